From an optimization exercise on the open Yosys and OpenROAD flow, aimed at small area; shortcuts taken in it are not production practice. Only simulation tests tie the RTL to the original design; equivalence was not proved. Order is by start time. A run may have started before the one above it ended, and the first run may already hold edits. Some runs may be left out. An edit can pass the tests and still lose a function that they never use.

### flow/config.mk
export PLATFORM = sky130hd
export DESIGN_NAME = mat_engine_top
export DESIGN_NICKNAME = mat_engine_top
export VERILOG_FILES = /design/flow/design.v
export SDC_FILE = /design/flow/constraint.sdc
export NUM_CORES = 4
export LEC_CHECK = 0
export CAP_MARGIN = 20
export CORE_MARGIN = 2
export CORE_UTILIZATION = 60
export PLACE_DENSITY = 0.75
export SLEW_MARGIN = 20
### flow/constraint.sdc
create_clock -name core_clock -period 10.0 [get_ports {clk}]
set_input_delay 2.0000 -clock core_clock [delete_from_list [all_inputs] [get_ports {clk}]]
set_output_delay 2.0000 -clock core_clock [all_outputs]
set_load 0.01 [all_outputs]
### flow/design.v
`timescale 1ns/1ps
package mat_cfg_pkg;
    localparam int MAT_N  = 4;
    localparam int IDX_W  = 2;
    localparam int ADDR_W = 4;
    localparam int OPND_W = 8;
    localparam int ACC_W  = 20;
    typedef logic signed [OPND_W-1:0] operand_t;
    typedef logic signed [ACC_W-1:0]  acc_t;
    typedef logic [MAT_N*OPND_W-1:0] opnd_row_t;
    typedef logic [MAT_N*ACC_W-1:0] acc_row_t;
endpackage
`timescale 1ns/1ps
package mat_ctrl_pkg;
    typedef enum logic [1:0] {
        OP_NOP    = 2'd0,
        OP_LOAD_A = 2'd1,
        OP_LOAD_B = 2'd2,
        OP_START  = 2'd3
    } host_op_e;
    typedef enum logic [1:0] {
        EX_IDLE,
        EX_MAC,
        EX_STORE
    } exec_state_e;
endpackage
`timescale 1ns/1ps
`timescale 1ns/1ps
`timescale 1ns/1ps
`timescale 1ns/1ps
`timescale 1ns/1ps
module mat_engine_top (
    input  logic        clk,
    input  logic        rst_n,
    input  logic        cmd_valid,
    input  logic [1:0]  cmd_op,
    input  logic [3:0]  cmd_addr,
    input  logic [7:0]  cmd_data,
    input  logic [3:0]  rd_addr,
    output logic [19:0] rd_data,
    output logic        busy,
    output logic        done
);
    localparam int CW = 17;
    logic       act;       
    logic [7:0] step;      
    logic [3:0] ph;        
    logic       clr;       
    logic       last;
    logic       take;
    logic       start;
    assign last  = (step == 8'd191);
    assign take  = cmd_valid && (!act || last);
    assign start = take && (cmd_op == 2'd3);
    always_ff @(posedge clk or negedge rst_n) begin
        if (!rst_n) begin
            act  <= 1'b0;
            busy <= 1'b0;
            done <= 1'b0;
            step <= '0;
            ph   <= '0;
            clr  <= 1'b1;
        end else begin
            clr  <= 1'b0;
            ph   <= ph + 1'b1;
            busy <= act && !last;
            if (start) begin
                act  <= 1'b1;
                step <= '0;
                done <= 1'b0;
            end else if (act) begin
                step <= step + 1'b1;
                if (last) begin
                    act  <= 1'b0;
                    done <= 1'b1;
                end
            end
        end
    end
    logic [7:0] mat_a [16];
    logic [7:0] mat_b [16];
    logic [7:0] wd;
    assign wd = clr ? 8'd0 : cmd_data;
    always_ff @(posedge clk) begin
        for (int i = 0; i < 16; i++) begin
            if (clr || (take && cmd_op == 2'd1 && cmd_addr == 4'(i))) mat_a[i] <= wd;
            if (clr || (take && cmd_op == 2'd2 && cmd_addr == 4'(i))) mat_b[i] <= wd;
        end
    end
    logic [1:0]        k;
    logic [1:0]        slc;
    logic signed [7:0] a_op;
    logic [7:0]        b_op;
    logic signed [3:0] sv;
    logic signed [11:0] prod;
    logic [CW-1:0]     ring [16];
    logic [CW-1:0]     base;
    logic [CW-1:0]     nxt;
    assign k    = step[5:4];
    assign slc  = step[7:6];
    assign a_op = mat_a[{ph[3:2], k}];
    assign b_op = mat_b[{k, ph[1:0]}];
    always_comb begin
        case (slc)
            2'd0:    sv = {b_op[7], b_op[7], b_op[7], b_op[6]};
            2'd1:    sv = {1'b0, b_op[5:3]};
            default: sv = {1'b0, b_op[2:0]};
        endcase
    end
    assign prod = a_op * sv;
    always_comb begin
        if (k != 2'd0)       base = ring[0];
        else if (slc != 2'd0) base = {ring[0][CW-4:0], 3'b000};
        else                 base = '0;
    end
    assign nxt = base + CW'(prod);
    always_ff @(posedge clk) begin
        for (int i = 0; i < 15; i++) ring[i] <= ring[i+1];
        ring[15] <= act ? nxt : ring[0];
    end
    logic [3:0]    rpos;
    logic [CW-1:0] rv;
    assign rpos = rd_addr - ph;
    assign rv   = ring[rpos];
    assign rd_data = {{3{rv[CW-1] & (|rv[CW-2:0])}}, rv};
endmodule
### flow/run.sh
#!/bin/bash
# synth_recipe.tcl (not shown) runs the flow's synth.tcl, then flattens the netlist and writes it again
# the make line also repeats each setting of config.mk as NAME=value (left out here)
make -C /OpenROAD-flow-scripts/flow DESIGN_CONFIG=/design/flow/config.mk WORK_HOME=/design/flow/orfs CLKGATE_MAP_FILE= SYNTH_SCRIPT=/design/flow/synth_recipe.tcl finish
==> results.json, run 1 <==
{
  "synth-edff-count": 256,
  "drc": 0,
  "drive_gt1_frac": 0.118,
  "drv_cap": 0,
  "netlist_area_um2": 20700,
  "clock_sinks": 544,
  "grt_pass1_wl_mm": 80.9,
  "vias": 13700,
  "drt-total-wl_mm": 53.2,
  "wl_per_cell_um": 25.1,
  "synth-seq-cells": 544,
  "die_area_um2": 35900,
  "worst_slew_pin_slew_ns": 1.20,
  "ios": 43,
  "crit_fanout": 15,
  "clock_skew_ns": 0.0149,
  "grt_setup_unrepaired": "false",
  "synth_common_cells": "dfxtp_1 (272), edfxtp_1 (256), nand2_1 (103)",
  "endpoint_kind": "primary output",
  "drt_iter0_markers": 1457,
  "clockBufferDepth": 3,
  "min_to": "ring[8][8]",
  "path_clk_slew_ns": 0.07,
  "hpwl_mm": 35.0,
  "reg2reg_to": "ring[15][16]",
  "layout.nets": 1712,
  "crit_type": "in2out",
  "reg2regPathDepth": 31,
  "synthTopCellsByArea": "edfxtp_1 (37%), dfxtp_1 (26%), ha_1 (2.5%), a22oi_1 (2.4%), fa_1 (1.9%)",
  "cp.arrival_ns": 7.07,
  "timing.rr.start": "ph[1]",
  "hold_viol_final": 0,
  "initial_core_util": 0.613,
  "yosys_warnings": 4,
  "critPathMaxStageDelay_ns": 0.94,
  "placement.io_buffers": 42,
  "worstSkewPairLatency_ns": 0.59,
  "gp_congestion": 0.895,
  "period_needed_ns": 9.07,
  "ys_dominant_reg_cell": "dfxtp_1",
  "worstPathRequired_ns": 8.00,
  "synth_top_area_share": 0.372,
  "crit_top_cell": "inv_1",
  "yosys.area.top_type": "edfxtp_1",
  "grt_usage": 0.299,
  "synth_nets": 1662,
  "die_h_um": 190,
  "cts_resized": 0,
  "slew_headroom": 0.193,
  "r2r_slack_ns": 1.30,
  "gr-total-overflow": 0,
  "drt_first_pass_iters": 5,
  "status": "no timing/DRC/antenna violations",
  "numCtsBuffers": 51,
  "finalCritPeriodShare": 0.907,
  "area_delta_synth_final_pct": 13.4,
  "crit_family": "buffers and inverters",
  "synth.most_common_cell": "dfxtp_1",
  "avgSynthCellArea_um2": 13.1,
  "antenna_found_initial": 0,
  "post-place-cells": 2023,
  "ant_nets": 0,
  "fin_cells": 2118,
  "ctsHoldBuffers": 0,
  "worstPathCellList": "clkdlybuf4s50_1 > inv_1 > ha_1 > inv_1 > fa_1 > inv_1 > nand2_1 > nor3_2 > buf_4 > a222oi_1 > nand3_1 > o22a_1 > nor4_1 > nand3_1 > o31a_1 > clkdlybuf4s50_1",
  "grt_pass1_vias": 13600,
  "cts_tree": "done",
  "viasPerCell": 6.45,
  "antenna_cells": 0,
  "tns_ns": 0,
  "crit_buf_inv": 6,
  "hold_depth": 0,
  "postCtsSetupBuffers": 0,
  "max_freq_ghz": 0.110,
  "synthArstFlopShare": 0.0294,
  "hold_start": "ring[9][8]",
  "postSynthCellCount": 1579,
  "core_area_um2": 33700,
  "die_x_um": 190,
  "synth_cell_types": 81,
  "hold_path.class": "reg2reg",
  "cp-start-kind": "primary input",
  "cp_slowest_cell": "fa_1",
  "holdWs_ns": 0.344,
  "grt_max_degree": 49,
  "htree_levels": 2,
  "row_count": 67,
  "setup_violations": 0,
  "synth.yosys.seq_area_share": 0.655,
  "slew_viol_final": 0,
  "cts_root_buffer": "clkbuf_16"
}
-- sequential cells by signal (all words and copies together) (netlist names) --
register / cells
act: 1
busy: 1
clr: 1
done: 1
mat_a: 128
mat_b: 128
ph: 4
ring: 272
step: 8
-- layout make-up --
class / instances / area [um^2]
fillers: 2317 / 10300
repair buffers: 81 / 713
clock inverters: 30 / 298
multi-input cells: 920 / 6780
flip-flops and latches: 544 / 13500
clock buffers: 64 / 1420
inverters: 31 / 116
well taps: 448 / 561
-- how the worst max path moves through the flow --
stage	start	endpoint	slack, ns	depth (start not counted)
after floorplan	ph[1]	ring[15][16]	2.38	34
after global placement	rd_addr[0]	rd_data[19]	1.14	16
after detailed placement	rd_addr[0]	rd_data[18]	1.06	16
after CTS	rd_addr[0]	rd_data[19]	0.97	15
after global routing	ph[1]	ring[15][16]	0.68	32
final	rd_addr[0]	rd_data[19]	0.93	16
-- layer usage --
metal	wire length (um)	global-route usage	vias up
met5	0	0	-
li1	-	-	6096
met2	25100	0.476	707
met1	21100	0.391	6709
met3	4280	0.0585	151
met4	2700	0.160	0
-- worst register-to-register path, delay by kind of cell, from the launching register on --
kind                     cells  cell delay (ns)
AO/OA/AOI/OAI               13             2.59
XOR/XNOR                     1             0.60
adder cells (fa/ha/maj)      7             3.01
buffers and inverters        4             0.73
flip-flops                   1             0.42
multiplexers                 1             0.34
AND/OR/NAND/NOR              5             0.92
-- placed cells by master, fill, tap and decap left out, types with 27 or more instances in the layout --
cell type and instances:
nand2_1 103, inv_1 30, clkdlybuf4s50_1 42, a22o_1 31, dfxtp_1 272, ha_1 42
edfxtp_1 256, a221oi_1 27, buf_4 38, nor2_1 89, a22oi_1 65, o21ai_0 40
a21oi_1 76, clkbuf_16 53, nand3_1 40
-- metrics by stage --
stage                     area (um^2)   util  setup slack [ns]
after floorplan                 20700      -              2.38
after global placement          21700  0.643              1.14
after detailed placement        21700  0.643              1.06
after CTS                       23400  0.694             0.968
after global routing            23400  0.695             0.682
final                           23400  0.695             0.933
-- cells by family after synthesis --
group	Yosys count	share of synthesized area
flip-flops	544	0.655
AO/OA/AOI/OAI	412	0.147
AND/OR/NAND/NOR	352	0.0810
buffers and inverters	115	0.0229
adder cells (fa/ha/maj)	62	0.0448
multiplexers	54	0.0319
XOR/XNOR	39	0.0173
other	1	0.000182
Power of run 1 is not shown: the default activity estimate is doubtful for this run.
==> inputs of run 2 (changes only) <==
==> flow/design.v (replaced) <==
`timescale 1ns/1ps
package mat_cfg_pkg;
    localparam int MAT_N  = 4;
    localparam int IDX_W  = 2;
    localparam int ADDR_W = 4;
    localparam int OPND_W = 8;
    localparam int ACC_W  = 20;
    typedef logic signed [OPND_W-1:0] operand_t;
    typedef logic signed [ACC_W-1:0]  acc_t;
    typedef logic [MAT_N*OPND_W-1:0] opnd_row_t;
    typedef logic [MAT_N*ACC_W-1:0] acc_row_t;
endpackage
`timescale 1ns/1ps
package mat_ctrl_pkg;
    typedef enum logic [1:0] {
        OP_NOP    = 2'd0,
        OP_LOAD_A = 2'd1,
        OP_LOAD_B = 2'd2,
        OP_START  = 2'd3
    } host_op_e;
    typedef enum logic [1:0] {
        EX_IDLE,
        EX_MAC,
        EX_STORE
    } exec_state_e;
endpackage
`timescale 1ns/1ps
`timescale 1ns/1ps
`timescale 1ns/1ps
`timescale 1ns/1ps
`timescale 1ns/1ps
module mat_engine_top (
    input  logic        clk,
    input  logic        rst_n,
    input  logic        cmd_valid,
    input  logic [1:0]  cmd_op,
    input  logic [3:0]  cmd_addr,
    input  logic [7:0]  cmd_data,
    input  logic [3:0]  rd_addr,
    output logic [19:0] rd_data,
    output logic        busy,
    output logic        done
);
    localparam int CW = 17;
    logic       act;       
    logic [7:0] step;      
    logic [3:0] ph;        
    logic       clr;       
    logic       last;
    logic       cmd_vld_q;
    logic [1:0] cmd_op_q;
    logic [3:0] cmd_addr_q;
    logic [7:0] cmd_data_q;
    logic       take;
    logic       start;
    assign last  = (step == 8'd191);
    assign take  = cmd_vld_q && !busy;
    assign start = take && (cmd_op_q == 2'd3);
    always_ff @(posedge clk or negedge rst_n) begin
        if (!rst_n) begin
            act        <= 1'b0;
            busy       <= 1'b0;
            done       <= 1'b0;
            step       <= '0;
            ph         <= '0;
            clr        <= 1'b1;
            cmd_vld_q  <= 1'b0;
            cmd_data_q <= '0;
        end else begin
            clr        <= 1'b0;
            ph         <= ph + 1'b1;
            cmd_vld_q  <= cmd_valid;
            cmd_data_q <= cmd_data;
            if (start) begin
                act  <= 1'b1;
                busy <= 1'b1;
                step <= '0;
                done <= 1'b0;
            end else if (act) begin
                step <= step + 1'b1;
                if (last) begin
                    act  <= 1'b0;
                    busy <= 1'b0;
                    done <= 1'b1;
                end
            end
        end
    end
    always_ff @(posedge clk) begin
        cmd_op_q   <= cmd_op;
        cmd_addr_q <= cmd_addr;
    end
    logic [7:0] ring_a [16];
    logic [7:0] ring_b [16];
    logic [7:0] wd;
    logic [3:0] wplace;
    logic       wr_a;
    logic       wr_b;
    assign wd     = cmd_data_q;
    assign wplace = {cmd_addr_q[1:0], cmd_addr_q[3:2]} + ~ph;
    assign wr_a   = take && (cmd_op_q == 2'd1);
    assign wr_b   = take && (cmd_op_q == 2'd2);
    always_ff @(posedge clk) begin
        for (int i = 0; i < 16; i++) begin
            ring_a[i] <= (clr || (wr_a && wplace == 4'(i))) ? wd : ring_a[(i + 1) % 16];
            ring_b[i] <= (clr || (wr_b && wplace == 4'(i))) ? wd : ring_b[(i + 1) % 16];
        end
    end
    logic [1:0]    k;
    logic [1:0]    slc;
    logic [1:0]    a_tap;
    logic [7:0]    a_op;
    logic [7:0]    b_op;
    logic          s0, s1, s2, neg;
    logic [7:0]    x, y, z;
    logic [10:0]   p;
    logic [CW-1:0] ring_c [16];
    logic [CW-1:0] base;
    logic [CW-1:0] nxt;
    assign k     = step[5:4];
    assign slc   = step[7:6];
    assign a_tap = k - ph[3:2];
    assign a_op  = ring_a[{a_tap, 2'b00}];
    always_comb begin
        case ({k, ph[1:0]})
            4'b00_00, 4'b01_01, 4'b10_10, 4'b11_11: b_op = ring_b[0];
            4'b01_00, 4'b10_01, 4'b11_10:           b_op = ring_b[1];
            4'b10_00, 4'b11_01:                     b_op = ring_b[2];
            4'b11_00:                               b_op = ring_b[3];
            4'b00_01, 4'b01_10, 4'b10_11:           b_op = ring_b[15];
            4'b00_10, 4'b01_11:                     b_op = ring_b[14];
            default:                                b_op = ring_b[13];
        endcase
    end
    always_comb begin
        case (slc)
            2'd0:    begin s2 = 1'b0;    s1 = b_op[7]; s0 = b_op[6]; neg = 1'b1; end
            2'd1:    begin s2 = b_op[5]; s1 = b_op[4]; s0 = b_op[3]; neg = 1'b0; end
            default: begin s2 = b_op[2]; s1 = b_op[1]; s0 = b_op[0]; neg = 1'b0; end
        endcase
    end
    assign x = a_op & {8{s0}};
    assign y = (a_op & {8{s1}}) ^ {8{neg}};
    assign z = a_op & {8{s2}};
    assign p = 11'({~x[7], x[6:0]}) + 11'({~y[7], y[6:0], 1'b0}) + 11'({~z[7], z[6:0], 2'b00});
    always_comb begin
        if (k != 2'd0)        base = ring_c[0];
        else if (slc != 2'd0) base = {ring_c[0][CW-4:0], 3'b000};
        else                  base = CW'(16);
    end
    assign nxt = base + CW'(p);
    always_ff @(posedge clk) begin
        for (int i = 0; i < 15; i++) ring_c[i] <= ring_c[i+1];
        ring_c[15] <= act ? nxt : ring_c[0];
    end
    logic [3:0]    rplace;
    logic [CW-1:0] rv;
    assign rplace  = {rd_addr[1:0], rd_addr[3:2]} - ph;
    assign rv      = ring_c[rplace];
    assign rd_data = {{3{rv[CW-1] & (|rv[CW-2:0])}}, rv};
endmodule
--- a/flow/config.mk
+++ b/flow/config.mk
@@ -10,2 +10,5 @@
 export CORE_UTILIZATION = 60
+export CTS_BUF_LIST = sky130_fd_sc_hd__clkbuf_8
+export CTS_CLUSTER_DIAMETER = 60
+export CTS_CLUSTER_SIZE = 18
 export PLACE_DENSITY = 0.75
==> run 2 against run 1 <==
Against the previous run: still clean on timing, DRC and antenna; sequential share of layout area decreased by 4.3 points; clock skew increased by 0.019 ns; die area decreased by 4.1%; cell area decreased by 9.6%; cell count decreased by 3.5%; first-iteration DRC count decreased by 44%; synthesized cell count decreased by 0.38%; non-clock buffer count decreased by 25; register-to-register slack improved by 2.3 ns; highest routed layer unchanged.
==> results.json, run 2 <==
{
  "critPathMaxStageDelay_ns": 1.00,
  "layout.nets": 1654,
  "drt_iter0_markers": 812,
  "hold_viol_final": 0,
  "clock_skew_ns": 0.0341,
  "synth_common_cells": "dfxtp_1 (534), mux2_2 (273), a21oi_1 (70)",
  "min_to": "ring_c[9][12]",
  "grt_pass1_vias": 11900,
  "netlist_area_um2": 19800,
  "antenna_found_initial": 0,
  "synth-seq-cells": 559,
  "synth_top_area_share": 0.540,
  "synthTopCellsByArea": "dfxtp_1 (54%), mux2_2 (16%), mux4_2 (3.6%), dfrtp_1 (3.0%), mux2i_1 (2.2%)",
  "grt_pass1_wl_mm": 66.4,
  "timing.rr.start": "ph[1]",
  "setup_violations": 0,
  "initial_core_util": 0.608,
  "max_freq_ghz": 0.115,
  "vias": 11900,
  "placement.io_buffers": 42,
  "hpwl_mm": 28.6,
  "clockBufferDepth": 3,
  "grt_usage": 0.248,
  "worstSkewPairLatency_ns": 0.59,
  "crit_type": "in2out",
  "synthArstFlopShare": 0.0447,
  "die_h_um": 186,
  "worst_slew_pin_slew_ns": 1.14,
  "row_count": 66,
  "hold_start": "ring_c[10][12]",
  "cp_slowest_cell": "fa_4",
  "setup_ws_ns": 1.31,
  "endpoint_kind": "primary output",
  "die_area_um2": 34400,
  "period_needed_ns": 8.69,
  "gr-total-overflow": 0,
  "r2r_slack_ns": 3.65,
  "worstPathRequired_ns": 8.00,
  "status": "no timing/DRC/antenna violations",
  "grt_max_degree": 67,
  "cts_root_buffer": "clkbuf_8",
  "synth.yosys.seq_area_share": 0.572,
  "ios": 43,
  "largest_reg_flops": 272,
  "reg2reg_to": "ring_c[15][14]",
  "grt_setup_unrepaired": "false",
  "area_delta_synth_final_pct": 7.01,
  "yosys_warnings": 4,
  "path_clk_slew_ns": 0.11,
  "ant_nets": 0,
  "viasPerCell": 5.80,
  "crit_fanout": 33,
  "drt_first_pass_iters": 5,
  "cts_tree": "done",
  "numCtsBuffers": 37,
  "drc": 0,
  "reg_top3": "ring_c x272, ring_a x128, ring_b x128",
  "ctsHoldBuffers": 0,
  "die_x_um": 186,
  "mostFrequentLayoutCell": "dfxtp_1",
  "nFillCells": 2524,
  "hold_path.class": "reg2reg",
  "wl_per_cell_um": 20.6,
  "reg2regPathDepth": 24,
  "postSynthCellCount": 1573,
  "cp-start-kind": "primary input",
  "worstPathCellList": "clkdlybuf4s50_1 > inv_1 > ha_4 > inv_1 > fa_4 > buf_4 > nor2b_1 > buf_4 > o2bb2ai_1 > nand2_1 > a41oi_1 > mux2_2 > nor4_1 > or4bb_1 > o31a_1 > clkdlybuf4s50_1",
  "final_core_utilization": 0.651,
  "core_area_um2": 32500,
  "synth_cell_types": 76,
  "regMostFlops": "ring_c",
  "drt-total-wl_mm": 42.0,
  "tns_ns": 0,
  "antenna_cells": 0,
  "synth_nets": 1639,
  "yosys.area.top_type": "dfxtp_1",
  "synth.most_common_cell": "dfxtp_1",
  "drv_cap": 0,
  "final_cell_mix": "dfxtp_1 (534), mux2_2 (273), a21oi_1 (70), nand2_1 (69), nor2_1 (60)",
  "slew_headroom": 0.237,
  "slew_viol_final": 0,
  "place_ws_ns": 1.30,
  "finalCritPeriodShare": 0.869,
  "htree_levels": 2,
  "gp_congestion": 0.851,
  "postCtsSetupBuffers": 0,
  "synth-edff-count": 0,
  "cts_resized": 0,
  "avgSynthCellArea_um2": 12.6,
  "hold_depth": 0,
  "cp.arrival_ns": 6.69,
  "ys_dominant_reg_cell": "dfxtp_1",
  "drive_gt1_frac": 0.242,
  "clock_sinks": 559
}
[run 2: changes by cell type after synthesis, sizes merged, moves of 28 or more]
| cell | change |
|---|---|
| mux2 | +250 |
| edfxtp | -256 |
| dfxtp | +262 |
| nor2 | -28 |
| a22oi | -43 |
| nand2 | -33 |
[run 2: kinds of logic (layout without fill, tap and decap cells)]
group	after synthesis	after routing	share of synthesized area
buffers and inverters	118	147	0.0254
xor gates and xnor gates	39	39	0.0180
and+or+nand+nor	240	240	0.0575
muxes	351	351	0.216
AOI/OAI and AO/OA	220	220	0.0765
DFF	559	559	0.572
other	1	1	0.000190
adders and majority gates	45	45	0.0349
[run 2: area by class of cell]
type / count / area, um^2 / share of cell area
Inverter: 38 / 143 / 0.00674
Clock inverter: 14 / 65.1 / 0.00307
Sequential cell: 559 / 11300 / 0.535
Clock buffer: 39 / 537 / 0.0253
Timing Repair Buffer: 56 / 538 / 0.0254
Tap cell: 442 / 553 / 0.0261
Multi-Input combinational cell: 896 / 8020 / 0.379
[run 2: metrics by stage]
step           cell area (um^2)  cells  hold WS, ns
2_1_floorplan             19800   1573        0.324
3_3_place_gp              20600   1991        0.328
3_5_place_dp              20600   1991        0.332
4_1_cts                   21200   2044        0.346
5_1_grt                   21200   2044        0.347
6_report                  21200   2044        0.347
[run 2: how the worst max path moves through the flow]
stage / start / end / slack, ns / cells past startpoint
after global placement: rd_addr[2] / rd_data[19] / 1.35 / 15
after CTS: rd_addr[2] / rd_data[19] / 1.29 / 16
final: rd_addr[2] / rd_data[19] / 1.31 / 16
after detailed placement: rd_addr[2] / rd_data[19] / 1.30 / 16
after floorplan: rd_addr[2] / rd_data[18] / 2.79 / 14
after global routing: rd_addr[2] / rd_data[19] / 1.11 / 15
[run 2: critical path: cells and delay by family]
kind                     cells  cell delay (ns)
multiplexers                 1             0.29
AND/OR/NAND/NOR              4             1.03
buffers and inverters        6             1.68
adder cells (fa/ha/maj)      2             1.14
AO/OA/AOI/OAI                3             0.53
[run 2: per-layer routing]
| layer | vias to the layer above | track usage | part of all wire |
|---|---|---|---|
| met1 | 5861 | 0.329 | 0.44 |
| li1 | 5633 | - | - |
| met2 | 289 | 0.424 | 0.48 |
| met4 | 0 | 0.0759 | 0.028 |
| met5 | - | 0 | 0 |
| met3 | 70 | 0.0321 | 0.045 |
Power of run 2 is not shown: the default activity estimate is doubtful for this run.
==> inputs of run 3 (changes only) <==
==> flow/flow/run.sh (new file) <==
#!/bin/bash
# Standard layout, kept whole; copies of the scripts it was given for reference.
cp standard.sh config.mk out/ 2>/dev/null
bash standard.sh > standard.log 2>&1
==> flow/standard.sh (new file) <==
#!/bin/bash
# synth_recipe.tcl (not shown) runs the flow's synth.tcl, then flattens the netlist and writes it again
# the make line also repeats each setting of config.mk as NAME=value (left out here)
make -C /OpenROAD-flow-scripts/flow DESIGN_CONFIG=/design/flow/config.mk WORK_HOME=/design/flow/orfs CLKGATE_MAP_FILE= SYNTH_SCRIPT=/design/flow/synth_recipe.tcl "${@:-finish}"
removed: flow/run.sh
==> run 3 against run 2 <==
Against the previous run: still clean on timing, DRC and antenna; clock skew did not move; flip-flop and latch count stayed put; fmax did not move; critical path type unchanged; critical endpoint unchanged.
==> results.json, run 3 <==
{
  "status": "no timing/DRC/antenna violations",
  "endpoint_kind": "primary output",
  "postCtsSetupBuffers": 0,
  "yosys_warnings": 4,
  "postSynthCellCount": 1573,
  "die_h_um": 186,
  "netlist_area_um2": 19800,
  "crit_buf_inv": 6,
  "drive_gt1_frac": 0.242,
  "synth_common_cells": "dfxtp_1 (534), mux2_2 (273), a21oi_1 (70)",
  "core_area_um2": 32500,
  "clockBufferDepth": 3,
  "ctsHoldBuffers": 0,
  "initial_core_util": 0.608,
  "final_cell_mix": "dfxtp_1 (534), mux2_2 (273), a21oi_1 (70), nand2_1 (69), nor2_1 (60)",
  "grt_usage": 0.248,
  "seq_area_um2": 11300,
  "synth_top_area_share": 0.540,
  "crit_family": "buffers and inverters",
  "cp.depth": 16,
  "placement.io_buffers": 42,
  "clock_skew_ns": 0.0341,
  "critPathMaxStageDelay_ns": 1.00,
  "layout.nets": 1654,
  "die_x_um": 186,
  "ios": 43,
  "period_needed_ns": 8.69,
  "drc": 0,
  "post-place-cells": 1991,
  "max_freq_ghz": 0.115,
  "cts_resized": 0,
  "reg2regPathDepth": 24,
  "mostFrequentLayoutCell": "dfxtp_1",
  "drt_iter0_markers": 812,
  "synth-seq-cells": 559,
  "synth-edff-count": 0,
  "regMostFlops": "ring_c",
  "synth.yosys.seq_area_share": 0.572,
  "antenna_found_initial": 0,
  "cts_tree": "done",
  "synthArstFlopShare": 0.0447,
  "worstPathCellList": "clkdlybuf4s50_1 > inv_1 > ha_4 > inv_1 > fa_4 > buf_4 > nor2b_1 > buf_4 > o2bb2ai_1 > nand2_1 > a41oi_1 > mux2_2 > nor4_1 > or4bb_1 > o31a_1 > clkdlybuf4s50_1",
  "largest_reg_flops": 272,
  "worstSkewPairLatency_ns": 0.59,
  "row_count": 66,
  "yosys.area.top_type": "dfxtp_1",
  "slew_viol_final": 0,
  "vias": 11900,
  "ant_nets": 0,
  "multi_input_area_um2": 8020,
  "area_delta_synth_final_pct": 7.01,
  "clock_sinks": 559,
  "dpl_cell_area_um2": 20600,
  "nFillCells": 2524,
  "gr-total-overflow": 0,
  "drv_cap": 0,
  "fin_cells": 2044,
  "worst_slew_pin_slew_ns": 1.14,
  "cp-start-kind": "primary input",
  "tns_ns": 0,
  "crit_type": "in2out",
  "synth_nets": 1639,
  "hold_path.class": "reg2reg",
  "numCtsBuffers": 37,
  "synthTopCellsByArea": "dfxtp_1 (54%), mux2_2 (16%), mux4_2 (3.6%), dfrtp_1 (3.0%), mux2i_1 (2.2%)",
  "slew_headroom": 0.237,
  "drt-total-wl_mm": 42.0,
  "setup_violations": 0,
  "final_area_um2": 21200,
  "r2r_slack_ns": 3.65,
  "gp_congestion": 0.851,
  "path_clk_slew_ns": 0.11,
  "critical_path.startpoint": "rd_addr[2]",
  "avgSynthCellArea_um2": 12.6,
  "cp_slowest_cell": "fa_4",
  "htree_levels": 2,
  "grt_pass1_vias": 11900,
  "drt_first_pass_iters": 5,
  "worstPathRequired_ns": 8.00,
  "synth_cell_types": 76,
  "grt_max_degree": 67,
  "hold_viol_final": 0,
  "timing.rr.start": "ph[1]",
  "synth.most_common_cell": "dfxtp_1",
  "finalCritPeriodShare": 0.869,
  "final_core_utilization": 0.651,
  "crit_fanout": 33,
  "antenna_cells": 0,
  "crit_end": "rd_data[19]",
  "hpwl_mm": 28.6,
  "grt_setup_unrepaired": "false",
  "cp.arrival_ns": 6.69,
  "cts_root_buffer": "clkbuf_8",
  "wl_per_cell_um": 20.6,
  "ys_dominant_reg_cell": "dfxtp_1",
  "grt_pass1_wl_mm": 66.4,
  "reg2reg_to": "ring_c[15][14]",
  "reg_top3": "ring_c x272, ring_a x128, ring_b x128",
  "die_area_um2": 34400,
  "viasPerCell": 5.80
}
-- run 3: kinds of logic (layout without fill, tap and decap cells) --
| logic type | count (synthesis) | in the layout | synth area share |
|---|---|---|---|
| simple gates | 240 | 240 | 0.0575 |
| flops | 559 | 559 | 0.572 |
| xor+xnor | 39 | 39 | 0.0180 |
| compound gates | 220 | 220 | 0.0765 |
| fa+ha+maj | 45 | 45 | 0.0349 |
| buf+inv | 118 | 147 | 0.0254 |
| other cells | 1 | 1 | 0.000190 |
| mux | 351 | 351 | 0.216 |
-- run 3: worst min-delay path by stage --
stage,cells past startpoint,end,slack (ns),start
floorplan,0,ring_c[0][12],0.32,ring_c[1][12]
global placement,0,ring_c[1][4],0.33,ring_c[2][4]
detailed placement,0,ring_c[13][12],0.33,ring_c[14][12]
CTS,0,ring_c[4][15],0.35,ring_c[5][15]
global route,0,ring_c[4][15],0.35,ring_c[5][15]
finish,0,ring_c[9][12],0.35,ring_c[10][12]
-- run 3: per-layer routing --
| layer | up-vias | routed length [um] | track usage |
|---|---|---|---|
| met1 | 5861 | 18700 | 0.329 |
| met2 | 289 | 20300 | 0.424 |
| li1 | 5633 | - | - |
| met5 | - | 0 | 0 |
| met3 | 70 | 1900 | 0.0321 |
| met4 | 0 | 1180 | 0.0759 |
-- run 3: layout make-up --
class / count / share of cell area
multi-input combinational: 896 / 0.379
inverter: 38 / 0.00674
timing repair buffer: 56 / 0.0254
clock inverter: 14 / 0.00307
tap: 442 / 0.0261
sequential: 559 / 0.535
clock buffer: 39 / 0.0253
-- run 3: through the flow --
step	hold slack (ns)	setup slack, ns
floorplan	0.324	2.79
global placement	0.328	1.35
detailed placement	0.332	1.30
CTS	0.346	1.29
global route	0.347	1.11
finish	0.347	1.31
Power of run 3 is not shown: the default activity estimate is doubtful for this run.
==> inputs of run 4 (changes only) <==
==> flow/design.v (replaced) <==
`timescale 1ns/1ps
package mat_cfg_pkg;
    localparam int MAT_N  = 4;
    localparam int IDX_W  = 2;
    localparam int ADDR_W = 4;
    localparam int OPND_W = 8;
    localparam int ACC_W  = 20;
    typedef logic signed [OPND_W-1:0] operand_t;
    typedef logic signed [ACC_W-1:0]  acc_t;
    typedef logic [MAT_N*OPND_W-1:0] opnd_row_t;
    typedef logic [MAT_N*ACC_W-1:0] acc_row_t;
endpackage
`timescale 1ns/1ps
package mat_ctrl_pkg;
    typedef enum logic [1:0] {
        OP_NOP    = 2'd0,
        OP_LOAD_A = 2'd1,
        OP_LOAD_B = 2'd2,
        OP_START  = 2'd3
    } host_op_e;
    typedef enum logic [1:0] {
        EX_IDLE,
        EX_MAC,
        EX_STORE
    } exec_state_e;
endpackage
`timescale 1ns/1ps
`timescale 1ns/1ps
`timescale 1ns/1ps
`timescale 1ns/1ps
`timescale 1ns/1ps
module mat_engine_top (
    input  logic        clk,
    input  logic        rst_n,
    input  logic        cmd_valid,
    input  logic [1:0]  cmd_op,
    input  logic [3:0]  cmd_addr,
    input  logic [7:0]  cmd_data,
    input  logic [3:0]  rd_addr,
    output logic [19:0] rd_data,
    output logic        busy,
    output logic        done
);
    localparam int CW = 17;
    logic       act;       
    logic [7:0] step;      
    logic [7:0] step_inc;
    logic [3:0] ph;        
    logic [3:0] ph_inc;
    logic       clr;       
    logic       last;
    logic       cmd_vld_q;
    logic [1:0] cmd_op_q;
    logic [3:0] cmd_addr_q;
    logic [7:0] cmd_data_q;
    logic       take;
    logic       start;
    assign last  = (step == 8'd191);
    assign take  = cmd_vld_q && !busy;
    assign start = take && (cmd_op_q == 2'd3);
    mat_inc #(.W(8)) u_step_inc (.a(step), .y(step_inc));
    mat_inc #(.W(4)) u_ph_inc   (.a(ph),   .y(ph_inc));
    always_ff @(posedge clk or negedge rst_n) begin
        if (!rst_n) begin
            act        <= 1'b0;
            busy       <= 1'b0;
            done       <= 1'b0;
            step       <= '0;
            ph         <= '0;
            clr        <= 1'b1;
            cmd_vld_q  <= 1'b0;
            cmd_data_q <= '0;
        end else begin
            clr        <= 1'b0;
            ph         <= ph_inc;
            cmd_vld_q  <= cmd_valid;
            cmd_data_q <= cmd_data;
            if (start) begin
                act  <= 1'b1;
                busy <= 1'b1;
                step <= '0;
                done <= 1'b0;
            end else if (act) begin
                step <= step_inc;
                if (last) begin
                    act  <= 1'b0;
                    busy <= 1'b0;
                    done <= 1'b1;
                end
            end
        end
    end
    always_ff @(posedge clk) begin
        cmd_op_q   <= cmd_op;
        cmd_addr_q <= cmd_addr;
    end
    logic [7:0]   ring_a [16];
    logic [7:0]   ring_b [16];
    logic [127:0] ring_a_flat;
    logic [127:0] ring_b_flat;
    logic [3:0]   wplace;
    logic         wr_a;
    logic         wr_b;
    mat_add #(.W(4)) u_wplace (.a({cmd_addr_q[1:0], cmd_addr_q[3:2]}), .b(~ph), .ci(1'b0), .y(wplace));
    assign wr_a = take && (cmd_op_q == 2'd1);
    assign wr_b = take && (cmd_op_q == 2'd2);
    always_ff @(posedge clk) begin
        for (int i = 0; i < 16; i++) begin
            ring_a[i] <= (clr || (wr_a && wplace == 4'(i))) ? cmd_data_q : ring_a[(i + 1) % 16];
            ring_b[i] <= (clr || (wr_b && wplace == 4'(i))) ? cmd_data_q : ring_b[(i + 1) % 16];
        end
    end
    always_comb begin
        for (int i = 0; i < 16; i++) begin
            ring_a_flat[i*8 +: 8] = ring_a[i];
            ring_b_flat[i*8 +: 8] = ring_b[i];
        end
    end
    logic [CW-1:0]    ring_c [16];
    logic [16*CW-1:0] ring_c_flat;
    logic [CW-1:0]    nxt;
    mat_mac u_mac (
        .ring_a (ring_a_flat),
        .ring_b (ring_b_flat),
        .c_in   (ring_c[0]),
        .ph     (ph),
        .act    (act),
        .k      (step[5:4]),
        .slc    (step[7:6]),
        .c_out  (nxt)
    );
    always_ff @(posedge clk) begin
        for (int i = 0; i < 15; i++) ring_c[i] <= ring_c[i+1];
        ring_c[15] <= nxt;
    end
    always_comb begin
        for (int i = 0; i < 16; i++) ring_c_flat[i*CW +: CW] = ring_c[i];
    end
    mat_rd_port u_rd (
        .ring_c  (ring_c_flat),
        .rd_addr (rd_addr),
        .ph      (ph),
        .rd_data (rd_data)
    );
endmodule
module mat_mac (
    input  logic [127:0] ring_a,
    input  logic [127:0] ring_b,
    input  logic [16:0]  c_in,
    input  logic [3:0]   ph,
    input  logic         act,
    input  logic [1:0]   k,
    input  logic [1:0]   slc,
    output logic [16:0]  c_out
);
    logic [1:0]  a_tap;
    logic [7:0]  a_op;
    logic [7:0]  b_op;
    logic        s0, s1, s2, neg;
    logic [7:0]  x, y, z;
    logic [16:0] base;
    logic [16:0] u0, u1, u2, sa, ca, sb, cb;
    mat_add #(.W(2)) u_a_tap (.a(k), .b(~ph[3:2]), .ci(1'b1), .y(a_tap));
    assign a_op = ring_a[{a_tap, 2'b00}*8 +: 8];
    always_comb begin
        case ({k, ph[1:0]})
            4'b00_00, 4'b01_01, 4'b10_10, 4'b11_11: b_op = ring_b[0*8 +: 8];
            4'b01_00, 4'b10_01, 4'b11_10:           b_op = ring_b[1*8 +: 8];
            4'b10_00, 4'b11_01:                     b_op = ring_b[2*8 +: 8];
            4'b11_00:                               b_op = ring_b[3*8 +: 8];
            4'b00_01, 4'b01_10, 4'b10_11:           b_op = ring_b[15*8 +: 8];
            4'b00_10, 4'b01_11:                     b_op = ring_b[14*8 +: 8];
            default:                                b_op = ring_b[13*8 +: 8];
        endcase
    end
    always_comb begin
        s0 = 1'b0; s1 = 1'b0; s2 = 1'b0; neg = 1'b0;
        if (act) begin
            case (slc)
                2'd0:    begin s1 = b_op[7]; s0 = b_op[6]; neg = 1'b1; end
                2'd1:    begin s2 = b_op[5]; s1 = b_op[4]; s0 = b_op[3]; end
                default: begin s2 = b_op[2]; s1 = b_op[1]; s0 = b_op[0]; end
            endcase
        end
    end
    always_comb begin
        if (k != 2'd0 || !act) base = c_in;
        else if (slc != 2'd0)  base = {c_in[13:0], 3'b000};
        else                   base = 17'd16;
    end
    assign x  = a_op & {8{s0}};
    assign y  = (a_op & {8{s1}}) ^ {8{neg}};
    assign z  = a_op & {8{s2}};
    assign u0 = 17'({act & ~x[7], x[6:0]});
    assign u1 = 17'({act & ~y[7], y[6:0], 1'b0});
    assign u2 = 17'({act & ~z[7], z[6:0], 2'b00});
    assign sa = base ^ u0 ^ u1;
    assign ca = {(base[15:0] & u0[15:0]) | (base[15:0] & u1[15:0]) | (u0[15:0] & u1[15:0]), 1'b0};
    assign sb = sa ^ ca ^ u2;
    assign cb = {(sa[15:0] & ca[15:0]) | (sa[15:0] & u2[15:0]) | (ca[15:0] & u2[15:0]), 1'b0};
    mat_add #(.W(17)) u_sum (.a(sb), .b(cb), .ci(1'b0), .y(c_out));
endmodule
module mat_rd_port (
    input  logic [16*17-1:0] ring_c,
    input  logic [3:0]       rd_addr,
    input  logic [3:0]       ph,
    output logic [19:0]      rd_data
);
    logic [3:0]  rplace;
    logic [16:0] rv;
    mat_add #(.W(4)) u_rplace (.a({rd_addr[1:0], rd_addr[3:2]}), .b(~ph), .ci(1'b1), .y(rplace));
    assign rv      = ring_c[rplace*17 +: 17];
    assign rd_data = {{3{rv[16] & (|rv[15:0])}}, rv};
endmodule
module mat_add #(parameter int W = 4) (
    input  logic [W-1:0] a,
    input  logic [W-1:0] b,
    input  logic         ci,
    output logic [W-1:0] y
);
    logic [W:0] c;
    always_comb begin
        c[0] = ci;
        for (int i = 0; i < W; i++) begin
            y[i]   = a[i] ^ b[i] ^ c[i];
            c[i+1] = (a[i] & b[i]) | (a[i] & c[i]) | (b[i] & c[i]);
        end
    end
endmodule
module mat_inc #(parameter int W = 4) (
    input  logic [W-1:0] a,
    output logic [W-1:0] y
);
    logic [W:0] c;
    always_comb begin
        c[0] = 1'b1;
        for (int i = 0; i < W; i++) begin
            y[i]   = a[i] ^ c[i];
            c[i+1] = a[i] & c[i];
        end
    end
endmodule
==> flow/run.sh (new file) <==
#!/bin/bash
# synth_recipe.tcl (not shown) runs the flow's synth.tcl, then flattens the netlist and writes it again
# the make line also repeats each setting of config.mk as NAME=value (left out here)
make -C /OpenROAD-flow-scripts/flow DESIGN_CONFIG=/design/flow/config.mk WORK_HOME=/design/flow/orfs CLKGATE_MAP_FILE= SYNTH_SCRIPT=/design/flow/synth_recipe.tcl finish
removed: flow/flow/run.sh
removed: flow/standard.sh
==> run 4 against run 3 <==
Against the previous run: die area is 2.5% lower; global-route usage fell by 3.5 points; cell area down 2.3%; first-iteration DRC count is 35% lower; non-clock buffer count down 5; synthesized cell count decreased by 15%; routed wire length down 17%; clock-buffer cell count is 6 higher; register-to-register slack got worse by 2.0 ns; still clean on timing, DRC and antenna; sequential share of layout area up 1.2 points; largest cell class unchanged; utilization grew 0.50 points.
==> results.json, run 4 <==
{
  "grt_pass1_vias": 10300,
  "crit_type": "reg2reg",
  "numCtsBuffers": 39,
  "postCtsSetupBuffers": 0,
  "die_area_um2": 33600,
  "regMostFlops": "ring_c",
  "drc": 0,
  "layout.nets": 1422,
  "clock_sinks": 559,
  "final_cell_mix": "dfxtp_1 (534), mux2_2 (257), mux4_2 (78), mux2i_1 (63), inv_1 (47)",
  "worstPathRequired_ns": 10.51,
  "slew_headroom": 0.311,
  "drt-total-wl_mm": 34.7,
  "drt_iter0_markers": 530,
  "viasPerCell": 5.59,
  "yosys.area.top_type": "dfxtp_1",
  "drv_cap": 0,
  "grt_usage": 0.213,
  "netlist_area_um2": 19300,
  "clockBufferDepth": 3,
  "cts_root_buffer": "clkbuf_8",
  "cts_resized": 0,
  "max_freq_ghz": 0.120,
  "synth_nets": 1403,
  "worst_slew_pin_slew_ns": 1.03,
  "synth.most_common_cell": "dfxtp_1",
  "synthTopCellsByArea": "dfxtp_1 (55%), mux2_2 (15%), mux4_2 (9.1%), mux2i_1 (3.3%), dfrtp_1 (3.1%)",
  "synth_common_cells": "dfxtp_1 (534), mux2_2 (257), mux4_2 (78)",
  "yosys_warnings": 13,
  "hold_path.class": "reg2reg",
  "worstSkewPairLatency_ns": 0.58,
  "vias": 9914,
  "synthArstFlopShare": 0.0447,
  "ios": 43,
  "core_area_um2": 31600,
  "cp.arrival_ns": 8.88,
  "crit_top_cell": "fa_1",
  "slew_viol_final": 0,
  "tns_ns": 0,
  "drt_first_pass_iters": 5,
  "clock_skew_ns": 0.0359,
  "drive_gt1_frac": 0.316,
  "period_needed_ns": 8.36,
  "cp_slowest_cell": "a2111oi_4",
  "setup_violations": 0,
  "ys_dominant_reg_cell": "dfxtp_1",
  "wl_per_cell_um": 19.6,
  "cts_tree": "done",
  "hold_viol_final": 0,
  "largest_reg_flops": 272,
  "antenna_cells": 0,
  "finalCritPeriodShare": 0.836,
  "synth-seq-cells": 559,
  "grt_max_degree": 58,
  "cp-start-kind": "register",
  "mostFrequentLayoutCell": "dfxtp_1",
  "placement.io_buffers": 42,
  "antenna_found_initial": 0,
  "row_count": 65,
  "die_h_um": 183,
  "status": "no timing/DRC/antenna violations",
  "path_clk_slew_ns": 0.12,
  "initial_core_util": 0.611,
  "critPathMaxStageDelay_ns": 0.69,
  "synth_cell_types": 60,
  "synth.yosys.seq_area_share": 0.587,
  "area_delta_synth_final_pct": 7.37,
  "die_x_um": 183,
  "htree_levels": 2,
  "postSynthCellCount": 1332,
  "synth-edff-count": 0,
  "avgSynthCellArea_um2": 14.5,
  "hpwl_mm": 23.8,
  "nFillCells": 2373,
  "grt_setup_unrepaired": "false",
  "reg_top3": "ring_c x272, ring_a x128, ring_b x128",
  "crit_fanout": 8,
  "holdWs_ns": 0.338,
  "gp_congestion": 0.846,
  "endpoint_kind": "register",
  "gr-total-overflow": 0,
  "ant_nets": 0,
  "synth_top_area_share": 0.555,
  "final_core_utilization": 0.656,
  "grt_pass1_wl_mm": 56.5,
  "ctsHoldBuffers": 0
}
## run 4: cell count changes in the layout (fill, tap and decap cells not counted), sizes merged, moves of 10 or more
| cell | previous run | this run |
|---|---|---|
| nor3 | 16 | 3 |
| mux2i | 44 | 63 |
| nand2 | 70 | 38 |
| a31oi | 16 | 1 |
| xnor2 | 28 | 4 |
| nor2 | 61 | 24 |
| mux4 | 32 | 78 |
| nand3 | 34 | 4 |
| a21oi | 71 | 36 |
| a22oi | 22 | 2 |
| mux2 | 275 | 258 |
| fa | 17 | 27 |
## run 4: path summary, 6_finish.rpt
| check | from | endpoint | depth (start not counted) | slack, ns |
|---|---|---|---|---|
| min in group asynchronous | rst_n | step[5] | 2 | 1.80 |
| setup reg to reg | ph[0] | ring_c[15][16] | 30 | 1.64 |
| hold / removal | ring_c[14][1] | ring_c[13][1] | 0 | 0.34 |
| max in group asynchronous | rst_n | clr | 2 | 7.90 |
| setup / recovery | ph[0] | ring_c[15][16] | 30 | 1.64 |
| hold reg to reg | ring_c[14][1] | ring_c[13][1] | 0 | 0.34 |
## run 4: metal layers
metal / share of wire / track usage / up-vias
met5: 0 / 0 / -
met1: 0.47 / 0.294 / 4925
met4: 0.030 / 0.0714 / 0
li1: - / - / 4765
met2: 0.47 / 0.348 / 157
met3: 0.034 / 0.0330 / 67
## run 4: stage by stage
step	cells	worst slack, ns	instance area (um^2)
after floorplan	1332	2.50	19300
after global placement	1712	1.63	20000
after detailed placement	1712	1.58	20000
after CTS	1772	1.57	20700
after global routing	1772	1.18	20700
final	1772	1.64	20700
## run 4: area by class of cell
cell class	count	area [um^2]	area share
Clock buffer	45	619	0.0299
Inverter	38	143	0.00689
Timing Repair Buffer	51	488	0.0236
Clock inverter	15	96.3	0.00466
Sequential cell	559	11300	0.547
Tap cell	402	503	0.0243
Multi-Input combinational cell	662	7530	0.364
## run 4: kinds of logic after synthesis
| kind of cell | synth area share |
|---|---|
| AOI/OAI and AO/OA | 0.0356 |
| xor gates and xnor gates | 0.00480 |
| adders and majority gates | 0.0430 |
| buffers and inverters | 0.0234 |
| DFF | 0.587 |
| muxes | 0.275 |
| other | 0.000195 |
| and+or+nand+nor | 0.0311 |
## run 4: critical path: cells and delay by family (launching register included)
family / cells / cell delay [ns]
xor gates and xnor gates: 1 / 0.11
muxes: 2 / 0.93
buffers and inverters: 6 / 0.48
DFF: 1 / 0.52
AOI/OAI and AO/OA: 1 / 0.69
adders and majority gates: 17 / 5.20
and+or+nand+nor: 3 / 0.34
Power of run 4 is not shown: the default activity estimate is doubtful for this run.
==> inputs of run 5 (changes only) <==
==> flow/flow/run.sh (new file) <==
#!/bin/bash
# The standard layout (standard.sh: standard synthesis, floorplan,
# placement, CTS, routing) with two changes, passed as ORFS variables:
#  - port buffers are sky130_fd_sc_hd__buf_1 (every input and output port
#    still gets its own buffer);
#  - clock tree synthesis runs without dummy loads, with the same buffer
#    and clustering settings as config.mk.
# standard.sh's own output goes to standard.log; each ORFS step's log is in
# orfs/logs/.
set -euo pipefail
export BUFFER_PORTS_ARGS="-buffer_cell sky130_fd_sc_hd__buf_1"
export CTS_ARGS="-sink_clustering_enable -repair_clock_nets -dont_use_dummy_load -buf_list sky130_fd_sc_hd__clkbuf_8 -sink_clustering_size 18 -sink_clustering_max_diameter 60"
bash standard.sh > standard.log 2>&1
==> flow/standard.sh (new file) <==
#!/bin/bash
# synth_recipe.tcl (not shown) runs the flow's synth.tcl, then flattens the netlist and writes it again
# the make line also repeats each setting of config.mk as NAME=value (left out here)
make -C /OpenROAD-flow-scripts/flow DESIGN_CONFIG=/design/flow/config.mk WORK_HOME=/design/flow/orfs CLKGATE_MAP_FILE= SYNTH_SCRIPT=/design/flow/synth_recipe.tcl "${@:-finish}"
removed: flow/run.sh
==> run 5 against run 4 <==
Against the previous run: clock skew increased by 0.0076 ns; fmax increased by 0.96%; routed wire length increased by 3.2%; via count decreased by 0.49%; first-iteration DRC count increased by 18%; cell count decreased by 1.6%; global-route usage increased by 0.67 points; hold slack got worse by 0.019 ns; critical endpoint unchanged; highest routed layer unchanged.
==> results.json, run 5 <==
{
  "antenna_found_initial": 0,
  "final_cell_mix": "dfxtp_1 (534), mux2_2 (257), mux4_2 (78), mux2i_1 (63), buf_1 (41)",
  "postCtsSetupBuffers": 0,
  "hold_start": "ring_c[10][11]",
  "endpoint_kind": "register",
  "core_area_um2": 31600,
  "grt_usage": 0.220,
  "cts_root_buffer": "clkbuf_8",
  "gr-total-overflow": 0,
  "period_needed_ns": 8.28,
  "grt_busiest_layer": "met2",
  "synth_common_cells": "dfxtp_1 (534), mux2_2 (257), mux4_2 (78)",
  "drv_cap": 0,
  "dpl_cell_area_um2": 19700,
  "path_clk_slew_ns": 0.10,
  "gr-usage-met3": 0.0270,
  "worstPathRequired_ns": 10.51,
  "status": "no timing/DRC/antenna violations",
  "ys_dominant_reg_cell": "dfxtp_1",
  "final_area_um2": 20200,
  "vias": 9865,
  "numCtsBuffers": 38,
  "initial_core_util": 0.611,
  "drt_first_pass_iters": 6,
  "row_count": 65,
  "grt_pass1_wl_mm": 57.6,
  "wl_per_cell_um": 20.5,
  "finalCritPeriodShare": 0.828,
  "yosys.area.top_type": "dfxtp_1",
  "synth_top_area_share": 0.555,
  "slew_viol_final": 0,
  "tns_ns": 0,
  "postSynthCellCount": 1332,
  "setup_violations": 0,
  "timing.rr.start": "ph[0]",
  "max_freq_ghz": 0.121,
  "drive_gt1_frac": 0.313,
  "avgSynthCellArea_um2": 14.5,
  "ant_nets": 0,
  "critPathMaxStageDelay_ns": 0.84,
  "clock_sinks": 559,
  "synth-edff-count": 0,
  "htree_levels": 2,
  "area_delta_synth_final_pct": 4.82,
  "regMostFlops": "ring_c",
  "grtUsageMet2": 0.358,
  "antenna_cells": 0,
  "slew_headroom": 0.299,
  "hold_path.class": "reg2reg",
  "die_area_um2": 33600,
  "die_h_um": 183,
  "grt_setup_unrepaired": "false",
  "clockBufferDepth": 3,
  "drt-total-wl_mm": 35.8,
  "crit_fanout": 9,
  "min_to": "ring_c[9][11]",
  "synthTopCellsByArea": "dfxtp_1 (55%), mux2_2 (15%), mux4_2 (9.1%), mux2i_1 (3.3%), dfrtp_1 (3.1%)",
  "mostFrequentLayoutCell": "dfxtp_1",
  "netlist_area_um2": 19300,
  "grt_pass1_vias": 10300,
  "synth_cell_types": 60,
  "synthArstFlopShare": 0.0447,
  "layout.nets": 1415,
  "cp-start-kind": "register",
  "ctsHoldBuffers": 0,
  "drc": 0,
  "synth.most_common_cell": "dfxtp_1",
  "worst_slew_pin_slew_ns": 1.05,
  "yosys_warnings": 13,
  "crit_type": "reg2reg",
  "nFillCells": 2370,
  "reg_top3": "ring_c x272, ring_a x128, ring_b x128",
  "synth-seq-cells": 559,
  "hold_viol_final": 0,
  "cp_slowest_cell": "nor3_1",
  "synth_nets": 1403,
  "cts_tree": "done",
  "worstSkewPairLatency_ns": 0.57,
  "critical_path.startpoint": "ph[0]",
  "cp.arrival_ns": 8.79,
  "die_x_um": 183,
  "hold_depth": 0,
  "r2r_slack_ns": 1.72,
  "gp_congestion": 0.841,
  "synth.yosys.seq_area_share": 0.587,
  "grt_max_degree": 69,
  "placement.io_buffers": 42,
  "hpwl_mm": 24.3,
  "largest_reg_flops": 272,
  "crit_top_cell": "fa_1",
  "ios": 43,
  "clock_skew_ns": 0.0435,
  "viasPerCell": 5.66,
  "reg2regPathDepth": 31,
  "cts_resized": 0,
  "grt_use_met1": 0.314,
  "drt_iter0_markers": 627,
  "reg2reg_to": "ring_c[15][16]"
}
[run 5: cells by family (layout without fill, tap and decap cells)]
family,count (synthesis),in the layout,synth area share
and+or+nand+nor,117,117,0.0311
AOI/OAI and AO/OA,86,86,0.0356
buffers and inverters,111,121,0.0234
muxes,399,399,0.275
adders and majority gates,50,50,0.0430
other,1,1,0.000195
DFF,559,559,0.587
xor gates and xnor gates,9,9,0.00480
[run 5: worst max-delay path by stage]
stage                                end  slack [ns]  cells past startpoint
final                     ring_c[15][16]        1.72                     31
after global routing      ring_c[15][16]        1.22                     31
after CTS                 ring_c[15][16]        1.72                     31
after detailed placement  ring_c[15][16]        1.73                     31
after global placement    ring_c[15][15]        1.89                     30
after floorplan           ring_c[15][15]        2.50                     29
[run 5: layout make-up]
cell class | instances | area, um^2 | area share
clock buffer | 38 | 523 | 0.0259
inverter | 38 | 143 | 0.00706
multi-input combinational | 662 | 7530 | 0.373
sequential | 559 | 11300 | 0.561
tap | 402 | 503 | 0.0249
timing repair buffer | 45 | 181 | 0.00898
[run 5: metrics by stage]
step,util,cells,hold slack (ns),setup WS [ns]
2_1_floorplan,-,1332,0.326,2.50
3_3_place_gp,0.623,1706,0.327,1.89
3_5_place_dp,0.623,1706,0.333,1.73
4_1_cts,0.640,1744,0.323,1.72
5_1_grt,0.640,1744,0.325,1.22
6_report,0.640,1744,0.319,1.72
[run 5: per-layer routing]
| layer | vias up | routed length, um |
|---|---|---|
| met5 | - | 0 |
| met4 | 0 | 799 |
| met3 | 58 | 1230 |
| met2 | 147 | 16300 |
| met1 | 4942 | 17400 |
| li1 | 4718 | - |
[run 5: critical path, delay by kind of cell, from the launching register on]
| kind | cells | cell delay [ns] |
|---|---|---|
| compound gates | 2 | 0.41 |
| fa+ha+maj | 17 | 5.05 |
| simple gates | 3 | 1.37 |
| flops | 1 | 0.45 |
| buf+inv | 7 | 0.53 |
| mux | 1 | 0.32 |
| xor+xnor | 1 | 0.11 |
Power of run 5 is not shown: the default activity estimate is doubtful for this run.
==> inputs of run 6 (changes only) <==
--- a/flow/design.v
+++ b/flow/design.v
@@ -62,2 +62,3 @@
     mat_inc #(.W(4)) u_ph_inc   (.a(ph),   .y(ph_inc));
+    assign busy = act;
     always_ff @(posedge clk or negedge rst_n) begin
@@ -65,5 +66,3 @@
             act        <= 1'b0;
-            busy       <= 1'b0;
             done       <= 1'b0;
-            step       <= '0;
             ph         <= '0;
@@ -79,14 +78,11 @@
                 act  <= 1'b1;
-                busy <= 1'b1;
-                step <= '0;
                 done <= 1'b0;
-            end else if (act) begin
-                step <= step_inc;
-                if (last) begin
-                    act  <= 1'b0;
-                    busy <= 1'b0;
-                    done <= 1'b1;
-                end
+            end else if (act && last) begin
+                act  <= 1'b0;
+                done <= 1'b1;
             end
         end
+    end
+    always_ff @(posedge clk) begin
+        step <= start ? 8'd0 : step_inc;
     end
@@ -211,3 +207,8 @@
     mat_add #(.W(4)) u_rplace (.a({rd_addr[1:0], rd_addr[3:2]}), .b(~ph), .ci(1'b1), .y(rplace));
-    assign rv      = ring_c[rplace*17 +: 17];
+    logic [15:0] rsel;
+    always_comb begin
+        for (int i = 0; i < 16; i++) rsel[i] = (rplace == 4'(i));
+        rv = '0;
+        for (int i = 0; i < 16; i++) rv = rv | (ring_c[i*17 +: 17] & {17{rsel[i]}});
+    end
     assign rd_data = {{3{rv[16] & (|rv[15:0])}}, rv};
==> run 6 against run 5 <==
Against the previous run: synthesized area decreased by 0.63%; cell count up 9.9%; clock-buffer cell count down 1; via count grew 16%; highest routed layer unchanged; first-iteration DRC count up 40%; critical path type unchanged; sequential share of layout area about the same; critical path depth shrank 1; largest cell class unchanged.
==> results.json, run 6 <==
{
  "avgSynthCellArea_um2": 12.7,
  "worstPathRequired_ns": 10.46,
  "period_needed_ns": 8.47,
  "postCtsSetupBuffers": 0,
  "cts_resized": 0,
  "yosys_warnings": 14,
  "crit_top_cell": "fa_1",
  "antenna_cells": 0,
  "largest_reg_flops": 272,
  "nFillCells": 2494,
  "path_clk_slew_ns": 0.11,
  "gr-total-overflow": 0,
  "grt_setup_unrepaired": "false",
  "max_freq_ghz": 0.118,
  "hold_path.class": "reg2reg",
  "cts_root_buffer": "clkbuf_8",
  "drive_gt1_frac": 0.234,
  "core_area_um2": 31500,
  "final_cell_mix": "dfxtp_1 (542), mux2_2 (273), nand2_1 (63), a21oi_1 (51), buf_1 (42)",
  "cp-start-kind": "register",
  "vias": 11400,
  "crit_type": "reg2reg",
  "grt_usage": 0.252,
  "timing.rr.start": "ph[1]",
  "synth.yosys.seq_area_share": 0.587,
  "crit_fanout": 9,
  "antenna_found_initial": 0,
  "numCtsBuffers": 37,
  "hold_start": "ring_c[7][1]",
  "ios": 43,
  "drt_iter0_markers": 878,
  "hold_viol_final": 0,
  "synth-edff-count": 0,
  "synth_nets": 1581,
  "ys_dominant_reg_cell": "dfxtp_1",
  "slew_viol_final": 0,
  "die_h_um": 183,
  "postSynthCellCount": 1510,
  "synth.most_common_cell": "dfxtp_1",
  "wl_per_cell_um": 21.8,
  "row_count": 65,
  "finalCritPeriodShare": 0.847,
  "viasPerCell": 5.96,
  "ant_nets": 0,
  "setup_violations": 0,
  "synthArstFlopShare": 0.0287,
  "die_x_um": 183,
  "initial_core_util": 0.609,
  "worst_slew_pin_slew_ns": 1.09,
  "critPathMaxStageDelay_ns": 0.84,
  "drc": 0,
  "yosys.area.top_type": "dfxtp_1",
  "synth_cell_types": 68,
  "clock_sinks": 558,
  "clock_skew_ns": 0.0484,
  "htree_levels": 2,
  "cp.arrival_ns": 8.93,
  "grt_pass1_vias": 11400,
  "worstSkewPairLatency_ns": 0.59,
  "synth_top_area_share": 0.567,
  "mostFrequentLayoutCell": "dfxtp_1",
  "tns_ns": 0,
  "critical_path.startpoint": "ph[1]",
  "netlist_area_um2": 19200,
  "drv_cap": 0,
  "clockBufferDepth": 3,
  "drt-total-wl_mm": 41.9,
  "slew_headroom": 0.273,
  "cp_slowest_cell": "nor4b_2",
  "placement.io_buffers": 42,
  "holdWs_ns": 0.327,
  "drt_first_pass_iters": 9,
  "area_delta_synth_final_pct": 4.78,
  "synth-seq-cells": 558,
  "reg_top3": "ring_c x272, ring_a x128, ring_b x128",
  "synth_common_cells": "dfxtp_1 (542), mux2_2 (273), nand2_1 (63)",
  "synthTopCellsByArea": "dfxtp_1 (57%), mux2_2 (16%), fa_1 (2.8%), dfrtp_1 (2.0%), mux2i_1 (1.6%)",
  "layout.nets": 1588,
  "regMostFlops": "ring_c",
  "endpoint_kind": "register",
  "cts_tree": "done",
  "status": "no timing/DRC/antenna violations",
  "hpwl_mm": 28.8,
  "die_area_um2": 33400,
  "grt_pass1_wl_mm": 65.4,
  "grt_max_degree": 43,
  "ctsHoldBuffers": 0,
  "gp_congestion": 0.904
}
[run 6: layer usage]
metal,track usage,vias up,routed length (um)
met2,0.418,360,19500
met3,0.0327,86,2200
met5,0,-,0
li1,-,5373,-
met4,0.0874,0,1470
met1,0.342,5604,18700
[run 6: kinds of logic after synthesis]
group           after synthesis  synth area share
buf+inv                     130            0.0284
mux                         313             0.188
simple gates                203            0.0549
fa+ha+maj                    50            0.0432
flops                       558             0.587
xor+xnor                     17           0.00941
other cells                   1          0.000196
compound gates              238            0.0885
[run 6: area by class of cell]
| type | count | area [um^2] | share of cell area |
|---|---|---|---|
| clock buffer | 37 | 509 | 0.0254 |
| timing repair buffer | 58 | 285 | 0.0142 |
| multi-input combinational | 822 | 7370 | 0.367 |
| tap | 402 | 503 | 0.0251 |
| sequential | 558 | 11300 | 0.561 |
| inverter | 40 | 150 | 0.00748 |
[run 6: final timing paths]
check | depth (start not counted) | end | slack, ns
setup / recovery | 30 | ring_c[15][15] | 1.53
setup reg to reg | 30 | ring_c[15][15] | 1.53
max in group asynchronous | 2 | act | 8.15
min in group asynchronous | 1 | cmd_data_q[6] | 1.39
hold reg to reg | 0 | ring_c[6][1] | 0.33
hold / removal | 0 | ring_c[6][1] | 0.33
[run 6: per-stage QoR]
step / cell area, um^2 / setup WS (ns) / utilization / std cells
global route: 20100 / 1.15 / 0.638 / 1917
detailed placement: 19500 / 1.63 / 0.621 / 1878
global placement: 19500 / 1.82 / 0.621 / 1878
CTS: 20000 / 1.57 / 0.637 / 1915
finish: 20100 / 1.53 / 0.638 / 1917
floorplan: 19200 / 2.34 / - / 1510
[run 6: critical path: cells and delay by family, from the launching register on]
| kind | cells | cell delay (ns) |
|---|---|---|
| AOI/OAI and AO/OA | 1 | 0.20 |
| adders and majority gates | 17 | 5.55 |
| DFF | 1 | 0.43 |
| and+or+nand+nor | 4 | 1.51 |
| buffers and inverters | 7 | 0.53 |
| xor gates and xnor gates | 1 | 0.16 |
Power of run 6 is not shown: the default activity estimate is doubtful for this run.
==> inputs of run 7 (changes only) <==
--- a/flow/design.v
+++ b/flow/design.v
@@ -50,7 +50,4 @@
     logic       clr;       
+    logic       seen;      
     logic       last;
-    logic       cmd_vld_q;
-    logic [1:0] cmd_op_q;
-    logic [3:0] cmd_addr_q;
-    logic [7:0] cmd_data_q;
     logic       take;
@@ -58,20 +55,18 @@
     assign last  = (step == 8'd191);
-    assign take  = cmd_vld_q && !busy;
-    assign start = take && (cmd_op_q == 2'd3);
+    assign clr   = !seen && (ph == 4'd0);
+    assign take  = cmd_valid && (!act || last);
+    assign start = take && (cmd_op == 2'd3);
     mat_inc #(.W(8)) u_step_inc (.a(step), .y(step_inc));
     mat_inc #(.W(4)) u_ph_inc   (.a(ph),   .y(ph_inc));
-    assign busy = act;
     always_ff @(posedge clk or negedge rst_n) begin
         if (!rst_n) begin
-            act        <= 1'b0;
-            done       <= 1'b0;
-            ph         <= '0;
-            clr        <= 1'b1;
-            cmd_vld_q  <= 1'b0;
-            cmd_data_q <= '0;
+            act  <= 1'b0;
+            busy <= 1'b0;
+            done <= 1'b0;
+            ph   <= '0;
+            seen <= 1'b0;
         end else begin
-            clr        <= 1'b0;
-            ph         <= ph_inc;
-            cmd_vld_q  <= cmd_valid;
-            cmd_data_q <= cmd_data;
+            seen <= seen || (ph != 4'd0);
+            ph   <= ph_inc;
+            busy <= act && !last;
             if (start) begin
@@ -88,6 +83,2 @@
     end
-    always_ff @(posedge clk) begin
-        cmd_op_q   <= cmd_op;
-        cmd_addr_q <= cmd_addr;
-    end
     logic [7:0]   ring_a [16];
@@ -99,9 +90,11 @@
     logic         wr_b;
-    mat_add #(.W(4)) u_wplace (.a({cmd_addr_q[1:0], cmd_addr_q[3:2]}), .b(~ph), .ci(1'b0), .y(wplace));
-    assign wr_a = take && (cmd_op_q == 2'd1);
-    assign wr_b = take && (cmd_op_q == 2'd2);
+    logic [7:0]   wd;
+    mat_add #(.W(4)) u_wplace (.a({cmd_addr[1:0], cmd_addr[3:2]}), .b(~ph), .ci(1'b0), .y(wplace));
+    assign wr_a = take && (cmd_op == 2'd1);
+    assign wr_b = take && (cmd_op == 2'd2);
+    assign wd   = clr ? 8'd0 : cmd_data;
     always_ff @(posedge clk) begin
         for (int i = 0; i < 16; i++) begin
-            ring_a[i] <= (clr || (wr_a && wplace == 4'(i))) ? cmd_data_q : ring_a[(i + 1) % 16];
-            ring_b[i] <= (clr || (wr_b && wplace == 4'(i))) ? cmd_data_q : ring_b[(i + 1) % 16];
+            ring_a[i] <= (clr || (wr_a && wplace == 4'(i))) ? wd : ring_a[(i + 1) % 16];
+            ring_b[i] <= (clr || (wr_b && wplace == 4'(i))) ? wd : ring_b[(i + 1) % 16];
         end
--- a/flow/flow/run.sh
+++ b/flow/flow/run.sh
@@ -2,3 +2,7 @@
 # The standard layout (standard.sh: standard synthesis, floorplan,
-# placement, CTS, routing) with two changes, passed as ORFS variables:
+# placement, CTS, routing) with three changes, passed as ORFS variables:
+#  - after the floorplan, OpenROAD's restructure re-synthesizes the
+#    combinational logic for area, twice (flow/restructure.tcl; registers are kept,
+#    ABC gets the library without the DONT_USE_CELLS, made by
+#    flow/filter_lib.py);
 #  - port buffers are sky130_fd_sc_hd__buf_1 (every input and output port
@@ -7,5 +11,8 @@
 #    and clustering settings as config.mk.
-# standard.sh's own output goes to standard.log; each ORFS step's log is in
-# orfs/logs/.
+# standard.sh's output goes to standard.log; each ORFS step's log is in
+# orfs/logs/, and ABC's log of the restructure in orfs/results/.../rmp/.
 set -euo pipefail
+here=$(pwd)
+export RMP_FILTER="$here/flow/filter_lib.py"
+export POST_FLOORPLAN_TCL="$here/flow/restructure.tcl"
 export BUFFER_PORTS_ARGS="-buffer_cell sky130_fd_sc_hd__buf_1"
==> flow/flow/filter_lib.py (new file) <==
#!/usr/bin/env python3
"""Copy a Liberty file, leaving out the cells whose names match any of the
given glob patterns (the platform's DONT_USE_CELLS), so that a tool that
reads the library directly cannot pick them."""
import fnmatch
import sys

src, dst = sys.argv[1], sys.argv[2]
pats = sys.argv[3:]
out = []
skip_depth = None
depth = 0
with open(src) as f:
    for line in f:
        s = line.strip()
        if skip_depth is None and s.startswith('cell') and '(' in s:
            name = s[s.index('(') + 1:s.index(')')].strip().strip('"')
            if any(fnmatch.fnmatchcase(name, p) for p in pats):
                skip_depth = depth
        opens = line.count('{')
        closes = line.count('}')
        if skip_depth is None:
            out.append(line)
        depth += opens - closes
        if skip_depth is not None and depth <= skip_depth and (opens or closes):
            skip_depth = None
with open(dst, 'w') as f:
    f.writelines(out)
==> flow/flow/restructure.tcl (new file) <==
# POST_FLOORPLAN hook: area-oriented re-synthesis of the combinational
# logic with OpenROAD's restructure (ABC), run twice. Registers are not touched. ABC
# reads the library file directly, so it gets a copy without the cells on
# DONT_USE_CELLS. If anything here fails, the floorplan goes on unchanged.
set rmp_dir [file join $::env(RESULTS_DIR) rmp]
file mkdir $rmp_dir
set rmp_lib [file join $rmp_dir area.lib]
if { [catch {
  exec python3 $::env(RMP_FILTER) [lindex $::env(LIB_FILES) 0] $rmp_lib {*}$::env(DONT_USE_CELLS)
} msg] } {
  puts "restructure skipped: $msg"
} else {
  report_design_area
  restructure -target area \
    -liberty_file $rmp_lib \
    -tielo_port [join $::env(TIELO_CELL_AND_PORT) /] \
    -tiehi_port [join $::env(TIEHI_CELL_AND_PORT) /] \
    -work_dir $rmp_dir -abc_logfile [file join $rmp_dir abc.log]
  restructure -target area \
    -liberty_file $rmp_lib \
    -tielo_port [join $::env(TIELO_CELL_AND_PORT) /] \
    -tiehi_port [join $::env(TIEHI_CELL_AND_PORT) /] \
    -work_dir $rmp_dir -abc_logfile [file join $rmp_dir abc2.log]
  report_design_area
}
--- a/flow/config.mk
+++ b/flow/config.mk
@@ -7,2 +7,3 @@
 export LEC_CHECK = 0
+export ABC_AREA = 1
 export CAP_MARGIN = 20
==> run 7 against run 6 <==
Against the previous run: utilization shrank 5.1 points; cell count is 16% higher; sequential share of layout area rose by 2.8 points; largest cell class unchanged.
==> results.json, run 7 <==
{
  "max_freq_ghz": 0.124,
  "vias": 13600,
  "regMostFlops": "ring_c",
  "area_delta_synth_final_pct": -3.77,
  "final_cell_mix": "dfxtp_1 (536), o21ai_0 (277), nand2_1 (271), nor2_1 (130), clkinv_1 (80)",
  "clock_skew_ns": 0.0765,
  "slew_headroom": 0.246,
  "slew_viol_final": 0,
  "cts_resized": 0,
  "drv_cap": 0,
  "r2r_slack_ns": 2.31,
  "placement.io_buffers": 42,
  "synthTopCellsByArea": "dfxtp_1 (56%), nand2_1 (12%), o21ai_0 (6.4%), nand3_1 (4.9%), nor2_1 (3.0%)",
  "drive_gt1_frac": 0.0378,
  "cts_root_buffer": "clkbuf_8",
  "hold_start": "ring_c[14][4]",
  "synth-seq-cells": 544,
  "ctsHoldBuffers": 0,
  "fin_cells": 2226,
  "nFillCells": 2667,
  "postCtsSetupBuffers": 0,
  "status": "no timing/DRC/antenna violations",
  "grt_pass1_wl_mm": 67.8,
  "layout.nets": 1846,
  "grt_usage": 0.252,
  "crit_type": "in2out",
  "worstPathRequired_ns": 8.00,
  "period_needed_ns": 8.08,
  "gp_congestion": 0.927,
  "clockBufferDepth": 3,
  "synth_comb_area_leader": "simple AND/OR/NAND/NOR gates",
  "wl_per_cell_um": 19.2,
  "tns_ns": 0,
  "antenna_found_initial": 1,
  "synth_cell_types": 43,
  "yosys_warnings": 14,
  "hpwl_mm": 29.2,
  "synth_top_area_share": 0.556,
  "setup_ws_ns": 1.92,
  "reg2regPathDepth": 31,
  "synth-edff-count": 0,
  "mostFrequentLayoutCell": "dfxtp_1",
  "ant_nets": 0,
  "drt_iter0_markers": 1625,
  "viasPerCell": 6.11,
  "avgSynthCellArea_um2": 8.54,
  "synth.most_common_cell": "nand2_1",
  "reg2reg_to": "ring_c[15][16]",
  "endpoint_kind": "primary output",
  "synth.yosys.seq_area_share": 0.567,
  "synth_common_cells": "nand2_1 (607), dfxtp_1 (536), o21ai_0 (246)",
  "die_area_um2": 33600,
  "synth_xor_area_frac": 0.00363,
  "initial_core_util": 0.610,
  "grt_pass1_vias": 12900,
  "die_h_um": 183,
  "drc": 0,
  "clock_sinks": 544,
  "numCtsBuffers": 38,
  "cp.arrival_ns": 6.08,
  "hold_path.class": "reg2reg",
  "cp-start-kind": "primary input",
  "post-place-cells": 2187,
  "largest_reg_flops": 272,
  "hold_viol_final": 0,
  "synth_nets": 2332,
  "worstSkewPairLatency_ns": 0.58,
  "crit_fanout": 17,
  "htree_levels": 2,
  "ys_dominant_reg_cell": "dfxtp_1",
  "synthAdderAreaFrac": 0.0436,
  "drt-total-wl_mm": 42.8,
  "synthArstFlopShare": 0.0147,
  "hold_depth": 0,
  "grt_setup_unrepaired": "false",
  "synth_simple_gate_area_share": 0.234,
  "core_area_um2": 31600,
  "ios": 43,
  "reg_top3": "ring_c x272, ring_a x128, ring_b x128",
  "muxShareOfSynthArea": 0.00363,
  "setup_violations": 0,
  "row_count": 65,
  "cts_tree": "done",
  "yosys.area.top_type": "dfxtp_1",
  "drt_first_pass_iters": 9,
  "finalCritPeriodShare": 0.808,
  "die_x_um": 183,
  "postSynthCellCount": 2260,
  "min_to": "ring_c[13][4]",
  "gr-total-overflow": 0,
  "synth-compound-area-share": 0.0907,
  "timing.rr.start": "ph[1]",
  "final_core_utilization": 0.587,
  "grt_max_degree": 33,
  "netlist_area_um2": 19300,
  "path_clk_slew_ns": 0.11,
  "place_ws_ns": 2.13,
  "worst_slew_pin_slew_ns": 1.13
}
[run 7: through the flow]
step,instance area (um^2),hold slack (ns)
finish,18600,0.322
global route,18600,0.332
CTS,18600,0.331
detailed placement,18000,0.336
global placement,18000,0.332
floorplan,19300,0.331
[run 7: cells by family after synthesis]
family          count (synthesis)
simple gates                 1055
buf+inv                       260
xor+xnor                        8
compound gates                335
fa+ha+maj                      51
flops                         544
mux                             7
[run 7: final cells by class]
cell class | count | area, um^2 | share of cell area
timing repair buffer | 68 | 353 | 0.0190
clock buffer | 38 | 523 | 0.0282
multi-input combinational | 1093 | 5950 | 0.321
tap | 402 | 503 | 0.0271
inverter | 80 | 300 | 0.0162
sequential | 544 | 10900 | 0.589
antenna | 1 | 2.50 | 0.000135
[run 7: per-layer routing]
layer | vias up | track usage | wire length [um]
li1 | 6431 | - | -
met1 | 6446 | 0.357 | 19100
met2 | 629 | 0.397 | 19000
met3 | 99 | 0.0413 | 3550
met4 | 0 | 0.0787 | 1100
met5 | - | 0 | 0
[run 7: how the worst max path moves through the flow]
| stage | slack [ns] | end | cells after the start | startpoint |
|---|---|---|---|---|
| CTS | 2.10 | rd_data[17] | 21 | rd_addr[2] |
| global placement | 2.23 | rd_data[17] | 21 | rd_addr[2] |
| floorplan | 2.49 | ring_c[15][15] | 36 | ph[1] |
| detailed placement | 2.13 | rd_data[17] | 21 | rd_addr[2] |
| global route | 1.58 | ring_c[15][16] | 30 | ph[1] |
| finish | 1.92 | rd_data[17] | 21 | rd_addr[2] |
[run 7: worst max-delay path: stages]
cell,delay [ns]
buf_1,0.13
nor2_1,0.22
clkinv_1,0.13
o21ai_0,0.18
o21ai_0,0.19
or2_0,0.26
a22oi_1,0.20
o2bb2ai_1,0.18
clkinv_1,0.13
nor2_1,0.55
clkinv_1,0.16
buf_4,0.25
nor2_1,0.13
buf_4,0.22
a22oi_1,0.11
nand4_1,0.08
a221oi_1,0.05
o2111ai_1,0.21
nor4_1,0.15
a41oi_1,0.35
buf_1,0.19
Power of run 7 is not shown: the default activity estimate is doubtful for this run.
==> inputs of run 8 (changes only) <==
--- a/flow/design.v
+++ b/flow/design.v
@@ -50,3 +50,3 @@
     logic       clr;       
-    logic       seen;      
+    logic       clr_n;     
     logic       last;
@@ -55,3 +55,3 @@
     assign last  = (step == 8'd191);
-    assign clr   = !seen && (ph == 4'd0);
+    assign clr   = !clr_n;
     assign take  = cmd_valid && (!act || last);
@@ -66,5 +66,5 @@
             ph   <= '0;
-            seen <= 1'b0;
+            clr_n <= 1'b0;
         end else begin
-            seen <= seen || (ph != 4'd0);
+            clr_n <= clr_n || !ph[0];
             ph   <= ph_inc;
==> run 8 against run 7 <==
Against the previous run: register-to-register slack better by 0.23 ns; via count down 10%; flip-flop and latch count unchanged; critical path depth down 2; cell area down 0.45%; first-iteration DRC count down 24%; hold slack better by 0.019 ns; clock-buffer cell count down 1; utilization down 0.27 points; routed wire length down 5.9%; sequential share of layout area up 0.27 points; critical endpoint is now rd_data[18].
==> results.json, run 8 <==
{
  "placement.io_buffers": 42,
  "grt_max_degree": 42,
  "synth-edff-count": 0,
  "wl_per_cell_um": 20.2,
  "crit_type": "in2out",
  "drt-total-wl_mm": 40.2,
  "netlist_area_um2": 19400,
  "critPathMaxStageDelay_ns": 0.68,
  "finalCritPeriodShare": 0.823,
  "die_x_um": 184,
  "worstSkewPairLatency_ns": 0.59,
  "die_area_um2": 33700,
  "crit_buf_inv": 5,
  "row_count": 65,
  "drv_cap": 0,
  "numCtsBuffers": 37,
  "gr-total-overflow": 0,
  "setup_violations": 0,
  "yosys_warnings": 14,
  "drt_iter0_markers": 1237,
  "grt_setup_unrepaired": "false",
  "drc": 0,
  "grt_pass1_wl_mm": 64.4,
  "cp_slowest_cell": "nor2_1",
  "cts_resized": 0,
  "worstPathCellList": "buf_1 > nor2_1 > clkinv_1 > o21ai_0 > o21ai_0 > or2_0 > a22oi_1 > o2bb2ai_1 > clkinv_1 > nor2_1 > clkinv_1 > nor2_1 > a22oi_1 > nand4_1 > a221oi_1 > o2111ai_1 > nor4_1 > a41oi_1 > buf_1",
  "slew_headroom": 0.226,
  "ys_dominant_reg_cell": "dfxtp_1",
  "drt_first_pass_iters": 6,
  "reg_top3": "ring_c x272, ring_a x128, ring_b x128",
  "postCtsSetupBuffers": 0,
  "synth_top_area_share": 0.554,
  "endpoint_kind": "primary output",
  "ios": 43,
  "cp.arrival_ns": 6.23,
  "clock_sinks": 544,
  "synth.most_common_cell": "nand2_1",
  "cts_tree": "done",
  "worstPathRequired_ns": 8.00,
  "area_delta_synth_final_pct": -4.49,
  "core_area_um2": 31600,
  "synth.yosys.seq_area_share": 0.565,
  "regMostFlops": "ring_c",
  "grt_pass1_vias": 11600,
  "vias": 12200,
  "synth-seq-cells": 544,
  "synth_common_cells": "nand2_1 (604), dfxtp_1 (536), o21ai_0 (211)",
  "cts_root_buffer": "clkbuf_8",
  "synth_cell_types": 44,
  "drive_gt1_frac": 0.0408,
  "synthArstFlopShare": 0.0147,
  "ant_nets": 0,
  "crit_fanout": 15,
  "path_clk_slew_ns": 0.10,
  "viasPerCell": 6.10,
  "synthTopCellsByArea": "dfxtp_1 (55%), nand2_1 (12%), o21ai_0 (5.5%), nand3_1 (4.8%), fa_1 (2.8%)",
  "hold_path.class": "reg2reg",
  "initial_core_util": 0.612,
  "status": "no timing/DRC/antenna violations",
  "hold_viol_final": 0,
  "tns_ns": 0,
  "period_needed_ns": 8.23,
  "slew_viol_final": 0,
  "avgSynthCellArea_um2": 8.67,
  "mostFrequentLayoutCell": "dfxtp_1",
  "max_freq_ghz": 0.122,
  "synth_nets": 2305,
  "antenna_found_initial": 3,
  "clockBufferDepth": 3,
  "largest_reg_flops": 272,
  "die_h_um": 184,
  "ctsHoldBuffers": 0,
  "gp_congestion": 0.892,
  "final_cell_mix": "dfxtp_1 (536), o2bb2ai_1 (233), clkinv_1 (88), nor2_1 (85), nand2_1 (77)",
  "hpwl_mm": 27.4,
  "clock_skew_ns": 0.0247,
  "crit_family": "simple AND/OR/NAND/NOR gates",
  "cp-start-kind": "primary input",
  "grt_usage": 0.242,
  "worst_slew_pin_slew_ns": 1.15,
  "layout.nets": 1616,
  "yosys.area.top_type": "dfxtp_1",
  "postSynthCellCount": 2233,
  "htree_levels": 2
}
run 8: cell count changes in the layout (fill, tap and decap cells not counted), moves of 6 or more:
cell and change:
o2bb2ai_1 +209, o21ai_0 -203, nand2_1 -194, nor2_1 -45, o21a_1 +25, a22oi_1 -13, clkinv_1 +8, o2111ai_1 -8
a222oi_1 +7, o22ai_1 +7, a32o_1 -6, or2_0 -6
run 8: per-stage QoR:
step | hold WS [ns] | std cells | worst slack (ns) | util | area (um^2)
after global placement | 0.333 | 1958 | 2.05 | 0.568 | 18000
final | 0.341 | 1997 | 1.77 | 0.584 | 18500
after detailed placement | 0.336 | 1958 | 1.90 | 0.568 | 18000
after floorplan | 0.331 | 2233 | 2.51 | - | 19400
after CTS | 0.330 | 1995 | 1.87 | 0.584 | 18500
after global routing | 0.335 | 1995 | 1.48 | 0.584 | 18500
run 8: worst register-to-register path: cells and delay by family, from the launching register on:
kind	cells	cell delay, ns
AO/OA/AOI/OAI	17	4.13
buffers and inverters	2	0.65
AND/OR/NAND/NOR	10	2.05
flip-flops	1	0.55
run 8: cell families after synthesis:
kind of cell,Yosys count,share of synthesized area
buf+inv,248,0.0578
compound gates,339,0.0984
flops,544,0.565
fa+ha+maj,51,0.0434
mux,7,0.00362
xor+xnor,8,0.00362
simple gates,1036,0.228
run 8: cell type report:
type | instances | area [um^2]
tap | 402 | 503
sequential | 544 | 10900
clock buffer | 37 | 509
timing repair buffer | 68 | 353
fill | 2641 | 13200
antenna | 2 | 5.00
multi-input combinational | 856 | 5850
inverter | 88 | 330
run 8: layer usage:
layer / vias to the layer above / GRT usage / part of all wire
met3: 75 / 0.0460 / 0.065
met4: 2 / 0.0726 / 0.024
met5: - / 0 / 0.00040
met1: 5672 / 0.334 / 0.46
met2: 351 / 0.386 / 0.45
li1: 6090 / - / -
run 8: final timing paths:
| kind | from | endpoint | slack, ns | cells past startpoint |
|---|---|---|---|---|
| setup / recovery | rd_addr[2] | rd_data[18] | 1.77 | 19 |
| hold / removal | ring_c[2][5] | ring_c[1][5] | 0.34 | 0 |
| setup reg to reg | ph[1] | ring_c[15][16] | 2.54 | 29 |
| hold reg to reg | ring_c[2][5] | ring_c[1][5] | 0.34 | 0 |
| max in group asynchronous | rst_n | ph[0] | 8.26 | 1 |
| min in group asynchronous | rst_n | done | 1.36 | 1 |
Power of run 8 is not shown: the default activity estimate is doubtful for this run.

[re-timing with driven ports]
In the flow no input, the clock included, has a driving cell. The finished layouts below were timed again as built, in two steps. Step 1: set_driving_cell puts a clkbuf_16 on clk and a buf_2 on each other input, an assumption about the parent block. Step 2 also shifts input and output timing later by t, the mid clock arrival at the registers, as if the neighbouring blocks saw the same clock. Slacks: ideal ports / drivers / drivers and shift; pairs: ideal ports / drivers.
run	t (ns)	setup slack, ns	worst data-port slew with drivers (ns)	pins driven straight from the clock port
run 1	0.633	0.933 / 0.911 / 0.911	0.04	1
run 2	0.626	1.312 / 1.291 / 1.291	0.04	1
run 3	0.626	1.312 / 1.291 / 1.291	0.04	1
run 4	0.609	1.636 / 1.636 / 1.636	0.04	1
run 5	0.598	1.716 / 1.716 / 1.716	0.08	1
run 6	0.610	1.528 / 1.528 / 1.528	0.03	1
run 7	0.593	1.924 / 1.900 / 1.900	0.09	1
run 8	0.622	1.771 / 1.752 / 1.752	0.07	1
After both steps every run listed still meets setup and hold. For run 7, which loses most, drivers alone change the setup slack by -0.024 ns; drivers and shift together by -0.024 ns.
